Source: an optimization exercise on an open RTL-to-GDS flow (aim: small area, a short achievable clock period and few clock cycles). Production flows keep margins and buffers that such runs may drop.
Where RTL was checked, it was by simulation tests only, not by an equivalence proof against the original.
The runs stand in the order in which they began. Some may have run side by side, so a run need not build on the results above it, and the first need not be the original design.
Some runs may be left out. An edit can pass the tests and still lose a function that they never use.
Function not checked in run 2: the RTL went through the layout flow alone.
No activity file was given, so power comes from the tool's default toggle rates.

--- flow/config.mk ---
export PLATFORM = sky130hd
export DESIGN_NAME = cache_memory_nway
export DESIGN_NICKNAME = cache_memory_nway
export VERILOG_FILES = /design/flow/design.v
export SDC_FILE = /design/flow/constraint.sdc
export NUM_CORES = 4
export LEC_CHECK = 0
export CAP_MARGIN = 20
export CORE_MARGIN = 2
export CORE_UTILIZATION = 40
export SLEW_MARGIN = 20
--- flow/constraint.sdc ---
create_clock -name core_clock -period 6.5 [get_ports {CLK}]
set_input_delay 1.3000 -clock core_clock [delete_from_list [all_inputs] [get_ports {CLK}]]
set_output_delay 1.3000 -clock core_clock [all_outputs]
set_load 0.01 [all_outputs]
--- flow/design.v ---
package cache_pkg;
  localparam int DEF_WAYS        = 4;
  localparam int DEF_INDEX_SIZE  = 2;
  localparam int DEF_OFFSET_SIZE = 2;
  localparam int DEF_TAG_SIZE    = 4;
  localparam int DEF_DATA_SIZE   = 16;
endpackage
module cache_lru_ages #(
  parameter int WAYS  = 4,
  parameter int IDX_W = 2
) (
  input  logic                    CLK,
  input  logic                    RESET,
  input  logic [IDX_W-1:0]        set_idx,
  input  logic [WAYS-1:0]         valid_mask,
  input  logic                    touch,
  input  logic [$clog2(WAYS)-1:0] touch_way,
  output logic [$clog2(WAYS)-1:0] victim_way
);
  localparam int SETS = 1 << IDX_W;
  localparam int AW   = $clog2(WAYS);
  logic newer [SETS][WAYS][WAYS];
  always_ff @(posedge CLK or posedge RESET) begin
    if (RESET) begin
      for (int s = 0; s < SETS; s++)
        for (int i = 0; i < WAYS; i++)
          for (int j = i + 1; j < WAYS; j++)
            newer[s][i][j] <= 1'b1;
    end else if (touch) begin
      for (int s = 0; s < SETS; s++)
        if (IDX_W'(s) == set_idx)
          for (int i = 0; i < WAYS; i++)
            for (int j = i + 1; j < WAYS; j++) begin
              if (AW'(i) == touch_way) newer[s][i][j] <= 1'b1;
              else if (AW'(j) == touch_way) newer[s][i][j] <= 1'b0;
            end
    end
  end
  logic [WAYS-1:0] oldest;
  always_comb begin
    for (int w = 0; w < WAYS; w++) begin
      oldest[w] = 1'b1;
      for (int i = 0; i < WAYS; i++) begin
        if (i < w) oldest[w] = oldest[w] &  newer[set_idx][i][w];
        if (i > w) oldest[w] = oldest[w] & ~newer[set_idx][w][i];
      end
    end
  end
  always_comb begin
    victim_way = '0;
    for (int w = 0; w < WAYS; w++)
      if (oldest[w]) victim_way = AW'(w);
    for (int w = WAYS - 1; w >= 0; w--)
      if (!valid_mask[w]) victim_way = AW'(w);
  end
endmodule
module cache_memory_nway #(
  parameter int WAYS             = cache_pkg::DEF_WAYS,
  parameter int ADDR_INDEX_SIZE  = cache_pkg::DEF_INDEX_SIZE,
  parameter int ADDR_OFFSET_SIZE = cache_pkg::DEF_OFFSET_SIZE,
  parameter int ADDR_TAG_SIZE    = cache_pkg::DEF_TAG_SIZE,
  parameter int CPU_DATA_SIZE    = cache_pkg::DEF_DATA_SIZE
) (
  input  logic                                     CLK,
  input  logic                                     RESET,
  input  logic [ADDR_TAG_SIZE+ADDR_INDEX_SIZE+ADDR_OFFSET_SIZE-1:0] CPU_ADDR,
  input  logic                                     SIG_CPU_RD,
  input  logic                                     SIG_CPU_WR,
  input  logic [CPU_DATA_SIZE-1:0]                 CPU_OUT_DATA,
  input  logic [CPU_DATA_SIZE/8-1:0]               CPU_B_VAL,
  output logic [CPU_DATA_SIZE-1:0]                 CPU_IN_DATA,
  output logic                                     ACK,
  output logic [ADDR_TAG_SIZE+ADDR_INDEX_SIZE-1:0] RAM_ADDR,
  output logic                                     SIG_RAM_RD,
  output logic                                     SIG_RAM_WR,
  output logic [CPU_DATA_SIZE*(1<<ADDR_OFFSET_SIZE)-1:0] MI_IN_DATA,
  input  logic [CPU_DATA_SIZE*(1<<ADDR_OFFSET_SIZE)-1:0] MI_OUT_DATA,
  input  logic                                     MI_SIG_RAM_ACK,
  output logic [15:0]                              HIT_CNT,
  output logic [15:0]                              MISS_CNT
);
  localparam int TW     = ADDR_TAG_SIZE;
  localparam int IW     = ADDR_INDEX_SIZE;
  localparam int OW     = ADDR_OFFSET_SIZE;
  localparam int DW     = CPU_DATA_SIZE;
  localparam int SETS   = 1 << IW;
  localparam int WORDS  = 1 << OW;
  localparam int LINE_W = DW * WORDS;
  localparam int BE_W   = DW / 8;
  localparam int WAY_W  = $clog2(WAYS);
  logic [TW-1:0] req_tag;
  logic [IW-1:0] req_idx;
  logic [OW-1:0] req_off;
  assign {req_tag, req_idx, req_off} = CPU_ADDR;
  logic [TW-1:0]     tag_arr  [SETS][WAYS];
  logic [LINE_W-1:0] data_arr [SETS][WAYS];
  logic [WAYS-1:0]   valid_r  [SETS];
  logic [WAYS-1:0]   dirty_r  [SETS];
  logic             cpu_req, hit;
  logic [WAYS-1:0]  hit_vec;
  logic [WAY_W-1:0] hit_way, victim, touch_way;
  logic             vic_dirty, miss, refill_done, wback_done, touch;
  logic [LINE_W-1:0] way_line [WAYS];
  logic [DW-1:0]    way_word [WAYS];
  logic [DW-1:0]    hit_word, fill_word;
  assign cpu_req = SIG_CPU_RD || SIG_CPU_WR;
  always_comb begin
    hit_vec = '0;
    hit_way = '0;
    for (int w = 0; w < WAYS; w++) begin
      hit_vec[w] = valid_r[req_idx][w] && (tag_arr[req_idx][w] == req_tag);
      if (hit_vec[w]) hit_way = WAY_W'(w);
    end
  end
  assign hit = cpu_req && |hit_vec;
  cache_lru_ages #(
    .WAYS  (WAYS),
    .IDX_W (IW)
  ) u_lru (
    .CLK        (CLK),
    .RESET      (RESET),
    .set_idx    (req_idx),
    .valid_mask (valid_r[req_idx]),
    .touch      (touch),
    .touch_way  (touch_way),
    .victim_way (victim)
  );
  assign vic_dirty   = valid_r[req_idx][victim] && dirty_r[req_idx][victim];
  assign miss        = cpu_req && !(|hit_vec);
  assign wback_done  = miss && vic_dirty && MI_SIG_RAM_ACK;
  assign refill_done = miss && !vic_dirty && MI_SIG_RAM_ACK;
  assign touch       = hit || refill_done;
  assign touch_way   = hit ? hit_way : victim;
  always_comb begin
    for (int w = 0; w < WAYS; w++) begin
      way_line[w] = data_arr[req_idx][w];
      way_word[w] = way_line[w][req_off*DW +: DW];
    end
  end
  always_comb begin
    hit_word = '0;
    for (int w = 0; w < WAYS; w++)
      if (hit_vec[w]) hit_word = hit_word | way_word[w];
  end
  assign fill_word = MI_OUT_DATA[req_off*DW +: DW];
  logic [LINE_W-1:0] wdata;
  logic [LINE_W/8-1:0] wbyte;
  always_comb begin
    for (int k = 0; k < WORDS; k++)
      for (int b = 0; b < BE_W; b++) begin
        wbyte[k*BE_W + b] = SIG_CPU_WR && (OW'(k) == req_off) && CPU_B_VAL[b];
        wdata[(k*BE_W + b)*8 +: 8] = wbyte[k*BE_W + b] ? CPU_OUT_DATA[b*8 +: 8]
                                                        : MI_OUT_DATA[(k*BE_W + b)*8 +: 8];
      end
  end
  always_ff @(posedge CLK) begin
    for (int s = 0; s < SETS; s++)
      for (int w = 0; w < WAYS; w++)
        if ((IW'(s) == req_idx) && (WAY_W'(w) == touch_way)) begin
          for (int y = 0; y < LINE_W/8; y++)
            if (refill_done || (hit && wbyte[y]))
              data_arr[s][w][y*8 +: 8] <= wdata[y*8 +: 8];
          if (refill_done) tag_arr[s][w] <= req_tag;
        end
  end
  always_ff @(posedge CLK) begin
    if (touch && SIG_CPU_WR) dirty_r[req_idx][touch_way] <= 1'b1;
    else if (refill_done || wback_done) dirty_r[req_idx][victim] <= 1'b0;
  end
  always_ff @(posedge CLK or posedge RESET) begin
    if (RESET) begin
      for (int s = 0; s < SETS; s++) valid_r[s] <= '0;
    end else if (refill_done) begin
      valid_r[req_idx][victim] <= 1'b1;
    end
  end
  assign ACK         = hit || refill_done;
  assign CPU_IN_DATA = hit ? hit_word : fill_word;
  assign SIG_RAM_WR  = miss && vic_dirty;
  assign SIG_RAM_RD  = miss && !vic_dirty;
  assign RAM_ADDR    = vic_dirty ? {tag_arr[req_idx][victim], req_idx} : {req_tag, req_idx};
  assign MI_IN_DATA  = way_line[victim];
  logic [15:0] hit_cnt, miss_cnt;
  function automatic logic [15:0] sat_inc(input logic [15:0] v);
    sat_inc = (v == 16'hFFFF) ? v : v + 16'd1;
  endfunction
  always_ff @(posedge CLK or posedge RESET) begin
    if (RESET) begin
      hit_cnt  <= '0;
      miss_cnt <= '0;
    end else begin
      if (hit)         hit_cnt  <= sat_inc(hit_cnt);
      if (refill_done) miss_cnt <= sat_inc(miss_cnt);
    end
  end
  assign HIT_CNT  = hit_cnt;
  assign MISS_CNT = miss_cnt;
endmodule
--- flow/run.sh ---
#!/bin/bash
# synth_recipe.tcl (not shown) runs the flow's synth.tcl, then flattens the netlist and writes it again
# the make line also repeats each setting of config.mk as NAME=value (left out here)
make -C /OpenROAD-flow-scripts/flow DESIGN_CONFIG=/design/flow/config.mk WORK_HOME=/design/flow/orfs CLKGATE_MAP_FILE= SYNTH_SCRIPT=/design/flow/synth_recipe.tcl finish
==> flow_results.org, run 1 <==
** Drt
- Drt first-iter violations :: around 4.2k
- Dividing the detail-routed wire length by the instance count gives 33.4 µm.
- Antenna-violating nets left :: 0
- Number of DRC violations after detailed routing :: 0
- The routed design has 162 mm of wire.
- Before antenna repair, the detailed router went through 6 iterations.
- Summing over every cut layer, the via total after detailed routing is 29.9k.
- In the routed layout, each cell is associated on average with a via count of 6.16.

** Setup path
- Critical path data required time :: 5.20 ns
- STA classifies the critical path startpoint as an input port.
- Worst path arrival time :: 4.97 ns
- Logic depth of the worst register-to-register path :: 12
- The endpoint identified for the worst register-to-register timing path is data_arr[10][51].
- Setup slack on the worst reg-to-reg path comes out at 2.07 ns.
- Worst Setup End Kind :: output pin
- Worst flop-to-flop path startpoint :: u_lru.newer[55]
- Category of the critical setup timing path :: input port to output pin
- Critical Path Fanout Max :: 17

** Logic synthesis
- Share of synthesized flip-flops with an asynchronous set or reset :: 0.0612
- Top flip-flop cell by instance count after synthesis :: sky130_fd_sc_hd__edfxtp_1
- Sorting the synthesized cells by area gives the leading types as sky130_fd_sc_hd__edfxtp_1 (66%), sky130_fd_sc_hd__mux4_2 (17%), sky130_fd_sc_hd__dfrtp_1 (2.4%).
- A synthesized cell averages 18.5 µm².
- Of the synthesized area, sequential elements account for 0.695.
- Number of synthesized flops with an enable pin :: 1104
- The synthesized netlist occupies a cell area of just over 0.05 mm².
- Synthesis handed over a netlist of 2716 instances.
- Yosys warning total :: 53
- When the netlist entered floorplanning its net count stood at 2817.
- Area share of the largest cell type after synthesis :: 0.658
- Summed over all instances, the cell type with the most area after synthesis is sky130_fd_sc_hd__edfxtp_1.
- Library cells used by synthesis :: 64
- Counting flops and latches in the post-synthesis netlist gives around 1.2k.

** STA
- Tmin final :: between 6 and 7 ns
- Final count of negative-setup-slack endpoints :: 0
- Ratio of final minimum period to clock period :: 0.965
- Post-Route Skew :: 0.0510 ns
- Number of hold-slack violations in the final timing report :: 0
- At the pin with the least slew margin, the transition time is 1.08 ns.
- Maximum clock frequency :: approximately 160 MHz
- Hold timing on the final database bottoms out at a slack of 0.468 ns.
- For the final routed database, the setup TNS stands at 0 ns.
- Headroom to the max-slew limit came out at 0.280.
- Setup repair after global routing missed its margin :: no
- The max-slew violation count came to 0.

** Place
- Final weighted congestion of routability-driven global placement :: 0.955
- Port Buffers :: 215
- In this run the cell area measured after placement is 0.0560 mm².
- Detailed placement finished with a half-perimeter wire length of 115 mm.

** Pwr
- The worst-case IR drop observed on VDD is 0.402 mV.
- Leakage power summed over all cells :: roughly 19 nW
- Pwr Total :: 24.1 mW
- Cell Pwr Density :: roughly 400 mW/mm²

** Die
- In this run the core area contains between 100 and 150 standard-cell rows.
- The floorplan step defined a core boundary enclosing 0.125 mm².
- The initial utilization of the core area, before any placement, comes to 0.402.
- For this design the top-level I/O count stands at 216.
- Die extent in x :: 359 µm
- The die is 359 µm tall.
- The die covers 0.129 mm².

** GRT
- Entering global routing, the biggest net connects 141 pins.
- The initial antenna violation count was 9.
- Total GRT Usage :: 0.247
- Vias in the first global route :: 29.5k
- Summed over all layers, the global routing overflow is 0.
- The first global-routing pass estimated 226 mm of wire.

** Clock network
- Clock tree synthesis found a total of 1176 sinks.
- The H-tree was split into 3 levels.
- CTS tree :: done
- After clock tree synthesis, the setup repair step added 0 buffers.
- The clock reaches the later pin of the worst-skew pair after approximately 0.76 ns.
- Clock-pin slew was measured on the worst setup and hold paths at 0.06 ns.
- Root buffer selected by CTS :: sky130_fd_sc_hd__clkbuf_16
- The clock passes through at most 3 buffers.
- Buffers inserted during clock tree synthesis total 120.

** Cells and area
- In the layout the commonest cells are sky130_fd_sc_hd__edfxtp_1 (1104), sky130_fd_sc_hd__mux4_2 (370), sky130_fd_sc_hd__buf_4 (236).
- Area growth from synthesis to layout :: 18.8%
- Number of nets in the final layout :: 3213
- Post-Layout Inst Area :: 0.0598 mm²
- Most common library cell in the layout ignoring fill and taps :: sky130_fd_sc_hd__edfxtp_1
- Measured on the finished design, the core utilization comes to 0.478.
- Share of layout cells above drive strength 1 :: 0.299

** Worst hold path
- Hold worst-path end :: valid_r[2][3]
- In this run the most critical hold path is launched from valid_r[2][3].
- In this run the worst hold path is classified as flip-flop to flip-flop.
- Hold Crit Depth :: 1

** Run status
- The run finished with no timing, DRC or antenna violations.

** Job
- The tool flagged a number of max-cap violations equal to 0.
-- registers in the layout, summed over array words and instances (netlist names) --
signal and count:
data_arr 1024, dirty_r 16, hit_cnt 16, miss_cnt 16, tag_arr 64, u_lru.newer 24
valid_r 16
-- worst max-delay path: stages --
cell and delay [ns]:
sky130_fd_sc_hd__buf_8 0.22, sky130_fd_sc_hd__mux4_2 0.59, sky130_fd_sc_hd__nor3b_1 0.50, sky130_fd_sc_hd__o31a_2 0.28, sky130_fd_sc_hd__buf_4 0.29, sky130_fd_sc_hd__buf_4 0.30, sky130_fd_sc_hd__nand2_1 0.12, sky130_fd_sc_hd__a31oi_1 0.55
sky130_fd_sc_hd__buf_4 0.22, sky130_fd_sc_hd__clkdlybuf4s50_1 0.56
-- Yosys cell counts, drive strengths merged, types with 2 or more instances --
cell,count
o21ai,34
nor3b,7
xnor2,33
o21bai,4
nor4,2
nand2b,2
nand4,17
dfrtp,48
and2,72
clkbuf,103
xor2,11
a2111o,2
mux2,94
a31o,13
dfstp,24
ha,6
o211ai,15
a22o,17
a211oi,68
o2bb2ai,8
a21oi,17
nand2,194
mux2i,6
o2111ai,3
inv,11
nor2,42
edfxtp,1104
a221oi,17
nand3,32
mux4,370
o31ai,3
buf,90
and4,4
nor2b,4
nor3,144
and3,14
a31oi,65
or2,2
-- timing repair --
item                       in CTS  in global routing
hold buffers                    0                  0
resized for setup               0                  2
setup endpoints to repair       0                  5
-- power by group --
part           switching, mW  internal, mW
Sequential             0.212          9.06
Clock                   2.94          3.71
Combinational           5.08          3.14
Total                   8.23          15.9
-- logic make-up (layout without fill, tap and decap cells) --
group | Yosys count | in the layout | synth area share
XOR/XNOR | 44 | 44 | 0.00765
buffers and inverters | 204 | 693 | 0.0168
other | 0 | 2 | 0
adder cells (fa/ha/maj) | 6 | 6 | 0.00149
flip-flops | 1176 | 1176 | 0.695
AND/OR/NAND/NOR | 539 | 539 | 0.0516
multiplexers | 470 | 470 | 0.188
AO/OA/AOI/OAI | 277 | 277 | 0.0399
-- metrics by stage --
step	instances	setup slack [ns]
2_1_floorplan	2716	0.975
3_3_place_gp	4637	0.0256
3_5_place_dp	4638	0.0687
4_1_cts	4853	0.0604
5_1_grt	4855	0.0183
6_report	4857	0.225
-- metal layers --
metal	GRT usage	routed length (µm)
met4	0.0695	4570
met1	0.340	64400
met3	0.0782	19000
met2	0.380	74000
met5	0	27
-- worst max-delay path by stage --
| stage | start | endpoint | slack [ns] | cells after the start |
|---|---|---|---|---|
| after floorplan | CPU_ADDR[2] | CPU_IN_DATA[10] | 0.97 | 9 |
| after global routing | CPU_ADDR[2] | MI_IN_DATA[51] | 0.02 | 10 |
| final | CPU_ADDR[2] | MI_IN_DATA[52] | 0.23 | 10 |
| after detailed placement | CPU_ADDR[2] | MI_IN_DATA[49] | 0.07 | 11 |
| after global placement | CPU_ADDR[2] | MI_IN_DATA[49] | 0.03 | 11 |
| after CTS | CPU_ADDR[2] | MI_IN_DATA[49] | 0.06 | 11 |
-- final cells by class --
class,count,area [µm²]
timing repair buffer,467,4260
clock buffer,148,3110
sequential,1176,35000
inverter,11,42.5
multi-input combinational,1336,14700
antenna,2,5.00
tap,1650,2060
clock inverter,67,638
fill,10400,65400
Testbench counts, summed over its fixed seeds: cycles 85,321.
==> run 2: changes to the inputs <==
--- a/flow/design.v
+++ b/flow/design.v
@@ -11,13 +11,12 @@
 ) (
-  input  logic                    CLK,
-  input  logic                    RESET,
-  input  logic [IDX_W-1:0]        set_idx,
-  input  logic [WAYS-1:0]         valid_mask,
-  input  logic                    touch,
-  input  logic [$clog2(WAYS)-1:0] touch_way,
-  output logic [$clog2(WAYS)-1:0] victim_way
+  input  logic                           CLK,
+  input  logic                           RESET,
+  input  logic [IDX_W-1:0]               set_idx,
+  input  logic [(1<<IDX_W)-1:0][WAYS-1:0] valid_mask,
+  input  logic                           touch,
+  input  logic [WAYS-1:0]                touch_oh,
+  output logic [(1<<IDX_W)-1:0][WAYS-1:0] victim_oh
 );
   localparam int SETS = 1 << IDX_W;
-  localparam int AW   = $clog2(WAYS);
-  logic newer [SETS][WAYS][WAYS];
+  logic older [SETS][WAYS][WAYS];
   always_ff @(posedge CLK or posedge RESET) begin
@@ -27,3 +26,3 @@
           for (int j = i + 1; j < WAYS; j++)
-            newer[s][i][j] <= 1'b1;
+            older[s][i][j] <= 1'b0;
     end else if (touch) begin
@@ -33,4 +32,4 @@
             for (int j = i + 1; j < WAYS; j++) begin
-              if (AW'(i) == touch_way) newer[s][i][j] <= 1'b1;
-              else if (AW'(j) == touch_way) newer[s][i][j] <= 1'b0;
+              if (touch_oh[i]) older[s][i][j] <= 1'b0;
+              else if (touch_oh[j]) older[s][i][j] <= 1'b1;
             end
@@ -38,18 +37,16 @@
   end
-  logic [WAYS-1:0] oldest;
-  always_comb begin
-    for (int w = 0; w < WAYS; w++) begin
-      oldest[w] = 1'b1;
-      for (int i = 0; i < WAYS; i++) begin
-        if (i < w) oldest[w] = oldest[w] &  newer[set_idx][i][w];
-        if (i > w) oldest[w] = oldest[w] & ~newer[set_idx][w][i];
+  always_comb begin
+    for (int s = 0; s < SETS; s++) begin
+      logic [WAYS-1:0] oldest, inval, pick;
+      for (int w = 0; w < WAYS; w++) begin
+        oldest[w] = 1'b1;
+        for (int i = 0; i < WAYS; i++) begin
+          if (i < w) oldest[w] = oldest[w] & ~older[s][i][w];
+          if (i > w) oldest[w] = oldest[w] &  older[s][w][i];
+        end
       end
-    end
-  end
-  always_comb begin
-    victim_way = '0;
-    for (int w = 0; w < WAYS; w++)
-      if (oldest[w]) victim_way = AW'(w);
-    for (int w = WAYS - 1; w >= 0; w--)
-      if (!valid_mask[w]) victim_way = AW'(w);
+      inval = ~valid_mask[s];
+      pick = inval & ~(inval - 1'b1);
+      victim_oh[s] = (inval != '0) ? pick : oldest;
+    end
   end
@@ -89,3 +86,2 @@
   localparam int BE_W   = DW / 8;
-  localparam int WAY_W  = $clog2(WAYS);
   logic [TW-1:0] req_tag;
@@ -96,21 +92,18 @@
   logic [LINE_W-1:0] data_arr [SETS][WAYS];
-  logic [WAYS-1:0]   valid_r  [SETS];
-  logic [WAYS-1:0]   dirty_r  [SETS];
-  logic             cpu_req, hit;
-  logic [WAYS-1:0]  hit_vec;
-  logic [WAY_W-1:0] hit_way, victim, touch_way;
-  logic             vic_dirty, miss, refill_done, wback_done, touch;
+  logic [SETS-1:0][WAYS-1:0] valid_r, dirty_r, vic_oh_all;
+  logic [SETS-1:0]   vic_dirty_all;
+  logic              cpu_req, any_hit, hit, miss, vic_dirty;
+  logic              refill_done, wback_done, touch;
+  logic [WAYS-1:0]   hit_vec, vic_oh, touch_oh;
   logic [LINE_W-1:0] way_line [WAYS];
-  logic [DW-1:0]    way_word [WAYS];
-  logic [DW-1:0]    hit_word, fill_word;
+  logic [DW-1:0]     hit_word, fill_word;
+  logic [TW-1:0]     vic_tag;
   assign cpu_req = SIG_CPU_RD || SIG_CPU_WR;
   always_comb begin
-    hit_vec = '0;
-    hit_way = '0;
-    for (int w = 0; w < WAYS; w++) begin
+    for (int w = 0; w < WAYS; w++)
       hit_vec[w] = valid_r[req_idx][w] && (tag_arr[req_idx][w] == req_tag);
-      if (hit_vec[w]) hit_way = WAY_W'(w);
-    end
-  end
-  assign hit = cpu_req && |hit_vec;
+  end
+  assign any_hit = |hit_vec;
+  assign hit     = cpu_req && any_hit;
+  assign miss    = cpu_req && !any_hit;
   cache_lru_ages #(
@@ -122,9 +115,13 @@
     .set_idx    (req_idx),
-    .valid_mask (valid_r[req_idx]),
+    .valid_mask (valid_r),
     .touch      (touch),
-    .touch_way  (touch_way),
-    .victim_way (victim)
+    .touch_oh   (touch_oh),
+    .victim_oh  (vic_oh_all)
   );
-  assign vic_dirty   = valid_r[req_idx][victim] && dirty_r[req_idx][victim];
-  assign miss        = cpu_req && !(|hit_vec);
+  always_comb begin
+    for (int s = 0; s < SETS; s++)
+      vic_dirty_all[s] = |(vic_oh_all[s] & valid_r[s] & dirty_r[s]);
+  end
+  assign vic_oh    = vic_oh_all[req_idx];
+  assign vic_dirty = vic_dirty_all[req_idx];
   assign wback_done  = miss && vic_dirty && MI_SIG_RAM_ACK;
@@ -132,8 +129,6 @@
   assign touch       = hit || refill_done;
-  assign touch_way   = hit ? hit_way : victim;
-  always_comb begin
-    for (int w = 0; w < WAYS; w++) begin
+  assign touch_oh    = any_hit ? hit_vec : vic_oh;
+  always_comb begin
+    for (int w = 0; w < WAYS; w++)
       way_line[w] = data_arr[req_idx][w];
-      way_word[w] = way_line[w][req_off*DW +: DW];
-    end
   end
@@ -142,5 +137,14 @@
     for (int w = 0; w < WAYS; w++)
-      if (hit_vec[w]) hit_word = hit_word | way_word[w];
-  end
-  assign fill_word = MI_OUT_DATA[req_off*DW +: DW];
+      if (hit_vec[w]) hit_word = hit_word | way_line[w][req_off*DW +: DW];
+  end
+  assign fill_word = MI_SIG_RAM_ACK ? MI_OUT_DATA[req_off*DW +: DW] : '0;
+  always_comb begin
+    MI_IN_DATA = '0;
+    vic_tag    = '0;
+    for (int w = 0; w < WAYS; w++)
+      if (vic_oh[w]) begin
+        MI_IN_DATA = MI_IN_DATA | way_line[w];
+        vic_tag    = vic_tag | tag_arr[req_idx][w];
+      end
+  end
   logic [LINE_W-1:0] wdata;
@@ -158,3 +162,3 @@
       for (int w = 0; w < WAYS; w++)
-        if ((IW'(s) == req_idx) && (WAY_W'(w) == touch_way)) begin
+        if ((IW'(s) == req_idx) && touch_oh[w]) begin
           for (int y = 0; y < LINE_W/8; y++)
@@ -166,4 +170,8 @@
   always_ff @(posedge CLK) begin
-    if (touch && SIG_CPU_WR) dirty_r[req_idx][touch_way] <= 1'b1;
-    else if (refill_done || wback_done) dirty_r[req_idx][victim] <= 1'b0;
+    for (int s = 0; s < SETS; s++)
+      for (int w = 0; w < WAYS; w++)
+        if (IW'(s) == req_idx) begin
+          if (touch && SIG_CPU_WR && touch_oh[w]) dirty_r[s][w] <= 1'b1;
+          else if ((refill_done || wback_done) && vic_oh[w]) dirty_r[s][w] <= 1'b0;
+        end
   end
@@ -171,5 +179,5 @@
     if (RESET) begin
-      for (int s = 0; s < SETS; s++) valid_r[s] <= '0;
+      valid_r <= '0;
     end else if (refill_done) begin
-      valid_r[req_idx][victim] <= 1'b1;
+      valid_r[req_idx] <= valid_r[req_idx] | vic_oh;
     end
@@ -177,7 +185,6 @@
   assign ACK         = hit || refill_done;
-  assign CPU_IN_DATA = hit ? hit_word : fill_word;
+  assign CPU_IN_DATA = hit_word | fill_word;
   assign SIG_RAM_WR  = miss && vic_dirty;
   assign SIG_RAM_RD  = miss && !vic_dirty;
-  assign RAM_ADDR    = vic_dirty ? {tag_arr[req_idx][victim], req_idx} : {req_tag, req_idx};
-  assign MI_IN_DATA  = way_line[victim];
+  assign RAM_ADDR    = {vic_dirty ? vic_tag : req_tag, req_idx};
   logic [15:0] hit_cnt, miss_cnt;
--- a/flow/config.mk
+++ b/flow/config.mk
@@ -7,5 +7,7 @@
 export LEC_CHECK = 0
+export ABC_CLOCK_PERIOD_IN_PS = 3000
 export CAP_MARGIN = 20
 export CORE_MARGIN = 2
-export CORE_UTILIZATION = 40
+export CORE_UTILIZATION = 55
+export SETUP_SLACK_MARGIN = 2.5
 export SLEW_MARGIN = 20
==> flow_results.org, run 2 <==
** Die
- In this run the vertical extent of the chip is approximately 300 µm.
- Initial Utilization :: 0.554
- The region available for standard cell placement spans 0.0897 mm².
- Total I/O pin count :: 216
- Die extent in x :: 305 µm
- Row generation in the floorplan step produced 110 rows.
- Total Die Area :: 0.0928 mm²

** Clock network
- Sink Count :: 1176
- # hold bufs at CTS :: 0
- No sink is reached through more buffers than the 3 on the longest clock path.
- In this run the clock root is driven by a sky130_fd_sc_hd__clkbuf_16.
- The clock reaches the later pin of the worst-skew pair after 0.73 ns.
- Clock-pin slew was measured on the worst setup and hold paths at approximately 0.050 ns.
- In this run the number of H-tree levels came out at 3.
- TritonCTS built the clock tree.
- The number of clock buffers added by TritonCTS is 116.

** STA
- Setup violations remaining at the end of the flow were counted as 0.
- Post-Route Skew :: 0.0333 ns
- Worst max-slew margin expressed relative to the limit :: 0.171
- Least-Margin Pin Slew :: 1.24 ns
- Of the available clock period, the critical path in the final layout requires 0.846.
- After layout, the worst setup slack is 1.00 ns.
- Setup Total Neg Slack :: 0 ns
- Subtracting the final worst setup slack from the clock period gives between 5 and 6 ns.
- Number of hold-slack violations in the final timing report :: 0
- Hold timing on the final database bottoms out at a slack of ~0.5 ns.
- Timing would allow up to about 180 MHz.
- The max-slew violation count was 0.
- Setup repair after global routing could not meet its margin everywhere.

** Drt
- Total number of vias :: 35.8k
- Routed vias/inst :: slightly above 7
- The first TritonRoute pass finished after 7 iterations.
- Wirelength per Cell :: 37.2 µm
- The count of nets left with antenna violations once routing finished came out at 0.
- Drt first-iter violations :: approximately 6.4k
- For this run, design rule violations remaining after detail routing come to 0.
- Total wirelength of the detailed-routed design :: 187 mm

** Place
- The placed instances occupy a cell area of 0.0554 mm².
- Final weighted congestion of routability-driven global placement :: 0.987
- Setup slack at placement :: 0.00800 ns
- Port Buffers :: approximately 220
- HPWL after detailed placement :: 119 mm

** Logic synthesis
- Yosys warning total :: 6
- The synthesized design contains between 1k and 1.5k enable-type register cells.
- Portion of the post-synthesis area used by sequential elements :: 0.703
- In the synthesized netlist the dominant register cell turns out to be sky130_fd_sc_hd__edfxtp_1.
- The netlist uses 75 different library cells.
- The most common cell in the synthesized netlist is sky130_fd_sc_hd__edfxtp_1.
- Cell area after technology mapping :: 0.0497 mm²
- Synth top area cells :: sky130_fd_sc_hd__edfxtp_1 (67%), sky130_fd_sc_hd__a22oi_1 (7.1%), sky130_fd_sc_hd__mux4_2 (3.8%)
- The average instance in the mapped netlist occupies 15.4 µm².
- For this run, asynchronously set or reset flops after synthesis account for 0.0612.
- Synthesized flop and latch total :: ~1.2k
- Cell type with the largest total area after synthesis :: sky130_fd_sc_hd__edfxtp_1
- The number of nets in the synthesized netlist is 3329.
- Area share of the largest cell type after synthesis :: 0.667
- Ranked by instance count, the synthesized netlist is headed by sky130_fd_sc_hd__edfxtp_1 (1104), sky130_fd_sc_hd__a22oi_1 (469), sky130_fd_sc_hd__clkbuf_1 (170).
- Gate Count Post-Synth :: roughly 3.2k

** Setup path
- Critical Path Fanout Max :: 7
- The most critical setup path has its startpoint at CPU_ADDR[3].
- Worst flop-to-flop path startpoint :: valid_r[12]
- Kind of launch point of the worst setup path :: input port
- Worst Setup End Kind :: output pin
- Data arrives at the worst endpoint at between 4 and 5 ns.
- The critical path is of the input port to output pin type.
- For the worst flop-to-flop path, the logic depth is 13.
- R2r endpoint :: data_arr[2][31]
- Reg-to-reg slack, setup :: ~2.7 ns
- Data on the critical path is required at its endpoint by approximately 5.2 ns.
- Following the worst setup path forward leads to its endpoint at ACK.

** Run status
- The run finished with no timing, DRC or antenna violations.

** Worst hold path
- Path type of the worst min-delay path :: flip-flop to flip-flop
- Hold Crit Depth :: 1

** GRT
- The initial antenna violation count is 18.
- Wire length of the first global-routing pass :: 251 mm
- For this run, the total global-route usage over all layers was measured as 0.386.
- Maximum number of pins on one net before global-route repair :: 73
- After global routing the overflow that remains totals 0.
- Vias in the first global route :: 33.0k

** Cells and area
- Leaving out fill and tap cells, the most frequent cell in the layout is sky130_fd_sc_hd__edfxtp_1.
- Most frequent cells in the layout :: sky130_fd_sc_hd__edfxtp_1 (1104), sky130_fd_sc_hd__a22oi_1 (410), sky130_fd_sc_hd__buf_4 (157)
- Area growth from synthesis to layout :: 35.3%
- Number of nets in the final layout :: between 3k and 4k
- Post-Layout Inst Area :: a little under 0.07 mm²
- The layout has approximately 5.2k filler cells.
- Register with the highest flop count :: data_arr
- Of the cells placed in the final design, the portion with a size suffix greater than 1 is 0.397.
- The register with the most flip-flops in the layout has slightly above 1k of them.
- The largest registers in the layout are data_arr x1024, tag_arr x64, u_lru.older x24.

** Pwr
- In this run the power density over the cells is about 280 mW/mm².
- Leakage power summed over all cells :: approximately 23 nW
- VDD sags by at most 0.216 mV.

** Job
- # Max-Cap Violations :: 0
[run 2: cell count changes after synthesis, moves of 65 or more]
| cell | previous run | this run |
|---|---|---|
| sky130_fd_sc_hd__a211oi_1 | 68 | 3 |
| sky130_fd_sc_hd__a222oi_1 | 0 | 69 |
| sky130_fd_sc_hd__a22oi_1 | 0 | 469 |
| sky130_fd_sc_hd__and3_1 | 14 | 142 |
| sky130_fd_sc_hd__clkbuf_1 | 102 | 170 |
| sky130_fd_sc_hd__inv_1 | 11 | 117 |
| sky130_fd_sc_hd__mux2i_1 | 4 | 69 |
| sky130_fd_sc_hd__mux4_2 | 370 | 84 |
| sky130_fd_sc_hd__nand2_1 | 194 | 121 |
| sky130_fd_sc_hd__nor2_1 | 42 | 161 |
| sky130_fd_sc_hd__nor3_1 | 142 | 31 |
[run 2: worst min path at each step]
stage | from | end | slack, ns
floorplan | valid_r[2] | valid_r[2] | 0.49
global placement | hit_cnt[8] | hit_cnt[8] | 0.48
detailed placement | hit_cnt[14] | hit_cnt[14] | 0.50
CTS | hit_cnt[14] | hit_cnt[14] | 0.51
global route | hit_cnt[7] | hit_cnt[7] | 0.53
finish | hit_cnt[14] | hit_cnt[14] | 0.51
[run 2: layer usage]
metal,wire length (µm),GRT usage,vias up
li1,-,-,14300
met1,69900,0.554,18200
met2,80800,0.542,2883
met3,30500,0.155,378
met4,6080,0.117,14
met5,208,0.00879,-
[run 2: kinds of logic (layout without fill, tap and decap cells)]
family / Yosys count / after routing / share of synthesized area
simple gates: 620 / 627 / 0.0637
fa+ha+maj: 10 / 10 / 0.00252
flops: 1176 / 1176 / 0.703
compound gates: 802 / 803 / 0.127
xor+xnor: 38 / 38 / 0.00670
buf+inv: 358 / 978 / 0.0292
mux: 220 / 220 / 0.0671
other cells: 0 / 8 / 0
[run 2: what timing repair did]
item | CTS | global route
gates resized for setup | 648 | 608
setup buffers | 74 | 193
pin swaps | 81 | 235
gates cloned | 26 | 15
setup endpoints to repair | 1279 | 1278
[run 2: power by group]
group	internal, mW	switching [mW]	leakage (nW)
sequential	8.51	0.176	10.8
clock	3.92	2.91	1.88
combinational	1.40	2.05	10.1
total	13.8	5.14	22.8
[run 2: critical path, stage by stage]
cell and delay [ns]:
sky130_fd_sc_hd__buf_8 0.11, sky130_fd_sc_hd__buf_6 0.12, sky130_fd_sc_hd__ha_4 0.20, sky130_fd_sc_hd__or4_4 0.58
sky130_fd_sc_hd__buf_6 0.15, sky130_fd_sc_hd__and3_4 0.16, sky130_fd_sc_hd__o21a_1 0.21, sky130_fd_sc_hd__o2111ai_4 0.24
sky130_fd_sc_hd__nor3_4 0.08, sky130_fd_sc_hd__buf_6 0.16, sky130_fd_sc_hd__buf_12 0.15, sky130_fd_sc_hd__o31a_1 0.34
sky130_fd_sc_hd__nor2_4 0.21, sky130_fd_sc_hd__inv_2 0.07, sky130_fd_sc_hd__buf_6 0.12
[run 2: metrics by stage]
stage / power, mW / std cells / utilization
6_report: 19.0 / 5036 / 0.749
5_1_grt: 19.3 / 5029 / 0.749
4_1_cts: 18.4 / 4820 / 0.694
3_5_place_dp: 11.4 / 4505 / 0.617
3_3_place_gp: 11.3 / 4505 / 0.617
2_1_floorplan: 10.2 / 3224 / -
[run 2: final cells by class]
class,count,area (µm²),share of cell area
Sequential cell,1176,35000,0.520
Multi-Input combinational cell,1698,18200,0.271
Timing Repair Buffer,646,8300,0.123
Clock buffer,143,3090,0.0459
Tap cell,1176,1470,0.0219
Clock inverter,72,739,0.0110
Inverter,117,452,0.00672
Antenna cell,8,20.0,0.000298
==> run 3: changes to the inputs <==
--- a/flow/design.v
+++ b/flow/design.v
@@ -101,6 +101,9 @@
   assign cpu_req = SIG_CPU_RD || SIG_CPU_WR;
-  always_comb begin
-    for (int w = 0; w < WAYS; w++)
-      hit_vec[w] = valid_r[req_idx][w] && (tag_arr[req_idx][w] == req_tag);
-  end
+  logic [SETS-1:0][WAYS-1:0] match;
+  always_comb begin
+    for (int s = 0; s < SETS; s++)
+      for (int w = 0; w < WAYS; w++)
+        match[s][w] = valid_r[s][w] && (tag_arr[s][w] == req_tag);
+  end
+  assign hit_vec = match[req_idx];
   assign any_hit = |hit_vec;
--- a/flow/config.mk
+++ b/flow/config.mk
@@ -7,7 +7,7 @@
 export LEC_CHECK = 0
-export ABC_CLOCK_PERIOD_IN_PS = 3000
 export CAP_MARGIN = 20
 export CORE_MARGIN = 2
-export CORE_UTILIZATION = 55
-export SETUP_SLACK_MARGIN = 2.5
+export CORE_UTILIZATION = 60
+export SETUP_SLACK_MARGIN = 2.0
 export SLEW_MARGIN = 20
+export TNS_END_PERCENT = 0
==> flow_results.org, run 3 <==
** Place
- Setup slack at placement :: 0.0703 ns
- At the end of routability-driven placement, the weighted congestion stood at 1.04.
- Port Buffers :: about 220
- HPWL after detailed placement :: 121 mm

** Pwr
- Power spread over the standard cell area amounts to 301 mW/mm².
- The analysis attributes to cell leakage a power of 21.5 nW.
- VDD sags by at most roughly 0.31 mV.

** GRT
- Entering global routing, the biggest net connects 73 pins.
- The first global-routing pass estimated approximately 260 mm of wire.
- Number of antenna violations at the first check in global routing :: 16
- Across every metal layer, demand over resource in global routing totals 0.438.
- The via count of the first global-routing pass is 35.6k.
- For this run the aggregate overflow at the end of global routing stands at 0.

** STA
- Max Transition Viols Final :: 0
- Setup Total Neg Slack :: 0 ns
- Number of hold-slack violations in the final timing report :: 0
- Final count of negative-setup-slack endpoints :: 0
- Post-Route Skew :: between 0.04 and 0.05 ns
- Tmin final :: between 5 and 6 ns
- Least-Margin Pin Slew :: 1.24 ns
- Ratio of final minimum period to clock period :: 0.830
- Setup repair after global routing could not meet its margin everywhere.
- Headroom to the max-slew limit came out at 0.170.
- Maximum clock frequency :: 185 MHz
- Post-route worst setup slack :: roughly 1.1 ns

** Drt
- Iteration count of the initial detailed-routing pass :: 8
- The final route contains 36.9k vias.
- In the routed design, unresolved DRC markers number 0.
- Antenna-violating nets left :: 0
- For this block, the routed nets add up to 189 mm of wire.
- Routed vias/inst :: 7.40
- The detailed router finished its first iteration with approximately 6.6k violations.
- Wirelength per Cell :: roughly 38 µm

** Clock network
- TritonCTS built the clock tree.
- H-tree depth reported by CTS :: 3
- CTS saw between 1k and 1.5k sinks.
- The clock reaches the later pin of the worst-skew pair after 0.73 ns.
- Clock-pin slew was measured on the worst setup and hold paths at roughly 0.060 ns.
- Root buffer selected by CTS :: sky130_fd_sc_hd__clkbuf_16
- Clock buffer count from CTS :: 115
- Maximum buffer depth of the clock tree :: 3

** Die
- Row generation in the floorplan step produced 106 rows.
- Initial Utilization :: 0.606
- Die extent in x :: 294 µm
- In this run the count of I/O pins placed on the die edge is ~220.
- The die covers 0.0867 mm².
- Chip Height :: slightly below 300 µm
- Floorplan Core Area :: 0.0836 mm²

** Setup path
- Crit. path cell count :: 14
- Number of buffer and inverter stages on the critical path :: 8
- Kind of launch point of the worst setup path :: input port
- Crit path max-delay family :: buffers and inverters
- The worst register-to-register path begins at valid_r[3].
- Critical Path Fanout Max :: 7
- Counting cells, the worst reg-to-reg path comes to 11.
- Data on the critical path is required at its endpoint by 5.20 ns.
- Crit-path max cell delay :: between 0.5 and 0.6 ns
- In this run the register-to-register setup slack is 2.43 ns.
- The worst register-to-register path ends at data_arr[12][46].
- Data arrives at the worst endpoint at 4.10 ns.
- The worst setup path is of the input port to output pin kind.
- Critical path cell sequence :: buf_6 > buf_12 > inv_8 > ha_4 > buf_12 > buf_16 > buf_16 > a22oi_2 > nand3_1 > buf_4 > mux4_2 > a221oi_2 > nand2_1 > buf_2
- Crit path from :: CPU_ADDR[2]
- Capturing element of the worst setup path :: CPU_IN_DATA[15]
- Max stage delay cell, worst path :: sky130_fd_sc_hd__a22oi_2
- Worst Setup End Kind :: output pin

** Cells and area
- The library cell used most frequently in the layout, excluding fill and tap cells, is sky130_fd_sc_hd__edfxtp_1.
- The net count of the finished layout is 3900.
- Flip-flop count of the largest register, all copies and words added :: 1024
- Area growth from synthesis to layout :: 23.4%
- Once layout is complete, the utilization of the core stands at 0.748.
- Largest regs :: data_arr x1024, tag_arr x64, u_lru.older x24
- The library cells used most frequently in the layout, excluding fill and tap cells, are sky130_fd_sc_hd__edfxtp_1 (1104), sky130_fd_sc_hd__a22oi_1 (423), sky130_fd_sc_hd__buf_4 (258).
- The register with the most flip-flops in the final layout is data_arr.
- Share of layout cells above drive strength 1 :: 0.238

** Logic synthesis
- Synthesized-area fraction occupied by adder cells :: 0.00247
- After synthesis, the share of flip-flops with an asynchronous set or reset is 0.0612.
- Largest family of logic cells by synthesized area :: compound AO/OA/AOI/OAI gates
- Proportion of synthesized area in mux cells :: 0.0642
- Synthesis produced a netlist whose cell count is 3365.
- Simple logic cell fraction of the synthesized area :: 0.0696
- Number of synthesized flops with an enable pin :: 1104
- Mean area per synthesized cell :: 15.0 µm²
- The number of nets handed over by synthesis was 3470.
- The share of the synthesized area in compound gates (AO/OA/AOI/OAI) was 0.127.
- The netlist uses 77 different library cells.
- By area the synthesized netlist is led by sky130_fd_sc_hd__edfxtp_1 (65%), sky130_fd_sc_hd__a22oi_1 (6.6%), sky130_fd_sc_hd__mux4_2 (3.6%).
- Of the synthesized area, sequential elements account for 0.691.
- The synthesized design contains 1176 register bits.
- The most used flip-flop cell after synthesis is sky130_fd_sc_hd__edfxtp_1.
- Synth cell count leaders :: sky130_fd_sc_hd__edfxtp_1 (1104), sky130_fd_sc_hd__a22oi_1 (444), sky130_fd_sc_hd__clkbuf_1 (190)
- Share of the synthesized netlist area taken by xor and xnor gates :: 0.0161
- During synthesis, Yosys emitted a total of 6 warnings.
- Most common cell in the netlist :: sky130_fd_sc_hd__edfxtp_1
- Cell area after technology mapping :: slightly above 0.05 mm²
- The biggest area contributor in the post-synthesis netlist is sky130_fd_sc_hd__edfxtp_1.
- Area share of the largest cell type after synthesis :: 0.655

** Run status
- Status :: no timing/DRC/antenna violations

** Worst hold path
- The min-delay analysis places its worst path in the category flip-flop to flip-flop.

** Job
- The tool flagged a number of max-cap violations equal to 0.
[run 3: cell types whose count changed after synthesis, sizes merged, moves of 25 or more]
cell / before / now
a221o: 0 / 32
a22oi: 469 / 444
inv: 117 / 89
o22ai: 0 / 42
a21oi: 11 / 43
xnor2: 14 / 59
nand3: 88 / 120
[run 3: what timing repair did]
item                       CTS  global route
hold endpoints to repair     0             0
setup buffers               92             1
gates resized for setup    377             3
hold buffers                 0             0
setup endpoints to repair  244           244
pin swaps                   74             2
gates cloned                38             0
[run 3: metrics by stage]
stage	hold slack, ns	cell area, µm²	instances	total power, mW
final	0.494	62500	4980	18.8
after global routing	0.504	62500	4976	19.1
after CTS	0.496	62400	4973	18.6
after detailed placement	0.486	55400	4626	11.3
after global placement	0.474	55400	4624	11.2
after floorplan	0.472	50900	3365	9.99
[run 3: layout make-up]
cell class	instances	area, µm²
Sequential cell	1176	35000
Fill cell	5109	21100
Antenna cell	5	12.5
Multi-Input combinational cell	1836	15200
Inverter	89	347
Tap cell	1080	1350
Clock inverter	95	1220
Timing Repair Buffer	577	6480
Clock buffer	122	2930
[run 3: cells by family after synthesis]
logic type | count (synthesis)
flops | 1176
compound gates | 819
simple gates | 699
buf+inv | 354
mux | 214
xor+xnor | 93
fa+ha+maj | 10
[run 3: power by group]
| part | internal (mW) | switching (mW) | total, mW |
|---|---|---|---|
| logic | 1.13 | 1.77 | 2.90 |
| registers | 8.47 | 0.163 | 8.63 |
| clock network | 4.27 | 2.98 | 7.25 |
| total | 13.9 | 4.91 | 18.8 |
[run 3: metal layers]
layer  share of wire  global-route usage  routed length, µm  vias up
li1                -                   -                  -    14600
met1            0.34               0.579              64700    18400
met2            0.44               0.645              82700     3245
met3            0.15               0.124              27500      658
met4           0.076               0.273              14300       14
met5         0.00043                   0                 82        -
[run 3: worst min path at each step]
| stage | startpoint | to | slack [ns] | cells after the start |
|---|---|---|---|---|
| after floorplan | u_lru.older[51] | u_lru.older[51] | 0.47 | 1 |
| after global placement | miss_cnt[9] | miss_cnt[9] | 0.47 | 1 |
| after detailed placement | miss_cnt[4] | miss_cnt[4] | 0.49 | 1 |
| after CTS | miss_cnt[9] | miss_cnt[9] | 0.50 | 1 |
| after global routing | miss_cnt[4] | miss_cnt[4] | 0.50 | 1 |
| final | miss_cnt[4] | miss_cnt[4] | 0.49 | 1 |
[run 3: worst reg2reg max path: stages, from the launching register on]
cell	delay, ns
sky130_fd_sc_hd__dfrtp_1	0.59
sky130_fd_sc_hd__nor4bb_1	0.36
sky130_fd_sc_hd__o2bb2a_1	0.27
sky130_fd_sc_hd__a21oi_1	0.14
sky130_fd_sc_hd__o32ai_1	0.12
sky130_fd_sc_hd__buf_4	0.20
sky130_fd_sc_hd__o21a_2	0.25
sky130_fd_sc_hd__buf_12	0.19
sky130_fd_sc_hd__o211ai_1	0.96
sky130_fd_sc_hd__buf_4	0.37
sky130_fd_sc_hd__nor2_1	0.13
sky130_fd_sc_hd__buf_4	0.27
Testbench counts for the RTL of run 3, summed over its fixed seeds: cycles 85,321.
==> run 4: changes to the inputs <==
--- a/flow/config.mk
+++ b/flow/config.mk
@@ -9,4 +9,4 @@
 export CORE_MARGIN = 2
-export CORE_UTILIZATION = 60
-export SETUP_SLACK_MARGIN = 2.0
+export CORE_UTILIZATION = 40
+export SETUP_SLACK_MARGIN = 1.5
 export SLEW_MARGIN = 20
==> flow_results.org, run 4 <==
** STA
- Setup repair after global routing could not meet its margin everywhere.
- Across the routed clock network, the largest skew measured is 0.0390 ns.
- Setup total negative slack on the finished layout was measured at 0 ns.
- For this run, the top clock speed supported by timing is 183 MHz.
- Max Transition Viols Final :: 0
- Tmin final :: 5.48 ns
- Of the available clock period, the critical path in the final layout requires 0.843.
- Setup violations remaining at the end of the flow were counted as 0.
- Worst max-slew margin expressed relative to the limit :: 0.187
- Least-Margin Pin Slew :: 1.22 ns
- The final count of hold timing violations came to 0.
- The tightest hold path in the finished design has a slack of 0.486 ns.
- Post-route worst setup slack :: 1.02 ns

** Place
- After legalization and detailed placement, the total HPWL measured 129 mm.
- Final weighted congestion of routability-driven global placement :: roughly 0.94
- Port Buffers :: 215
- At the placement stage, the worst setup path has a slack of 0.133 ns.
- Including well taps, the total number of placed cells is 5228.

** Drt
- Top Layer Used :: met5
- For this block, the initial DRC count from the detailed router was 6370.
- For this run, design rule violations remaining after detail routing come to 0.
- The final route contains 36.3k vias.
- Iteration count of the initial detailed-routing pass :: 8
- In the final routing, the length of wire on met1 measures 74.3 mm.
- Met3 routed WL :: a little under 30 mm
- Total wirelength of the detailed-routed design :: 192 mm
- Antenna-violating nets left :: 0
- Wirelength per Cell :: 34.7 µm
- Routed vias/inst :: 6.57
- Met2 routed wirelength :: 80.2 mm

** Cells and area
- Number of nets in the final layout :: 3873
- The finished layout holds ~5.5k standard cells, fillers aside.
- Share of layout cells above drive strength 1 :: 0.220
- Final core utilization :: 0.494
- Register with the highest flop count :: data_arr
- The register with the most flip-flops in the layout has 1024 of them.
- The largest registers in the layout are data_arr x1024, tag_arr x64, u_lru.older x24.
- Filler Cells Inserted :: 10.6k
- Compared with the post-synthesis result, the final layout area differs by 22.6%.
- In the layout the commonest cells are sky130_fd_sc_hd__edfxtp_1 (1104), sky130_fd_sc_hd__a22oi_1 (440), sky130_fd_sc_hd__buf_4 (263).
- Leaving out fill and tap cells, the most frequent cell in the layout is sky130_fd_sc_hd__edfxtp_1.

** GRT
- Global routing finished with a remaining overflow of 0.
- Total GRT Usage :: 0.290
- Vias in the first global route :: 33.9k
- Maximum number of pins on one net before global-route repair :: between 80 and 90
- The first global-routing pass estimated approximately 270 mm of wire.
- Number of antenna violations at the first check in global routing :: 13

** Logic synthesis
- Share of synthesized flip-flops with an asynchronous set or reset :: 0.0612
- Counting every net in the synthesized netlist gives 3470.
- The Yosys step of the flow raised 6 warnings.
- Synth top area cells :: sky130_fd_sc_hd__edfxtp_1 (65%), sky130_fd_sc_hd__a22oi_1 (6.6%), sky130_fd_sc_hd__mux4_2 (3.6%)
- The share of synthesized area in the top cell type comes to 0.655.
- The portion of synthesized area spent on multiplexers is 0.0642.
- Cell type with the largest total area after synthesis :: sky130_fd_sc_hd__edfxtp_1
- Synthesized-area fraction occupied by adder cells :: 0.00247
- The share of the synthesized area in compound gates (AO/OA/AOI/OAI) was 0.127.
- Top flip-flop cell by instance count after synthesis :: sky130_fd_sc_hd__edfxtp_1
- Gate Count Post-Synth :: ~3.4k
- Synthesized flop and latch total :: approximately 1.2k
- Counting instances in the post-synthesis netlist gives the leading cell types as sky130_fd_sc_hd__edfxtp_1 (1104), sky130_fd_sc_hd__a22oi_1 (444), sky130_fd_sc_hd__clkbuf_1 (190).
- By area, the combinational part of the netlist is dominated by compound AO/OA/AOI/OAI gates.
- Simple logic cell fraction of the synthesized area :: 0.0696
- The most common cell in the synthesized netlist is sky130_fd_sc_hd__edfxtp_1.
- Library cells used by synthesis :: 77
- A synthesized cell averages roughly 15 µm².
- Of the total synthesized cell area, the portion taken by XOR and XNOR cells is 0.0161.
- The mapped netlist covers roughly 0.051 mm².
- Portion of the post-synthesis area used by sequential elements :: 0.691
- Number of synthesized flops with an enable pin :: approximately 1.1k

** Die
- The floorplan step set the die width to between 300 and 400 µm.
- Total I/O pin count :: 216
- Number of placement rows :: 130
- Measured along the y axis, the die boundary spans 360 µm.
- The die covers 0.129 mm².
- Initial Utilization :: 0.403
- Floorplan Core Area :: 0.126 mm²

** Setup path
- Crit-path max cell delay :: 0.64 ns
- Critical path cell sequence :: buf_6 > buf_6 > ha_4 > buf_12 > buf_16 > a222oi_1 > mux2i_1 > mux4_2 > a221oi_2 > nand2_1 > buf_2
- Worst path arrival time :: roughly 4.2 ns
- Crit path max-delay family :: compound AO/OA/AOI/OAI gates
- The endpoint identified for the worst register-to-register timing path is data_arr[9][48].
- Kind of launch point of the worst setup path :: input port
- Of all nets on the critical path, the largest fanout is 8.
- Logic depth of the worst register-to-register path :: 10
- Together, buffers and inverters on the worst path number 5.
- The most numerous cell type found on the critical path is sky130_fd_sc_hd__buf_6.
- The critical path is of the input port to output pin type.
- Reg-to-reg slack, setup :: 2.29 ns
- At the worst endpoint, the required time is roughly 5.2 ns.
- In this run the critical register-to-register path is launched from valid_r[15].
- The slowest stage of the critical path is the sky130_fd_sc_hd__a222oi_1 cell.
- Worst Setup End Kind :: output pin
- Crit path from :: CPU_ADDR[3]

** Clock network
- The number of clock buffers added by TritonCTS is 120.
- TritonCTS built the clock tree.
- Clock latency on the worst-skew pair, taken at its later pin, is just under 0.8 ns.
- The cell sitting at the root of the clock tree is a sky130_fd_sc_hd__clkbuf_16.
- Clock tree synthesis found a total of 1176 sinks.
- Maximum buffer depth of the clock tree :: 3
- Clock Pin Slew Worst Setup and Hold Paths :: about 0.060 ns
- H-tree depth reported by CTS :: 3

** Worst hold path
- Startpoint of the lowest-slack hold path :: miss_cnt[6]
- Along the worst hold path, the cell count comes to 1.
- The worst hold path terminates at miss_cnt[6].
- Path type of the worst min-delay path :: flip-flop to flip-flop

** Run status
- Status :: no timing/DRC/antenna violations

** Pwr
- Leakage power summed over all cells :: 21.0 nW
- Maximum vdd drop :: 0.232 mV
- Cell Pwr Density :: just over 300 mW/mm²

** Job
- # Max-Cap Violations :: 0
-- run 4: cell counts after synthesis --
Identical to the previous run, type by type.
-- run 4: report_power, final --
part / switching [mW] / leakage [nW] / total (mW) / internal (mW)
Sequential: 0.160 / 10.9 / 8.63 / 8.47
Combinational: 1.80 / 8.17 / 2.91 / 1.11
Clock: 3.06 / 1.98 / 7.23 / 4.16
Total: 5.02 / 21.0 / 18.8 / 13.7
-- run 4: how the worst max path moves through the flow --
stage	to	cells after the start
2_1_floorplan	CPU_IN_DATA[10]	10
3_3_place_gp	CPU_IN_DATA[3]	10
3_5_place_dp	CPU_IN_DATA[3]	11
4_1_cts	CPU_IN_DATA[15]	11
5_1_grt	CPU_IN_DATA[7]	13
6_report	CPU_IN_DATA[15]	11
-- run 4: worst reg2reg max path: cells and delay by family, from the launching register on --
| family | cells | cell delay (ns) |
|---|---|---|
| AND/OR/NAND/NOR | 3 | 1.31 |
| AO/OA/AOI/OAI | 4 | 1.24 |
| buffers and inverters | 3 | 0.81 |
| flip-flops | 1 | 0.55 |
-- run 4: cell families after synthesis --
group | count (synthesis)
mux | 214
xor+xnor | 93
flops | 1176
buf+inv | 354
fa+ha+maj | 10
simple gates | 699
compound gates | 819
-- run 4: layout make-up --
class,instances,area [µm²],share of cell area
repair buffers,546,5710,0.0920
clock buffers,143,3130,0.0505
inverters,89,334,0.00538
well taps,1650,2060,0.0333
flip-flops and latches,1176,35000,0.563
clock inverters,81,977,0.0158
multi-input cells,1835,14900,0.240
diodes,2,5.00,0.0000807
-- run 4: repair_timing --
action	CTS	global route
gates cloned	20	0
setup buffers	32	16
endpoints found under the setup margin	87	87
pin swaps	40	15
gates resized for setup	194	67
hold buffers	0	0
-- run 4: stage by stage --
step | area (µm²) | power, mW
2_1_floorplan | 50600 | 9.96
3_3_place_gp | 56200 | 11.4
4_1_cts | 61800 | 18.7
3_5_place_dp | 56200 | 11.4
5_1_grt | 62000 | 19.2
6_report | 62000 | 18.8
-- run 4: metal layers --
metal,vias up,track usage
li1,14500,-
met1,18500,0.410
met2,2820,0.406
met3,415,0.105
met4,22,0.109
met5,-,0
==> run 5: changes to the inputs <==
--- a/flow/design.v
+++ b/flow/design.v
@@ -8,45 +8,55 @@
 module cache_lru_ages #(
-  parameter int WAYS  = 4,
-  parameter int IDX_W = 2
-) (
-  input  logic                           CLK,
-  input  logic                           RESET,
-  input  logic [IDX_W-1:0]               set_idx,
-  input  logic [(1<<IDX_W)-1:0][WAYS-1:0] valid_mask,
-  input  logic                           touch,
-  input  logic [WAYS-1:0]                touch_oh,
-  output logic [(1<<IDX_W)-1:0][WAYS-1:0] victim_oh
-);
-  localparam int SETS = 1 << IDX_W;
-  logic older [SETS][WAYS][WAYS];
-  always_ff @(posedge CLK or posedge RESET) begin
-    if (RESET) begin
-      for (int s = 0; s < SETS; s++)
-        for (int i = 0; i < WAYS; i++)
-          for (int j = i + 1; j < WAYS; j++)
-            older[s][i][j] <= 1'b0;
-    end else if (touch) begin
-      for (int s = 0; s < SETS; s++)
-        if (IDX_W'(s) == set_idx)
-          for (int i = 0; i < WAYS; i++)
-            for (int j = i + 1; j < WAYS; j++) begin
-              if (touch_oh[i]) older[s][i][j] <= 1'b0;
-              else if (touch_oh[j]) older[s][i][j] <= 1'b1;
-            end
-    end
-  end
-  always_comb begin
-    for (int s = 0; s < SETS; s++) begin
-      logic [WAYS-1:0] oldest, inval, pick;
-      for (int w = 0; w < WAYS; w++) begin
-        oldest[w] = 1'b1;
-        for (int i = 0; i < WAYS; i++) begin
-          if (i < w) oldest[w] = oldest[w] & ~older[s][i][w];
-          if (i > w) oldest[w] = oldest[w] &  older[s][w][i];
-        end
-      end
-      inval = ~valid_mask[s];
-      pick = inval & ~(inval - 1'b1);
-      victim_oh[s] = (inval != '0) ? pick : oldest;
-    end
+  parameter int WAYS = 4
+) (
+  input  logic [WAYS-1:0][WAYS-1:0] older,
+  input  logic [WAYS-1:0]           valid_mask,
+  output logic [WAYS-1:0]           victim_oh
+);
+  logic [WAYS-1:0] oldest, inval, pick;
+  always_comb begin
+    for (int w = 0; w < WAYS; w++) begin
+      oldest[w] = 1'b1;
+      for (int i = 0; i < WAYS; i++) begin
+        if (i < w) oldest[w] = oldest[w] & ~older[i][w];
+        if (i > w) oldest[w] = oldest[w] &  older[w][i];
+      end
+    end
+    inval = ~valid_mask;
+    pick  = inval & ~(inval - 1'b1);
+    victim_oh = (inval != '0) ? pick : oldest;
+  end
+endmodule
+module cache_lru_touch #(
+  parameter int WAYS = 4
+) (
+  input  logic [WAYS-1:0][WAYS-1:0] older,
+  input  logic [WAYS-1:0]           touch_oh,
+  output logic [WAYS-1:0][WAYS-1:0] older_nxt
+);
+  always_comb begin
+    older_nxt = older;
+    for (int i = 0; i < WAYS; i++)
+      for (int j = i + 1; j < WAYS; j++) begin
+        if (touch_oh[i]) older_nxt[i][j] = 1'b0;
+        else if (touch_oh[j]) older_nxt[i][j] = 1'b1;
+      end
+  end
+endmodule
+module cache_mux4 #(
+  parameter int W = 1
+) (
+  input  logic [1:0]   sel,
+  input  logic [W-1:0] d0,
+  input  logic [W-1:0] d1,
+  input  logic [W-1:0] d2,
+  input  logic [W-1:0] d3,
+  output logic [W-1:0] y
+);
+  always_comb begin
+    case (sel)
+      2'd0:    y = d0;
+      2'd1:    y = d1;
+      2'd2:    y = d2;
+      default: y = d3;
+    endcase
   end
@@ -79,7 +89,7 @@
   localparam int TW     = ADDR_TAG_SIZE;
-  localparam int IW     = ADDR_INDEX_SIZE;
-  localparam int OW     = ADDR_OFFSET_SIZE;
+  localparam int IW     = 2;
+  localparam int OW     = 2;
   localparam int DW     = CPU_DATA_SIZE;
-  localparam int SETS   = 1 << IW;
-  localparam int WORDS  = 1 << OW;
+  localparam int SETS   = 4;
+  localparam int WORDS  = 4;
   localparam int LINE_W = DW * WORDS;
@@ -92,4 +102,7 @@
   logic [LINE_W-1:0] data_arr [SETS][WAYS];
-  logic [SETS-1:0][WAYS-1:0] valid_r, dirty_r, vic_oh_all;
-  logic [SETS-1:0]   vic_dirty_all;
+  logic [SETS-1:0][WAYS-1:0] valid_r, dirty_r, vic_oh_all, match;
+  logic [SETS-1:0]   vic_dirty_r;
+  logic [WAYS-1:0][WAYS-1:0] lru_older [SETS];
+  logic [WAYS-1:0][WAYS-1:0] lru_touched;
+  logic [TW-1:0]     vic_tag_all [SETS];
   logic              cpu_req, any_hit, hit, miss, vic_dirty;
@@ -98,2 +111,3 @@
   logic [LINE_W-1:0] way_line [WAYS];
+  logic [DW-1:0]     way_word [WAYS];
   logic [DW-1:0]     hit_word, fill_word;
@@ -101,9 +115,19 @@
   assign cpu_req = SIG_CPU_RD || SIG_CPU_WR;
-  logic [SETS-1:0][WAYS-1:0] match;
-  always_comb begin
-    for (int s = 0; s < SETS; s++)
-      for (int w = 0; w < WAYS; w++)
+  for (genvar s = 0; s < SETS; s++) begin : g_set
+    always_comb begin
+      vic_tag_all[s] = '0;
+      for (int w = 0; w < WAYS; w++) begin
         match[s][w] = valid_r[s][w] && (tag_arr[s][w] == req_tag);
-  end
-  assign hit_vec = match[req_idx];
+        if (vic_oh_all[s][w]) vic_tag_all[s] = vic_tag_all[s] | tag_arr[s][w];
+      end
+    end
+  end
+  cache_mux4 #(.W(WAYS)) u_hit_sel (.sel(req_idx), .d0(match[0]), .d1(match[1]),
+    .d2(match[2]), .d3(match[3]), .y(hit_vec));
+  cache_mux4 #(.W(WAYS)) u_vic_sel (.sel(req_idx), .d0(vic_oh_all[0]), .d1(vic_oh_all[1]),
+    .d2(vic_oh_all[2]), .d3(vic_oh_all[3]), .y(vic_oh));
+  cache_mux4 #(.W(1)) u_vdirty_sel (.sel(req_idx), .d0(vic_dirty_r[0]), .d1(vic_dirty_r[1]),
+    .d2(vic_dirty_r[2]), .d3(vic_dirty_r[3]), .y(vic_dirty));
+  cache_mux4 #(.W(TW)) u_vtag_sel (.sel(req_idx), .d0(vic_tag_all[0]), .d1(vic_tag_all[1]),
+    .d2(vic_tag_all[2]), .d3(vic_tag_all[3]), .y(vic_tag));
   assign any_hit = |hit_vec;
@@ -111,20 +135,2 @@
   assign miss    = cpu_req && !any_hit;
-  cache_lru_ages #(
-    .WAYS  (WAYS),
-    .IDX_W (IW)
-  ) u_lru (
-    .CLK        (CLK),
-    .RESET      (RESET),
-    .set_idx    (req_idx),
-    .valid_mask (valid_r),
-    .touch      (touch),
-    .touch_oh   (touch_oh),
-    .victim_oh  (vic_oh_all)
-  );
-  always_comb begin
-    for (int s = 0; s < SETS; s++)
-      vic_dirty_all[s] = |(vic_oh_all[s] & valid_r[s] & dirty_r[s]);
-  end
-  assign vic_oh    = vic_oh_all[req_idx];
-  assign vic_dirty = vic_dirty_all[req_idx];
   assign wback_done  = miss && vic_dirty && MI_SIG_RAM_ACK;
@@ -133,21 +139,18 @@
   assign touch_oh    = any_hit ? hit_vec : vic_oh;
-  always_comb begin
-    for (int w = 0; w < WAYS; w++)
-      way_line[w] = data_arr[req_idx][w];
-  end
-  always_comb begin
-    hit_word = '0;
-    for (int w = 0; w < WAYS; w++)
-      if (hit_vec[w]) hit_word = hit_word | way_line[w][req_off*DW +: DW];
+  for (genvar w = 0; w < WAYS; w++) begin : g_way
+    cache_mux4 #(.W(LINE_W)) u_set_sel (.sel(req_idx), .d0(data_arr[0][w]), .d1(data_arr[1][w]),
+      .d2(data_arr[2][w]), .d3(data_arr[3][w]), .y(way_line[w]));
+    cache_mux4 #(.W(DW)) u_word_sel (.sel(req_off), .d0(way_line[w][0*DW +: DW]),
+      .d1(way_line[w][1*DW +: DW]), .d2(way_line[w][2*DW +: DW]), .d3(way_line[w][3*DW +: DW]),
+      .y(way_word[w]));
+  end
+  always_comb begin
+    hit_word   = '0;
+    MI_IN_DATA = '0;
+    for (int w = 0; w < WAYS; w++) begin
+      if (hit_vec[w]) hit_word   = hit_word | way_word[w];
+      if (vic_oh[w])  MI_IN_DATA = MI_IN_DATA | way_line[w];
+    end
   end
   assign fill_word = MI_SIG_RAM_ACK ? MI_OUT_DATA[req_off*DW +: DW] : '0;
-  always_comb begin
-    MI_IN_DATA = '0;
-    vic_tag    = '0;
-    for (int w = 0; w < WAYS; w++)
-      if (vic_oh[w]) begin
-        MI_IN_DATA = MI_IN_DATA | way_line[w];
-        vic_tag    = vic_tag | tag_arr[req_idx][w];
-      end
-  end
   logic [LINE_W-1:0] wdata;
@@ -187,2 +190,46 @@
   end
+  cache_lru_touch #(.WAYS(WAYS)) u_touch (
+    .older     (lru_older[req_idx]),
+    .touch_oh  (touch_oh),
+    .older_nxt (lru_touched)
+  );
+  always_ff @(posedge CLK or posedge RESET) begin
+    if (RESET) begin
+      for (int s = 0; s < SETS; s++)
+        for (int i = 0; i < WAYS; i++)
+          for (int j = i + 1; j < WAYS; j++)
+            lru_older[s][i][j] <= 1'b0;
+    end else if (touch) begin
+      for (int i = 0; i < WAYS; i++)
+        for (int j = i + 1; j < WAYS; j++)
+          lru_older[req_idx][i][j] <= lru_touched[i][j];
+    end
+  end
+  logic [WAYS-1:0][WAYS-1:0] older_nxt;
+  logic [WAYS-1:0]           valid_nxt, dirty_nxt, vic_nxt;
+  always_comb begin
+    older_nxt = touch ? lru_touched : lru_older[req_idx];
+    valid_nxt = refill_done ? (valid_r[req_idx] | vic_oh) : valid_r[req_idx];
+    for (int w = 0; w < WAYS; w++) begin
+      if (touch && SIG_CPU_WR && touch_oh[w])                dirty_nxt[w] = 1'b1;
+      else if ((refill_done || wback_done) && vic_oh[w])     dirty_nxt[w] = 1'b0;
+      else                                                   dirty_nxt[w] = dirty_r[req_idx][w];
+    end
+  end
+  cache_lru_ages #(.WAYS(WAYS)) u_vic (
+    .older      (older_nxt),
+    .valid_mask (valid_nxt),
+    .victim_oh  (vic_nxt)
+  );
+  always_ff @(posedge CLK or posedge RESET) begin
+    if (RESET) begin
+      for (int s = 0; s < SETS; s++) begin
+        vic_oh_all[s]  <= WAYS'(1);
+        vic_dirty_r[s] <= 1'b0;
+      end
+    end else if (touch || wback_done) begin
+      vic_oh_all[req_idx]  <= vic_nxt;
+      vic_dirty_r[req_idx] <= |(vic_nxt & valid_nxt & dirty_nxt);
+    end
+  end
   assign ACK         = hit || refill_done;
--- a/flow/config.mk
+++ b/flow/config.mk
@@ -10,4 +10,6 @@
 export CORE_UTILIZATION = 40
-export SETUP_SLACK_MARGIN = 1.5
+export SETUP_SLACK_MARGIN = 2.5
 export SLEW_MARGIN = 20
-export TNS_END_PERCENT = 0
+export SYNTH_HIERARCHICAL = 1
+export SYNTH_MINIMUM_KEEP_SIZE = 0
+export TNS_END_PERCENT = 5
==> flow_results.org, run 5 <==
** Place
- Setup slack at placement :: -0.0103 ns
- Port Buffers :: 215
- HPWL after detailed placement :: ~110 mm
- Counting tap cells, the placed design contains a total of 4591 instances.
- Final weighted congestion of routability-driven global placement :: 0.921

** STA
- The routed design could run at a clock period as short as 4.85 ns.
- Final count of negative-setup-slack endpoints :: 0
- The max-slew violation count is 0.
- Between clock sinks in the finished design, the worst skew comes to 0.0366 ns.
- In the post-route analysis, the smallest setup slack over all paths is 1.65 ns.
- For the pin with the worst max-slew slack, the measured transition is 1.18 ns.
- Ratio of final minimum period to clock period :: 0.747
- Setup repair after global routing missed its margin :: yes
- The final count of hold timing violations was 0.
- Setup Total Neg Slack :: 0 ns
- Worst max-slew margin expressed relative to the limit :: 0.209
- Derived from the worst setup path, the maximum achievable clock frequency is 206 MHz.

** Setup path
- The worst register-to-register path has a depth of 16.
- In this run the worst path has a maximum fanout of 7.
- Reg-to-reg slack, setup :: 2.30 ns
- Worst flop-to-flop path startpoint :: tag_arr[7][3]
- At the worst endpoint, the required time is between 5 and 6 ns.
- The worst register-to-register path ends at vic_dirty_r[0].
- By startpoint and endpoint, the worst setup path is classified as input port to output pin.
- STA classifies the critical path endpoint as an output pin.
- The worst setup path is launched from an input port.
- Worst path arrival time :: 3.55 ns

** Worst hold path
- Hold worst-path end :: vic_dirty_r[1]
- The worst hold path begins at vic_dirty_r[1].
- The path class of the tightest hold or removal check is flip-flop to flip-flop.
- Hold Crit Depth :: 2

** Run status
- The run finished with no timing, DRC or antenna violations.

** Cells and area
- Most frequent cells in the layout :: sky130_fd_sc_hd__edfxtp_1 (1104), sky130_fd_sc_hd__mux4_2 (354), sky130_fd_sc_hd__buf_4 (225)
- The register with the most flip-flops in the layout has 1024 of them.
- The area growth from synthesis to layout is 25.4%.
- Most common library cell in the layout ignoring fill and taps :: sky130_fd_sc_hd__edfxtp_1
- Non-filler cells, final :: 5023
- Of the cells placed in the final design, the portion with a size suffix greater than 1 is 0.376.
- Largest regs :: data_arr x1024, tag_arr x64, lru_older x24
- Number of nets in the final layout :: 3353
- The register with the most flip-flops in the final layout is data_arr.

** Drt
- Wirelength per Cell :: ~35 µm
- Antenna-violating nets left :: 0
- Drt first-iter violations :: about 4.9k
- For this run, the detailed router's first-pass iteration total came to 6.
- Total number of vias :: 31.3k
- Summed over all layers, the routed wires come to approximately 170 mm.
- Number of DRC violations after detailed routing :: 0
- Routed vias/inst :: 6.24

** Logic synthesis
- Yosys warning total :: about 100
- Each instance of the synthesized netlist takes up on average around 19 µm².
- Gate Count Post-Synth :: approximately 2.7k
- Syn_nets :: about 2.8k
- After synthesis the cells add up to 0.0511 mm².

** GRT
- For this run, global-route usage on met1 was measured as 0.352.
- Global routing finished with a remaining overflow of 0.
- Entering global routing, the biggest net connects roughly 80 pins.
- For this run, global-route usage on met2 was measured as 0.398.
- Top Usage Layer GRT :: met2
- Number of antenna violations at the first check in global routing :: 13
- The first global-routing pass estimated 240 mm of wire.
- Total GRT Usage :: 0.264
- For met3 alone, demand over resource in global routing was 0.0886.
- Vias in the first global route :: slightly above 30k

** Die
- Total I/O pin count :: between 200 and 250
- Total Die Area :: 0.131 mm²
- After floorplanning, the core was divided into 131 placement rows.
- Chip Height :: 362 µm
- Initial Utilization :: 0.402
- Floorplan Core Area :: 0.127 mm²
- From left edge to right edge, the die measures 362 µm.

** Job
- # Max-Cap Violations :: 0

** Clock network
- Clock-pin slew was measured on the worst setup and hold paths at 0.05 ns.
- In this run, post-CTS hold repair placed 0 buffers.
- Clock buffer count from CTS :: 133
- The longest clock path from root to sink contains 3 buffers.
- Root buffer selected by CTS :: sky130_fd_sc_hd__clkbuf_16
- TritonCTS built the clock tree.
- Clock tree synthesis found a total of 1196 sinks.
- At the later pin of the worst-skew pair, clock insertion delay measures 0.79 ns.
- H-tree depth reported by CTS :: 4

** Pwr
- Maximum vdd drop :: 0.232 mV
- Cell Int Power :: 14.7 mW
- Switching Power :: 5.51 mW
- Leakage power summed over all cells :: 21.8 nW
- The share of total power dissipated in sequential elements is 0.445.
- In this run the power density over the cells is 315 mW/mm².
- Clock network fraction of total power :: 0.379
- Of the total power, the share spent switching nets is 0.273.
- Of the total power, combinational logic draws 0.176.
-- run 5: how the worst max path moves through the flow --
stage / slack (ns) / endpoint / startpoint
after detailed placement: -0.01 / SIG_RAM_RD / CPU_ADDR[5]
after global routing: 1.61 / SIG_RAM_RD / CPU_ADDR[4]
after global placement: 0.03 / SIG_RAM_RD / CPU_ADDR[5]
final: 1.65 / SIG_RAM_RD / CPU_ADDR[4]
after CTS: 1.64 / SIG_RAM_RD / CPU_ADDR[4]
after floorplan: 1.88 / ACK / CPU_ADDR[6]
-- run 5: stage by stage --
stage	area, µm²	hold WS (ns)	utilization	total power [mW]
6_report	64200	0.485	0.504	20.2
5_1_grt	64100	0.494	0.504	20.7
4_1_cts	63200	0.485	0.497	20.0
3_5_place_dp	55800	0.473	0.438	12.0
3_3_place_gp	55800	0.469	0.438	11.9
2_1_floorplan	51400	0.443	-	10.5
-- run 5: cell type report --
class	count	area [µm²]
antenna	2	5.00
clock buffer	168	3520
clock inverter	74	897
fill	10200	63000
inverter	33	136
multi-input combinational	1322	15400
sequential	1196	35500
tap	1662	2080
timing repair buffer	566	6630
-- run 5: timing repair --
item | 4_1_cts | 5_1_grt
gates resized for setup | 377 | 216
setup buffers | 82 | 51
hold endpoints to repair | 0 | 0
gates cloned | 51 | 4
setup endpoints to repair | 1296 | 991
pin swaps | 53 | 64
-- run 5: power groups by stage --
stage | clock network [mW] | logic [mW] | registers [mW]
final | 7.65 | 3.54 | 8.99
after CTS | 7.74 | 3.27 | 8.97
after global placement | 0 | 2.87 | 9.05
after global routing | 8.04 | 3.65 | 8.99
after floorplan | 0 | 1.49 | 8.98
after detailed placement | 0 | 2.90 | 9.06
-- run 5: worst max-delay path, cell delays in order --
cell and delay (ns):
sky130_fd_sc_hd__buf_12 0.11, sky130_fd_sc_hd__buf_12 0.14, sky130_fd_sc_hd__buf_12 0.13, sky130_fd_sc_hd__xor2_2 0.13, sky130_fd_sc_hd__nor4_1 0.08, sky130_fd_sc_hd__mux4_2 0.53, sky130_fd_sc_hd__buf_6 0.15, sky130_fd_sc_hd__or4_4 0.52
sky130_fd_sc_hd__nor3_4 0.25, sky130_fd_sc_hd__buf_2 0.20
-- run 5: per-layer routing --
metal  part of all wire  wire [µm]
met1               0.38      65700
met2               0.45      78600
met3               0.13      22500
met4              0.046       8090
met5            0.00041         72
Testbench counts for the RTL of run 5, summed over its fixed seeds: cycles 85,321.
==> run 6: changes to the inputs <==
==> flow/flow/run.sh (new file) <==
#!/bin/bash
# Layout: the standard flow (standard synthesis unchanged), except that the
# port buffers are buf_2 cells rather than delay buffers, and the resizer may
# swap a cell for one of another footprint when it repairs timing.
set -euo pipefail
bash standard.sh synth > synth.log 2>&1
bash standard.sh MATCH_CELL_FOOTPRINT=0 "BUFFER_PORTS_ARGS=-buffer_cell sky130_fd_sc_hd__buf_2" finish > layout.log 2>&1
==> flow/standard.sh (new file) <==
#!/bin/bash
# synth_recipe.tcl (not shown) runs the flow's synth.tcl, then flattens the netlist and writes it again
# the make line also repeats each setting of config.mk as NAME=value (left out here)
make -C /OpenROAD-flow-scripts/flow DESIGN_CONFIG=/design/flow/config.mk WORK_HOME=/design/flow/orfs CLKGATE_MAP_FILE= SYNTH_SCRIPT=/design/flow/synth_recipe.tcl "${@:-finish}"
--- a/flow/config.mk
+++ b/flow/config.mk
@@ -10,3 +10,3 @@
 export CORE_UTILIZATION = 40
-export SETUP_SLACK_MARGIN = 2.5
+export SETUP_SLACK_MARGIN = 2.0
 export SLEW_MARGIN = 20
@@ -14,2 +14,2 @@
 export SYNTH_MINIMUM_KEEP_SIZE = 0
-export TNS_END_PERCENT = 5
+export TNS_END_PERCENT = 0
removed: flow/run.sh
==> flow_results.org, run 6 <==
** Logic synthesis
- Synthesis produced a netlist with a net count of between 2k and 3k.
- Mean area per synthesized cell :: 19.0 µm²
- For this run, the number of Yosys warnings is 103.
- Gate Count Post-Synth :: around 2.7k
- In this run the cell area of the synthesized design comes to between 0.05 and 0.06 mm².

** Setup path
- STA classifies the critical path endpoint as an output pin.
- Kind of launch point of the worst setup path :: input port
- Category of the critical setup timing path :: input port to output pin
- Max stage delay cell, worst path :: sky130_fd_sc_hd__mux4_2
- Critical Path Fanout Max :: 8
- Data on the critical path arrives at its endpoint at 3.55 ns.
- Crit path max-delay family :: multiplexers
- For this run, the slowest stage of the critical path takes slightly above 0.6 ns.
- Critical path cell sequence :: buf_16 > clkbuf_16 > clkbuf_16 > mux4_2 > mux4_2 > a22oi_1 > nand3_1 > buf_2
- Number of buffer and inverter stages on the critical path :: 4
- Data on the critical path is required at its endpoint by roughly 5.2 ns.

** GRT
- Entering global routing, the biggest net connects 93 pins.
- The first global-routing pass estimated around 230 mm of wire.
- The via count of the first global-routing pass came to between 20k and 30k.
- Across every metal layer, demand over resource in global routing totals 0.253.
- Number of antenna violations at the first check in global routing :: 25
- Summed over all layers, the global routing overflow is 0.

** STA
- Of the available clock period, the critical path in the final layout requires 0.746.
- Post-Route Skew :: 0.0295 ns
- The max-slew violation count was 0.
- Setup violations remaining at the end of the flow were counted as 0.
- Post-route worst setup slack :: around 1.7 ns
- For the pin with the worst max-slew slack, the measured transition is 1.23 ns.
- Maximum clock frequency :: approximately 210 MHz
- Number of hold-slack violations in the final timing report :: 0
- Setup repair after global routing could not meet its margin everywhere.
- Setup total negative slack on the finished layout was measured at 0 ns.
- The worst path needs 4.85 ns of the cycle, external delays included.
- Measured against its own limit, the worst slew margin works out to 0.177.

** Drt
- The routed design has 167 mm of wire.
- Drt first-iter violations :: 4349
- Antenna-violating nets left :: 0
- The first TritonRoute pass finished after 7 iterations.
- Number of DRC violations after detailed routing :: 0
- Dividing the detail-routed via count by the number of cells gives 6.29.
- Total number of vias :: 30.5k
- Dividing the detail-routed wire length by the instance count gives ~34 µm.

** Place
- Dpl cell area :: about 0.054 mm²
- The congestion estimate from routability-driven global placement came to 0.931.
- In this run, placement finished with an instance count of ~4.6k.
- Setup slack at placement :: 0.534 ns
- After legalization and detailed placement, the total HPWL measured 113 mm.
- Port Buffers :: 215

** Cells and area
- Most common library cell in the layout ignoring fill and taps :: sky130_fd_sc_hd__edfxtp_1
- Non-filler cells, final :: 4842
- Area growth from synthesis to layout :: 16.7%
- The layout has 10.6k filler cells.
- Post-Layout Inst Area :: about 0.06 mm²
- More flip-flops sit in one register than any other, and that register is data_arr.
- Most frequent cells in the layout :: sky130_fd_sc_hd__edfxtp_1 (1104), sky130_fd_sc_hd__mux4_2 (327), sky130_fd_sc_hd__buf_2 (199)
- The register with the most flip-flops in the layout has 1024 of them.
- Share of layout cells above drive strength 1 :: 0.342
- The largest registers in the layout are data_arr x1024, tag_arr x64, lru_older x24.
- After the last flow step, the layout net total stands at 3183.

** Die
- The floorplan has 131 rows.
- Die extent in x :: 362 µm
- Floorplan Core Area :: between 0.1 and 0.15 mm²
- The die covers 0.131 mm².
- between 200 and 250 I/O pins were placed.
- In this run the vertical extent of the chip is 362 µm.
- Initial Utilization :: 0.402

** Clock network
- TritonCTS built the clock tree.
- Clock-pin slew was measured on the worst setup and hold paths at 0.06 ns.
- The clock passes through at most 3 buffers.
- The tree is rooted in a sky130_fd_sc_hd__clkbuf_16.
- The clock drives 1196 sinks.
- In this run the number of H-tree levels came out at 3.
- Clock latency reported for the late side of the worst-skew pair :: 0.73 ns
- After clock tree synthesis, the flow added hold-fix buffers numbering 0.
- Clock buffer count from CTS :: 116

** Pwr
- Cell Pwr Density :: 312 mW/mm²
- Pwr Total :: 18.6 mW
- Maximum vdd drop :: about 0.2 mV
- Summed over all cells, the static leakage comes to ~20 nW.

** Worst hold path
- Path type of the worst min-delay path :: flip-flop to flip-flop

** Run status
- Status :: no timing/DRC/antenna violations

** Job
- Across the run, the number of max-cap violations was 0.
run 6: cell types whose count changed in the layout (fill, tap and decap cells not counted), sizes merged, moves of 5 or more:
cell / change
buf: +8
mux4: -5
inv: -6
bufbuf: -7
clkbuf: -22
clkinvlp: +6
clkdlybuf4s50: -151
run 6: area by class of cell:
type                       instances  area (µm²)  share of cell area
multi-input combinational       1317       14700               0.247
tap                             1662        2080              0.0348
inverter                          33         125             0.00210
antenna                            6        15.0            0.000252
clock buffer                     141        3040              0.0509
sequential                      1196       35500               0.594
clock inverter                    69         751              0.0126
timing repair buffer             418        3500              0.0586
run 6: power by group:
group	internal [mW]	total (mW)	leakage, nW	switching, mW
sequential	8.71	8.95	11.2	0.244
clock	3.87	6.78	1.83	2.91
combinational	0.984	2.91	7.26	1.93
run 6: worst reg2reg max path, delay by kind of cell (launching register included):
kind	cells	cell delay [ns]
AO/OA/AOI/OAI	2	0.38
buffers and inverters	2	0.33
flip-flops	1	0.42
multiplexers	1	0.55
AND/OR/NAND/NOR	4	2.13
run 6: per-layer routing:
layer / global-route usage / wire length (µm) / part of all wire / vias up
met5: 0 / 29 / 0.00017 / -
met4: 0.100 / 6920 / 0.041 / 6
met3: 0.0648 / 21200 / 0.13 / 321
met2: 0.372 / 73500 / 0.44 / 2123
met1: 0.362 / 65200 / 0.39 / 16100
li1: - / - / - / 11900
run 6: repair_timing:
| item | CTS | global route |
|---|---|---|
| resized for setup | 132 | 20 |
| setup endpoints to repair | 945 | 674 |
| pin swaps | 19 | 6 |
| setup buffers | 27 | 2 |
| cloned | 27 | 0 |
run 6: path summary, 6_finish.rpt:
path | start | to | slack [ns] | depth (start not counted)
worst min-delay path | miss_cnt[10] | miss_cnt[10] | 0.48 | 1
min in group asynchronous | RESET | miss_cnt[0] | 0.79 | 3
max in group asynchronous | RESET | hit_cnt[7] | 5.08 | 3
worst max register to register | tag_arr[6][3] | data_arr[5][32] | 2.30 | 9
worst min register to register | miss_cnt[10] | miss_cnt[10] | 0.48 | 1
worst max-delay path | CPU_ADDR[2] | CPU_IN_DATA[9] | 1.65 | 8
run 6: stage by stage:
stage          hold WS (ns)   util
3_3_place_gp          0.460  0.428
6_report              0.483  0.469
4_1_cts               0.487  0.468
3_5_place_dp          0.473  0.428
5_1_grt               0.507  0.469
2_1_floorplan         0.443      -
==> run 7: changes to the inputs <==
==> flow/flow/run.sh (replaced) <==
#!/bin/bash
# Layout: the standard flow (standard synthesis unchanged), except that
#  - the port buffers are buf_2 cells rather than delay buffers,
#  - the resizer may swap a cell for one of another footprint when it repairs timing,
#  - the clock tree is built from clkbuf_8 cells in smaller sink clusters, without
#    dummy loads.
set -euo pipefail
bash standard.sh synth > synth.log 2>&1
bash standard.sh MATCH_CELL_FOOTPRINT=0 \
  "BUFFER_PORTS_ARGS=-buffer_cell sky130_fd_sc_hd__buf_2" \
  "CTS_ARGS=-sink_clustering_enable -repair_clock_nets -dont_use_dummy_load -buf_list sky130_fd_sc_hd__clkbuf_8 -sink_clustering_size 16 -sink_clustering_max_diameter 40" \
  finish > layout.log 2>&1
==> flow_results.org, run 7 <==
** Cells and area
- In the final layout, the share of cells above drive strength 1 is 0.340.
- Most common library cell in the layout ignoring fill and taps :: sky130_fd_sc_hd__edfxtp_1
- Number of nets in the final layout :: 3207
- Once layout is done, the placed cells without fillers occupy 0.0578 mm².
- Largest regs :: data_arr x1024, tag_arr x64, lru_older x24
- Register with the highest flop count :: data_arr
- From synthesis to final layout, the design area changed by 13.1%.
- The register with the most flip-flops in the layout has 1024 of them.
- Most frequent cells in the layout :: sky130_fd_sc_hd__edfxtp_1 (1104), sky130_fd_sc_hd__mux4_2 (332), sky130_fd_sc_hd__buf_2 (198)

** STA
- At the pin with the least slew margin, the transition time is 1.21 ns.
- Tmin final :: slightly below 5 ns
- Final count of negative-setup-slack endpoints :: 0
- Setup repair after global routing missed its margin :: yes
- Worst max-slew margin expressed relative to the limit :: 0.188
- Post-Route Skew :: roughly 0.1 ns
- Number of hold-slack violations in the final timing report :: 0
- Maximum clock frequency :: 206 MHz
- Adding up every negative setup slack in the final design gives 0 ns.
- Ratio of final minimum period to clock period :: 0.747
- Max Transition Viols Final :: 0

** GRT
- Total GRT Usage :: 0.254
- Maximum number of pins on one net before global-route repair :: 93
- In the global route stage, met3 resource usage came out at 0.0710.
- Top Usage Layer GRT :: met2
- The initial antenna violation count is 26.
- For met2 alone, demand over resource in global routing was 0.371.
- GR met1 Demand/Resource :: 0.363
- Wire length of the first global-routing pass :: between 200 and 250 mm
- Global routing finished with a remaining overflow of 0.
- Vias in the first global route :: ~30k

** Clock network
- Clock latency on the worst-skew pair, taken at its later pin, is a little under 0.9 ns.
- After clock tree synthesis, the clock-pin slew on the worst setup and hold paths is about 0.05 ns.
- Clock tree synthesis found a total of 1196 sinks.
- Hold repair after CTS inserted 0 buffers.
- Root buffer selected by CTS :: sky130_fd_sc_hd__clkbuf_8
- Clock buffer count from CTS :: 140
- In this run the deepest clock path goes through 3 buffers.
- TritonCTS built the clock tree.
- The clock tree synthesis step divided the H-tree into 4 levels.

** Die
- Floorplan Core Area :: 0.127 mm²
- Total Die Area :: 0.131 mm²
- Die extent in x :: 362 µm
- Chip Height :: roughly 360 µm
- Total I/O pin count :: 216
- Initial Utilization :: 0.402
- The floorplan has 131 rows.

** Setup path
- Of all nets on the critical path, the largest fanout is 8.
- At the worst endpoint, the arrival time is 3.56 ns.
- STA puts the critical path data required time at around 5.2 ns.
- STA classifies the critical path endpoint as an output pin.
- In this design, the stage delay of the slowest critical-path cell is 0.66 ns.
- The startpoint identified for the worst register-to-register timing path is tag_arr[4][3].
- The slowest stage of the critical path is the sky130_fd_sc_hd__mux4_2 cell.
- Category of the critical setup timing path :: input port to output pin
- Reg-to-reg slack, setup :: approximately 2.2 ns
- Kind of launch point of the worst setup path :: input port
- The number of cells on the worst reg-to-reg path is 15.
- The critical path goes through clkbuf_16 > buf_4 > buf_6 > mux4_2 > mux4_2 > a22oi_2 > nand3_2 > buf_6.
- R2r endpoint :: vic_dirty_r[0]

** Drt
- The first detailed-routing pass ran for 8 iterations.
- The first routing iteration left 4601 violations.
- Wirelength per Cell :: roughly 35 µm
- For this run, design rule violations remaining after detail routing come to 0.
- The detail route stage leaves a number of antenna-violating nets equal to 0.
- Total number of vias :: ~31k
- For this block, the routed nets add up to 167 mm of wire.
- Routed vias/inst :: roughly 6.4

** Pwr
- Maximum vdd drop :: between 0.15 and 0.2 mV
- Cell Pwr Density :: 281 mW/mm²
- Summed over all cells, the static leakage comes to 19.4 nW.
- Total power for the finished layout comes to 16.2 mW.

** Logic synthesis
- A synthesized cell averages ~19 µm².
- After synthesis the cells add up to approximately 0.051 mm².
- The Yosys step of the flow raised 103 warnings.
- Gate Count Post-Synth :: 2698
- Syn_nets :: between 2k and 3k

** Worst hold path
- The worst hold path begins at miss_cnt[10].
- Path type of the worst min-delay path :: flip-flop to flip-flop
- Counting instances, the worst hold path has a depth of 1.
- Hold worst-path end :: miss_cnt[10]

** Place
- Final weighted congestion of routability-driven global placement :: 0.931
- Dpl cell area :: 0.0544 mm²
- Detailed placement finished with a half-perimeter wire length of 113 mm.
- Port Buffers :: 215

** Job
- # Max-Cap Violations :: 0

** Run status
- The run finished with no timing, DRC or antenna violations.
[run 7: timing repair]
action / 4_1_cts / 5_1_grt
setup endpoints to repair: 748 / 243
gates resized for setup: 141 / 9
setup buffers: 26 / 3
pin swaps: 23 / 4
gates cloned: 27 / 0
[run 7: metal layers]
layer  vias up  share of wire
met5         -       0.000090
li1      11800              -
met3       332           0.13
met4         4          0.038
met1     16100           0.39
met2      2219           0.44
[run 7: worst max-delay path by stage]
stage	slack (ns)	end	from
finish	1.64	CPU_IN_DATA[5]	CPU_ADDR[2]
floorplan	1.91	ACK	CPU_ADDR[5]
detailed placement	0.53	vic_dirty_r[0]	CPU_ADDR[5]
CTS	1.73	CPU_IN_DATA[4]	CPU_ADDR[2]
global placement	0.76	vic_dirty_r[0]	CPU_ADDR[5]
global route	1.64	CPU_IN_DATA[4]	CPU_ADDR[2]
[run 7: layout make-up]
class | count | area (µm²)
Sequential cell | 1196 | 35500
Multi-Input combinational cell | 1318 | 14700
Antenna cell | 12 | 30.0
Clock buffer | 140 | 1930
Tap cell | 1662 | 2080
Inverter | 33 | 125
Timing Repair Buffer | 417 | 3500
Fill cell | 10700 | 69400
[run 7: critical path: cells and delay by family]
family	cells	cell delay, ns
compound gates	1	0.21
simple gates	1	0.18
mux	2	1.17
buf+inv	4	0.67
[run 7: power by group]
part | leakage (nW) | switching, mW | internal (mW) | total (mW)
Clock | 1.01 | 2.46 | 1.90 | 4.36
Combinational | 7.24 | 1.93 | 0.990 | 2.92
Sequential | 11.2 | 0.243 | 8.70 | 8.95
[run 7: through the flow]
stage	instances	hold slack [ns]	utilization	setup WS, ns
after floorplan	2698	0.443	-	1.91
after global placement	4570	0.460	0.428	0.756
after detailed placement	4570	0.473	0.428	0.534
after CTS	4763	0.485	0.454	1.73
after global routing	4776	0.505	0.455	1.64
final	4778	0.483	0.455	1.64
==> run 8: changes to the inputs <==
--- a/flow/config.mk
+++ b/flow/config.mk
@@ -9,3 +9,4 @@
 export CORE_MARGIN = 2
-export CORE_UTILIZATION = 40
+export CORE_UTILIZATION = 55
+export PLACE_DENSITY = 0.85
 export SETUP_SLACK_MARGIN = 2.0
==> flow_results.org, run 8 <==
** Run status
- Status :: no timing/DRC/antenna violations

** Clock network
- The later pin in the worst-skew pair is clocked with a latency of 0.83 ns.
- CTS tree :: done
- Maximum buffer depth of the clock tree :: 3
- Clock buffer count from CTS :: 115
- Sink Count :: 1196
- The cell sitting at the root of the clock tree is a sky130_fd_sc_hd__clkbuf_8.
- After clock tree synthesis, the clock-pin slew on the worst setup and hold paths is 0.06 ns.
- H-tree depth reported by CTS :: 3

** STA
- Setup violations remaining at the end of the flow were counted as 0.
- At the pin with the least slew margin, the transition time is 1.09 ns.
- Setup repair after global routing could not meet its margin everywhere.
- Tmin final :: 4.94 ns
- Post-Route Skew :: 0.111 ns
- Max Transition Viols Final :: 0
- Measured against its own limit, the worst slew margin works out to 0.273.
- Setup Total Neg Slack :: 0 ns
- Of the available clock period, the critical path in the final layout requires 0.760.
- Hold slack final :: between 0.4 and 0.5 ns
- The final count of hold timing violations came to 0.
- Maximum clock frequency :: 202 MHz
- Post-route worst setup slack :: ~1.6 ns

** Die
- In this run the core area contains 111 standard-cell rows.
- Floorplan Core Area :: 0.0919 mm²
- between 200 and 250 I/O pins were placed.
- Die extent in x :: slightly above 300 µm
- For this configuration, the core starts out at a cell density of 0.556.
- Chip Height :: ~310 µm
- The die covers 0.0954 mm².

** Cells and area
- Largest regs :: data_arr x1024, tag_arr x64, lru_older x24
- Most common library cell in the layout ignoring fill and taps :: sky130_fd_sc_hd__edfxtp_1
- Area growth from synthesis to layout :: 10.4%
- Register with the highest flop count :: data_arr
- Share of layout cells above drive strength 1 :: 0.317
- The register with the most flip-flops in the layout has ~1.0k of them.
- Number of nets in the final layout :: approximately 3.1k
- Most frequent cells in the layout :: sky130_fd_sc_hd__edfxtp_1 (1104), sky130_fd_sc_hd__mux4_2 (330), sky130_fd_sc_hd__buf_2 (203)

** Setup path
- STA puts the critical path data arrival time at roughly 3.6 ns.
- Logic depth of the worst register-to-register path :: 13
- Data on the critical path is required at its endpoint by 5.20 ns.
- The worst setup path is captured at an output pin.
- Category of the critical setup timing path :: input port to output pin
- Kind of launch point of the worst setup path :: input port
- Of all nets on the critical path, the largest fanout is 6.

** GRT
- Vias in the first global route :: 29.9k
- Total GRT Usage :: 0.331
- Wire length of the first global-routing pass :: 220 mm
- Global routing finished with a remaining overflow of 0.
- Entering global routing, the biggest net connects 80 pins.
- The initial antenna violation count is 13.

** Logic synthesis
- Syn_nets :: 2799
- In this run the cell area of the synthesized design comes to 0.0511 mm².
- The Yosys step of the flow raised 103 warnings.
- Dividing the synthesized area by the synthesized cell count gives 19.0 µm².
- In the synthesized netlist, the number of instances is 2698.

** Worst hold path
- The worst hold path belongs to the class input port to asynchronous set/reset pin.

** Place
- Port Buffers :: approximately 220
- OpenSTA, run right after detailed placement, puts the worst setup slack at 0.681 ns.
- At the end of routability-driven placement, the weighted congestion stood at 0.984.
- HPWL after detailed placement :: 104 mm

** Drt
- Wirelength per Cell :: 37.6 µm
- Routed vias/inst :: 7.30
- Number of DRC violations after detailed routing :: 0
- The first routing iteration left 6261 violations.
- For this block, the via count after detailed routing is slightly above 30k.
- Total wirelength of the detailed-routed design :: roughly 160 mm
- Antenna-violating nets left :: 0
- The first detailed-routing pass took 11 iterations.

** Pwr
- Maximum vdd drop :: 0.225 mV
- The analysis attributes to cell leakage a power of 18.9 nW.
- Pwr Total :: between 15 and 20 mW
- Cell Pwr Density :: approximately 280 mW/mm²

** Job
- Across the run, the number of max-cap violations was 0.
## run 8: metrics by stage
stage	utilization	cells	instance area (µm²)
after global placement	0.579	4057	53200
after CTS	0.610	4226	56100
after global routing	0.614	4247	56500
after detailed placement	0.579	4057	53200
after floorplan	-	2698	51300
final	0.614	4254	56500
## run 8: layout make-up
| type | instances | area (µm²) |
|---|---|---|
| timing repair buffer | 342 | 3070 |
| tap | 1243 | 1560 |
| multi-input combinational | 1317 | 14700 |
| antenna | 8 | 20.0 |
| sequential | 1196 | 35500 |
| fill | 6170 | 35500 |
| inverter | 33 | 125 |
| clock buffer | 115 | 1580 |
## run 8: power breakdown
part / total, mW / internal (mW) / switching, mW / leakage, nW
clock network: 3.88 / 1.56 / 2.32 / 0.827
logic: 2.86 / 0.960 / 1.90 / 6.94
registers: 8.92 / 8.70 / 0.214 / 11.2
total: 15.7 / 11.2 / 4.44 / 18.9
## run 8: critical path: stages
cell and delay (ns):
sky130_fd_sc_hd__clkbuf_16 0.19, sky130_fd_sc_hd__clkbuf_16 0.19, sky130_fd_sc_hd__mux4_2 0.65, sky130_fd_sc_hd__mux4_1 0.69, sky130_fd_sc_hd__a22oi_2 0.19, sky130_fd_sc_hd__nand3_2 0.21, sky130_fd_sc_hd__buf_6 0.19
## run 8: worst paths after layout
| check | endpoint | slack, ns | from |
|---|---|---|---|
| max in group asynchronous | lru_older[3][6] | 4.77 | RESET |
| max reg2reg | vic_dirty_r[0] | 2.13 | tag_arr[2][0] |
| max | CPU_IN_DATA[2] | 1.56 | CPU_ADDR[2] |
| min | hit_cnt[11] | 0.47 | RESET |
| min in group core_clock | vic_dirty_r[2] | 0.49 | vic_dirty_r[2] |
| min reg2reg | vic_dirty_r[2] | 0.49 | vic_dirty_r[2] |
## run 8: what timing repair did
item | CTS | global route
setup endpoints to repair | 1131 | 359
gates cloned | 33 | 6
hold endpoints to repair | 0 | 0
setup buffers | 21 | 14
hold buffers | 0 | 0
resized for setup | 89 | 47
pin swaps | 12 | 22
## run 8: per-layer routing
layer	share of wire	global-route usage	routed length (µm)
met5	0.00057	0	92
met4	0.069	0.188	11000
met3	0.19	0.140	30400
met2	0.43	0.468	68600
met1	0.31	0.433	50000
==> run 9: changes to the inputs <==
--- a/flow/config.mk
+++ b/flow/config.mk
@@ -10,3 +10,2 @@
 export CORE_UTILIZATION = 55
-export PLACE_DENSITY = 0.85
 export SETUP_SLACK_MARGIN = 2.0
==> flow_results.org, run 9 <==
** Die
- The floorplan step set the die width to about 300 µm.
- Initial Utilization :: 0.556
- After floorplanning, the core was sized to cover between 0.09 and 0.1 mm².
- The floorplan step defined a die boundary enclosing ~0.095 mm².
- In this run the core area contains 111 standard-cell rows.
- In this run the vertical extent of the chip is 309 µm.
- Total I/O pin count :: 216

** Drt
- Total wirelength of the detailed-routed design :: 164 mm
- Metal-1 WL :: 63.5 mm
- The detailed router used layers up to and including met5.
- Wirelength per Cell :: 37.6 µm
- In this run the remaining antenna-violating nets after routing total 0.
- Number of DRC violations after detailed routing :: 0
- For this run, the detailed router's first-pass iteration total came to 8.
- After detailed routing, the met2 layer carries ~73 mm of wire.
- Total number of vias :: ~30k
- Routed vias/inst :: 6.88
- Drt first-iter violations :: 4638
- Met3 routed WL :: 21.4 mm

** Run status
- The run finished with no timing, DRC or antenna violations.

** GRT
- Vias in the first global route :: 29.1k
- Wire length of the first global-routing pass :: about 230 mm
- Grt total ovfl :: 0
- The initial antenna violation count is 16.
- Entering global routing, the biggest net connects between 60 and 70 pins.
- Total GRT Usage :: 0.348

** Pwr
- Cell Pwr Density :: between 200 and 300 mW/mm²
- Switching Power :: ~4.5 mW
- Of the total power, the clock network draws 0.276.
- Share of power burned in combinational logic :: 0.175
- Leakage power summed over all cells :: around 20 nW
- Cell internal power was estimated by the tool at 11.7 mW.
- Of the total power, the share spent switching nets is 0.278.
- Summing internal, switching and leakage power gives 16.2 mW.
- Maximum vdd drop :: ~0.22 mV
- Sequential power share :: 0.549

** STA
- Least-Margin Pin Slew :: roughly 1.1 ns
- Across the routed clock network, the largest skew measured is 0.0750 ns.
- Setup repair after global routing missed its margin :: yes
- Static timing analysis puts the maximum clock frequency at 212 MHz.
- Final count of negative-setup-slack endpoints :: 0
- Worst max-slew margin expressed relative to the limit :: 0.267
- The max-slew violation count was 0.
- Of the available clock period, the critical path in the final layout requires 0.727.
- The worst path needs 4.72 ns of the cycle, external delays included.
- Number of hold-slack violations in the final timing report :: 0
- Setup Total Neg Slack :: 0 ns

** Cells and area
- Leaving out fill and tap cells, the most frequent cells in the layout are sky130_fd_sc_hd__edfxtp_1 (1104), sky130_fd_sc_hd__mux4_2 (331), sky130_fd_sc_hd__buf_2 (200).
- In the final layout, the share of cells above drive strength 1 is 0.339.
- The area growth from synthesis to layout is 12.5%.
- Total area of multi-input combinational cells :: 0.0146 mm²
- Counting the fill cells in the layout gives 6595.
- Most common library cell in the layout ignoring fill and taps :: sky130_fd_sc_hd__edfxtp_1
- Flip-flop count of the largest register, all copies and words added :: 1024
- Once layout is complete, the utilization of the core stands at 0.626.
- The largest registers in the layout are data_arr x1024, tag_arr x64, lru_older x24.
- Register with the highest flop count :: data_arr
- Registers take 0.0355 mm².
- Number of nets in the final layout :: 3207

** Logic synthesis
- Cell area after technology mapping :: 0.0511 mm²
- In this run the mean area of a mapped cell was 19.0 µm².
- Gate Count Post-Synth :: 2698
- Yosys warning total :: 103
- The number of nets handed over by synthesis was 2799.

** Clock network
- Counting the buffers created by CTS gives 148.
- The H-tree generated during clock tree synthesis spans 4 levels.
- The later pin in the worst-skew pair is clocked with a latency of between 0.8 and 0.9 ns.
- Root buffer selected by CTS :: sky130_fd_sc_hd__clkbuf_8
- Sink Count :: 1196
- TritonCTS built the clock tree.
- # hold bufs at CTS :: 0
- Clock Pin Slew Worst Setup and Hold Paths :: 0.06 ns
- Maximum buffer depth of the clock tree :: 3

** Setup path
- In this run the worst path has a maximum fanout of 14.
- Worst flop-to-flop path startpoint :: tag_arr[12][0]
- Setup slack on the worst reg-to-reg path comes out at 2.22 ns.
- Worst path arrival time :: 3.42 ns
- Critical path data required time :: ~5.2 ns
- Number of buffer and inverter stages on the critical path :: 6
- Broken down by cell family, the worst path's largest delay share belongs to buffers and inverters.
- Crit path from :: CPU_ADDR[4]
- The signal on the critical path passes through buf_16 > clkinvlp_4 > a222oi_1 > nor4b_1 > mux4_2 > buf_12 > buf_12 > buf_12 > a22oi_1 > nand3_1 > buf_2.
- In this design, the stage delay of the slowest critical-path cell is approximately 0.46 ns.
- The worst setup path is of the input port to output pin kind.
- Worst Setup End Kind :: output pin
- STA classifies the critical path startpoint as an input port.
- Among all stages on the critical path, the largest delay is contributed by sky130_fd_sc_hd__mux4_2.
- Most repeated library cell on the critical path :: sky130_fd_sc_hd__buf_12

** Job
- # Max-Cap Violations :: 0

** Worst hold path
- The path class of the tightest hold or removal check is input port to asynchronous set/reset pin.

** Place
- Routability-driven placement finished with a final weighted congestion of 0.961.
- HPWL after detailed placement :: 109 mm
- Port Buffers :: 215
-- run 9: timing repair --
item | in CTS | in global routing
setup endpoints to repair | 822 | 127
hold endpoints to repair | 0 | 0
resized for setup | 126 | 41
gates cloned | 40 | 3
pin swaps | 14 | 14
setup buffers | 17 | 9
-- run 9: power groups by stage --
stage / sequential (mW) / combinational (mW) / clock (mW)
2_1_floorplan: 8.98 / 1.47 / 0
3_3_place_gp: 9.03 / 2.56 / 0
3_5_place_dp: 9.05 / 2.59 / 0
4_1_cts: 8.89 / 2.75 / 4.54
5_1_grt: 8.91 / 2.96 / 4.82
6_report: 8.89 / 2.84 / 4.48
-- run 9: path summary, 6_finish.rpt --
kind	depth (start not counted)	endpoint
setup / recovery	11	CPU_IN_DATA[11]
hold / removal	2	lru_older[2][2]
setup reg to reg	10	data_arr[0][23]
hold reg to reg	2	vic_dirty_r[1]
max in group asynchronous	3	valid_r[0]
min in group core_clock	2	vic_dirty_r[1]
-- run 9: final cells by class --
class	instances	area share
Clock buffer	148	0.0354
Antenna cell	2	0.0000870
Timing Repair Buffer	412	0.0654
Tap cell	1243	0.0270
Sequential cell	1196	0.616
Inverter	33	0.00226
Multi-Input combinational cell	1315	0.254
-- run 9: per-layer routing --
layer  GRT usage  up-vias
li1            -    11800
met1       0.510    15700
met2       0.514     2075
met3      0.0939      267
met4       0.112        6
met5           0        -
-- run 9: stage by stage --
stage                     hold slack, ns  worst slack, ns  instances  instance area, µm²
after detailed placement           0.477            0.679       4130               53700
after CTS                          0.444             1.80       4335               57200
after floorplan                    0.443             1.91       2698               51300
after global placement             0.458            0.831       4130               53700
after global routing               0.506             1.74       4348               57500
final                              0.483             1.78       4349               57500

## port drivers added, routing unchanged
In the flow no input, the clock included, has a driving cell. The finished layouts below were timed again as built, in two steps.
Step 1 assumes that a clkbuf_16 drives the clock port and a buf_2 every other input.
Step 2 moves the port delays by t, midway between the first and last clock arrival at a register: inputs arrive t later, outputs are due t later. That takes back most of the time a late clock gives input paths.
Slacks: no drivers / after step 1 / after step 2; pairs: no drivers / after step 1.
| run | t (ns) | setup WS [ns] | worst setup path at the end |
|---|---|---|---|
| run 1 | 0.817 | 0.225 / 0.144 / 0.144 | input to output |
| run 2 | 0.788 | 1.003 / 0.962 / 0.878 | input to register |
| run 3 | 0.780 | 1.103 / 1.061 / 0.888 | input to register |
| run 4 | 0.842 | 1.023 / 0.982 / 0.982 | input to output |
| run 5 | 0.843 | 1.646 / 1.148 / 0.853 | input to register |
| run 6 | 0.794 | 1.653 / 1.336 / 0.963 | input to register |
| run 7 | 0.900 | 1.642 / 1.315 / 1.014 | input to register |
| run 8 | 0.835 | 1.558 / 1.084 / 0.904 | input to register |
| run 9 | 0.889 | 1.778 / 1.276 / 0.788 | input to register |
After both steps setup and hold are still met in every run listed. The setup slack of run 9, which loses most, moves by -0.502 ns with the drivers and by -0.990 ns with both steps.
